This is an optimization exercise on Yosys and OpenROAD, whose aim is small area and a short achievable clock period, not a production implementation.
In this exercise RTL edits were held to simulation tests only and were not proved equivalent to the original.
Order is by start time. A run may have started before the one above it ended, and the first run may already hold edits.
The series may have gaps, and a smaller design here may also do less where the tests do not look.
Power and IR drop assume default switching activity.

### flow/constraint.sdc
create_clock -name core_clock -period 4.0 [get_ports {clk}]
set_input_delay 0.8000 -clock core_clock [delete_from_list [all_inputs] [get_ports {clk}]]
set_output_delay 0.8000 -clock core_clock [all_outputs]
set_load 0.01 [all_outputs]
### flow/run.sh
#!/bin/bash
# synth_recipe.tcl (not shown) runs the flow's synth.tcl, then flattens the netlist and writes it again
# the make line also repeats each setting of config.mk as NAME=value (left out here)
make -C /OpenROAD-flow-scripts/flow DESIGN_CONFIG=/design/flow/config.mk WORK_HOME=/design/flow/orfs CLKGATE_MAP_FILE= SYNTH_SCRIPT=/design/flow/synth_recipe.tcl finish
### flow/design.v
package lfsr_trng_core_pkg;
    localparam int LFSR_W = 32;
    localparam logic [LFSR_W-1:0] LFSR_TAPS_DEFAULT = 32'h80200003;
    localparam logic [LFSR_W-1:0] LFSR_SEED_DEFAULT = 32'h00000001;
    function automatic logic [LFSR_W-1:0] lfsr_step(
        input logic [LFSR_W-1:0] s,
        input logic [LFSR_W-1:0] taps
    );
        lfsr_step = s[0] ? ((s >> 1) ^ taps) : (s >> 1);
    endfunction
endpackage
module lfsr_trng_ram #(
    parameter int DATA_WIDTH = 32,
    parameter int ADDR_WIDTH = 32,
    parameter int RAM_DEPTH  = 100
) (
    input  logic                  clk,
    input  logic                  rst,
    input  logic                  we_i,
    input  logic                  rd_i,
    input  logic [ADDR_WIDTH-1:0] addr_i,
    input  logic [DATA_WIDTH-1:0] wdata_i,
    output logic [DATA_WIDTH-1:0] data_o
);
    localparam int IDX_W = (RAM_DEPTH > 1) ? $clog2(RAM_DEPTH) : 1;
    logic [DATA_WIDTH-1:0] mem_q [RAM_DEPTH];
    logic [DATA_WIDTH-1:0] data_d, data_q;
    logic                  in_range;
    logic [IDX_W-1:0]      idx;
    always_comb begin
        in_range = (addr_i < ADDR_WIDTH'(RAM_DEPTH));
        idx      = addr_i[IDX_W-1:0];
    end
    always_ff @(posedge clk) begin
        if (rst && we_i && in_range) begin
            mem_q[idx] <= wdata_i;
        end
    end
    always_comb begin
        data_d = data_q;
        if (rd_i) begin
            data_d = in_range ? mem_q[idx] : '0;
        end
    end
    always_ff @(posedge clk) begin
        if (!rst) begin
            data_q <= '0;
        end else begin
            data_q <= data_d;
        end
    end
    assign data_o = data_q;
endmodule
module lfsr_trng_core #(
    parameter int              n          = 32,
    parameter int              DATA_WIDTH = 32,
    parameter int              ADDR_WIDTH = 32,
    parameter int              RAM_DEPTH  = 100,
    parameter logic [DATA_WIDTH-1:0] LFSR_TAPS = lfsr_trng_core_pkg::LFSR_TAPS_DEFAULT,
    parameter logic [DATA_WIDTH-1:0] LFSR_SEED = lfsr_trng_core_pkg::LFSR_SEED_DEFAULT
) (
    input  logic                  clk,
    input  logic                  rst,
    input  logic                  request,
    input  logic                  we_i,
    input  logic                  rd_i,
    input  logic [ADDR_WIDTH-1:0] addr_i,
    output logic [DATA_WIDTH-1:0] rnd,
    output logic [DATA_WIDTH-1:0] data_o,
    output logic [n-1:0]          count
);
    logic [n-1:0]          count_d, count_q;
    logic [DATA_WIDTH-1:0] lfsr_d, lfsr_q;
    logic [DATA_WIDTH-1:0] rnd_d, rnd_q;
    logic                  req_d, req_q;
    logic [DATA_WIDTH-1:0] mix;
    logic [DATA_WIDTH-1:0] src;
    always_comb begin
        count_d = count_q + 1'b1;
        req_d   = request;
        lfsr_d  = lfsr_q;
        rnd_d   = rnd_q;
        mix     = lfsr_q ^ count_q;
        if (mix == '0) begin
            mix = LFSR_SEED;     
        end
        src = req_q ? lfsr_q : mix;
        if (request) begin
            lfsr_d = lfsr_trng_core_pkg::lfsr_step(src, LFSR_TAPS);
            rnd_d  = lfsr_d;
        end
    end
    always_ff @(posedge clk) begin
        if (!rst) begin
            count_q <= '0;
            lfsr_q  <= LFSR_SEED;
            rnd_q   <= '0;
            req_q   <= 1'b0;
        end else begin
            count_q <= count_d;
            lfsr_q  <= lfsr_d;
            rnd_q   <= rnd_d;
            req_q   <= req_d;
        end
    end
    assign rnd   = rnd_q;
    assign count = count_q;
    lfsr_trng_ram #(
        .DATA_WIDTH (DATA_WIDTH),
        .ADDR_WIDTH (ADDR_WIDTH),
        .RAM_DEPTH  (RAM_DEPTH)
    ) u_ram (
        .clk     (clk),
        .rst     (rst),
        .we_i    (we_i),
        .rd_i    (rd_i),
        .addr_i  (addr_i),
        .wdata_i (rnd_q),
        .data_o  (data_o)
    );
endmodule
### flow/config.mk
export PLATFORM = sky130hd
export DESIGN_NAME = lfsr_trng_core
export DESIGN_NICKNAME = lfsr_trng_core
export VERILOG_FILES = /design/flow/design.v
export SDC_FILE = /design/flow/constraint.sdc
export NUM_CORES = 4
export LEC_CHECK = 0
export CAP_MARGIN = 20
export CORE_MARGIN = 2
export CORE_UTILIZATION = 40
export SLEW_MARGIN = 20
==> reports/results.tsv, run 1 <==
stage	metric	value	unit
grt	Most Crowded Layer GR	met2	
finish	nets@finish	7956	
route	Detailed Route Iter0 Violations	13169	
clocking	cts hold-fix bufs	0	
finish	fraction of final layout cells sized beyond drive strength 1	0.257	
critical_path	critical path fanouts, max	34	
power	P per Cell Area	486	nW/µm²
place	DP Cell Count	11752	
timing	Least-Margin Pin Slew	1.34	ns
clocking	Inserted Clock Buffers	344	
critical_path	critical path arrival	4.68	ns
route	Antenna Nets Post-Route	0	
power	LEAKAGE	49.4	nW
route	routed length per placed instance	38.5	µm
timing	hold slack	0.422	ns
clocking	clock sinks	3298	
timing	final worst slack	0.215	ns
grt	initial antenna violation count	41	
synth	Mapped Area	128000	µm²
place	hpwl dp	305000	µm
critical_path	CP Capture Type	flip-flop	
clocking	Worst-path clk slew	0.06	ns
grt	Tot GR Track Use	0.289	
place	worst slack at placement	-0.614	ns
route	DR vias	78560	
finish	Layout Area Growth over Synthesis	19.9	%
timing	crit share post-route	0.946	
floorplan	Die ar.	324000	µm²
critical_path	Setup Crit Path Kind	primary input to flip-flop	
power	total chip power	74.3	mW
route	DR pass1 iterations	6	
critical_path	R2R depth	10	
place	GP Congestion	0.957	
grt	met3 Resource Use GR	0.0537	
route	DR DRC count	0	
route	Vias/cell	6.35	
clocking	post-cts resize count	0	
grt	M2 GR Usage	0.444	
worst_hold_path	worst hold-check path type	primary input to flip-flop	
timing	final hold violation count	0	
synth	Avg Cell Area, Syn	18.2	µm²
synth	top post-synthesis cells by area	edfxtp_1, mux4_2, mux2_2	
timing	RSZ-0062 raised after global routing	no	
synth	FF+latch count, synth	3298	
synth	Mapped Cells	7030	
synth	Synth Warn #	2	
finish	final instance area	153000	µm²
timing	Setup-failing EPs final	0	
timing	Tmin final	3.79	ns
run_status	status	timing/DRC/antenna clean	
floorplan	Top Ports	133	
clocking	clock tree from TritonCTS	built	
grt	M1 GR Usage	0.384	
grt	number of global-route vias before repair	74867	
clocking	CTS root buf	clkbuf_16	
synth	Yosys cell types	87	
timing	fmax	264	MHz
timing	Clock Skews	0.0741	ns
worst_hold_path	Hold Path Depth	3	
synth	cell taking the most area after synthesis	edfxtp_1	
floorplan	Die X	569	µm
synth	Synth top area share	0.753	
power	peak supply drop	0.000322	V
grt	GRT overflow	0	
clocking	CTS max path bufs	4	
synth	sequential share of the synthesized area	0.768	
run	Max Cap Viol	0	
place	dpl cell area	142000	µm²
grt	largest net degree at the start of global routing	100	
floorplan	core area	318000	µm²
route	Final Routed Wirelength	477000	µm
place	buffers added on ports	132	
synth	most frequently used flop master after synthesis	edfxtp_1	
synth	Post-synth ARST share	0	
floorplan	die height	569	µm
synth	net count after synthesis	7068	
floorplan	Initial Util	0.402	
clocking	htree depth	5	
grt	global-route wire length before repair	643000	µm
timing	Slew HR	0.108	
clocking	Post-CTS Setup Bufs	0	
critical_path	WP data required	4.90	ns
timing	sum of negative setup slack	0	ns
timing	Slew Viols, Final	0	
floorplan	number of placement rows	207	
finish	fin cells	12377	
critical_path	nature of the critical path startpoint	primary input	
synth	Post-synth EDFFs	3200	
clocking	Clk Latency, worst-skew pair	0.95	ns
finish	Util after Layout	0.481	
cell families after synthesis:
kind of cell,synth area share
xor+xnor,0.00549
mux,0.0860
fa+ha+maj,0.0000980
simple gates,0.0279
flops,0.768
compound gates,0.0862
buf+inv,0.0260
cell usage after synthesis, types with 43 or more instances:
| cell | count |
|---|---|
| nand3_1 | 43 |
| mux4_2 | 259 |
| buf_2 | 136 |
| o22ai_1 | 420 |
| nand2_1 | 197 |
| o221ai_1 | 279 |
| mux2i_1 | 202 |
| mux2_2 | 262 |
| a211oi_1 | 67 |
| xor2_1 | 44 |
| a21oi_1 | 194 |
| buf_6 | 51 |
| edfxtp_1 | 3200 |
| nor2_1 | 385 |
| o21ai_0 | 195 |
| clkbuf_1 | 172 |
| a221oi_1 | 84 |
| buf_4 | 104 |
| dfxtp_1 | 98 |
worst paths after layout:
check / endpoint / slack [ns] / start
max: u_ram.data_q[0] / 0.21 / addr_i[2]
min: rnd_q[7] / 0.42 / request
max reg2reg: u_ram.data_q[0] / 1.14 / u_ram.mem_q[90][0]
min reg2reg: u_ram.data_q[31] / 0.54 / u_ram.data_q[31]
routing by layer:
layer	part of all wire	routed length [µm]
met1	0.37	176000
met4	0.068	32400
met2	0.46	217000
met5	0.00022	107
met3	0.11	51300
final cells by class:
class / instances / area (µm²)
Fill cell: 26028 / 165000
Clock inverter: 189 / 1750
Tap cell: 4180 / 5230
Clock buffer: 419 / 8970
Timing Repair Buffer: 1061 / 11500
Inverter: 23 / 109
Sequential cell: 3298 / 98200
Multi-Input combinational cell: 3190 / 27200
Antenna cell: 17 / 42.5
state kept, by name, summed over array words and instances, names as in the netlist:
register,count
count_q,32
u_ram.mem_q,3200
req_q,1
u_ram.data_q,32
lfsr_q,1
rnd_q,32
power breakdown:
| group | total (mW) | leakage [nW] | switching, mW | internal (mW) |
|---|---|---|---|---|
| Combinational | 5.29 | 14.2 | 3.72 | 1.56 |
| Clock | 30.9 | 5.21 | 13.7 | 17.1 |
| Sequential | 38.2 | 30.0 | 0.0984 | 38.1 |
| Total | 74.3 | 49.4 | 17.6 | 56.8 |
cell usage in the layout (no fill, tap or decap), types with 16 or more instances in the layout:
| cell type | count |
|---|---|
| xnor2_1 | 36 |
| mux2i_1 | 202 |
| buf_4 | 671 |
| nand4_1 | 17 |
| clkbuf_16 | 344 |
| nand3_1 | 35 |
| xor2_1 | 44 |
| a22o_1 | 18 |
| o22ai_1 | 420 |
| nor3_1 | 16 |
| a221oi_1 | 84 |
| nor2_4 | 102 |
| or3_1 | 17 |
| diode_2 | 17 |
| a211oi_1 | 67 |
| o21ai_0 | 195 |
| mux2_2 | 262 |
| buf_12 | 259 |
| clkdlybuf4s50_1 | 126 |
| dfxtp_4 | 32 |
| clkinv_2 | 50 |
| a22oi_1 | 32 |
| nor2_1 | 279 |
| dfxtp_1 | 66 |
| o221ai_1 | 279 |
| inv_1 | 17 |
| o22a_1 | 22 |
| nor4_1 | 21 |
| edfxtp_1 | 3200 |
| a221o_1 | 28 |
| bufinv_16 | 16 |
| nand2_1 | 195 |
| clkbuf_1 | 67 |
| clkinv_1 | 87 |
| mux4_2 | 259 |
| o21ai_1 | 36 |
| a21oi_1 | 194 |
| nor2b_1 | 33 |
| a2bb2oi_1 | 33 |
worst max-delay path, stage by stage:
cell and delay (ns):
buf_8 0.18, inv_4 0.40, a21oi_1 0.25, nor3_2 0.75
buf_4 0.27, nand3_1 0.22, buf_4 0.28, a2111oi_1 1.05
buf_4 0.26, a22o_1 0.12
==> run 2: changes to the inputs <==
--- a/flow/design.v
+++ b/flow/design.v
@@ -26,29 +26,137 @@
     logic [DATA_WIDTH-1:0] mem_q [RAM_DEPTH];
     logic [DATA_WIDTH-1:0] data_d, data_q;
-    logic                  in_range;
-    logic [IDX_W-1:0]      idx;
-    always_comb begin
-        in_range = (addr_i < ADDR_WIDTH'(RAM_DEPTH));
-        idx      = addr_i[IDX_W-1:0];
+    logic                  hi_zero;
+    logic [7:0]            lo_n;      
+    logic [12:0]           hi_n;      
+    logic                  rd_ok_n;   
+    logic                  wr_ok_n;   
+    logic [RAM_DEPTH-1:0]  rsel;
+    logic [RAM_DEPTH-1:0]  wsel;
+    assign hi_zero = ~|addr_i[ADDR_WIDTH-1:IDX_W];
+    assign rd_ok_n = ~(rd_i & hi_zero);
+    assign wr_ok_n = ~(rst & we_i & hi_zero);
+    lfsr_trng_ram_dec u_dec (
+        .idx  (addr_i[IDX_W-1:0]),
+        .lo_n (lo_n),
+        .hi_n (hi_n)
+    );
+    for (genvar k = 0; k < RAM_DEPTH; k++) begin : g_sel
+        lfsr_trng_ram_nor3 u_rsel (.a (lo_n[k % 8]), .b (hi_n[k / 8]), .c (rd_ok_n), .y (rsel[k]));
+        lfsr_trng_ram_nor3 u_wsel (.a (lo_n[k % 8]), .b (hi_n[k / 8]), .c (wr_ok_n), .y (wsel[k]));
     end
     always_ff @(posedge clk) begin
-        if (rst && we_i && in_range) begin
-            mem_q[idx] <= wdata_i;
-        end
-    end
-    always_comb begin
-        data_d = data_q;
-        if (rd_i) begin
-            data_d = in_range ? mem_q[idx] : '0;
-        end
+        for (int k = 0; k < RAM_DEPTH; k++) begin
+            if (wsel[k]) begin
+                mem_q[k] <= wdata_i;
+            end
+        end
+    end
+    for (genvar b = 0; b < DATA_WIDTH; b++) begin : g_bit
+        logic [11:0] grp;         
+        logic [2:0]  grp_n;       
+        for (genvar g = 0; g < 12; g++) begin : g_grp
+            lfsr_trng_ram_or8 u_or8 (
+                .m ({mem_q[8*g+7][b], mem_q[8*g+6][b], mem_q[8*g+5][b], mem_q[8*g+4][b],
+                     mem_q[8*g+3][b], mem_q[8*g+2][b], mem_q[8*g+1][b], mem_q[8*g][b]}),
+                .s (rsel[8*g+7:8*g]),
+                .y (grp[g])
+            );
+        end
+        for (genvar g = 0; g < 3; g++) begin : g_nor
+            lfsr_trng_ram_nor4 u_nor (
+                .a (grp[4*g]), .b (grp[4*g+1]), .c (grp[4*g+2]), .d (grp[4*g+3]),
+                .y (grp_n[g])
+            );
+        end
+        lfsr_trng_ram_tail u_tail (
+            .n    (grp_n),
+            .m    ({mem_q[99][b], mem_q[98][b], mem_q[97][b], mem_q[96][b]}),
+            .s    (rsel[99:96]),
+            .hold (~rd_i & data_q[b]),
+            .rst  (rst),
+            .d    (data_d[b])
+        );
     end
     always_ff @(posedge clk) begin
-        if (!rst) begin
-            data_q <= '0;
-        end else begin
-            data_q <= data_d;
-        end
+        data_q <= data_d;
     end
     assign data_o = data_q;
+endmodule
+module lfsr_trng_ram_dec (
+    input  logic [6:0]  idx,
+    output logic [7:0]  lo_n,
+    output logic [12:0] hi_n
+);
+    logic [6:0] idx_n;
+    for (genvar i = 0; i < 7; i++) begin : g_inv
+        lfsr_trng_ram_inv u_inv (.a (idx[i]), .y (idx_n[i]));
+    end
+    for (genvar a = 0; a < 8; a++) begin : g_lo
+        lfsr_trng_ram_nand3 u_lo (
+            .a (a[0] ? idx[0] : idx_n[0]),
+            .b (a[1] ? idx[1] : idx_n[1]),
+            .c (a[2] ? idx[2] : idx_n[2]),
+            .y (lo_n[a])
+        );
+    end
+    for (genvar h = 0; h < 13; h++) begin : g_hi
+        lfsr_trng_ram_nand4 u_hi (
+            .a (h[0] ? idx[3] : idx_n[3]),
+            .b (h[1] ? idx[4] : idx_n[4]),
+            .c (h[2] ? idx[5] : idx_n[5]),
+            .d (h[3] ? idx[6] : idx_n[6]),
+            .y (hi_n[h])
+        );
+    end
+endmodule
+module lfsr_trng_ram_inv (
+    input  logic a,
+    output logic y
+);
+    assign y = ~a;
+endmodule
+module lfsr_trng_ram_nand3 (
+    input  logic a, b, c,
+    output logic y
+);
+    assign y = ~(a & b & c);
+endmodule
+module lfsr_trng_ram_nand4 (
+    input  logic a, b, c, d,
+    output logic y
+);
+    assign y = ~(a & b & c & d);
+endmodule
+module lfsr_trng_ram_nor3 (
+    input  logic a, b, c,
+    output logic y
+);
+    assign y = ~(a | b | c);
+endmodule
+module lfsr_trng_ram_nor4 (
+    input  logic a, b, c, d,
+    output logic y
+);
+    assign y = ~(a | b | c | d);
+endmodule
+module lfsr_trng_ram_or8 (
+    input  logic [7:0] m,
+    input  logic [7:0] s,
+    output logic       y
+);
+    assign y = ~(~((m[0] & s[0]) | (m[1] & s[1])) & ~((m[2] & s[2]) | (m[3] & s[3])) &
+                 ~((m[4] & s[4]) | (m[5] & s[5])) & ~((m[6] & s[6]) | (m[7] & s[7])));
+endmodule
+module lfsr_trng_ram_tail (
+    input  logic [2:0] n,
+    input  logic [3:0] m,
+    input  logic [3:0] s,
+    input  logic       hold,
+    input  logic       rst,
+    output logic       d
+);
+    logic last_n;
+    assign last_n = ~((m[0] & s[0]) | (m[1] & s[1])) & ~((m[2] & s[2]) | (m[3] & s[3])) & ~hold;
+    assign d = rst & ~(n[0] & n[1] & n[2] & last_n);
 endmodule
 module lfsr_trng_core #(
--- a/flow/config.mk
+++ b/flow/config.mk
@@ -6,6 +6,10 @@
 export NUM_CORES = 4
 export LEC_CHECK = 0
-export CAP_MARGIN = 20
+export CAP_MARGIN = 5
 export CORE_MARGIN = 2
-export CORE_UTILIZATION = 40
-export SLEW_MARGIN = 20
+export CORE_UTILIZATION = 55
+export CTS_CLUSTER_DIAMETER = 80
+export CTS_CLUSTER_SIZE = 20
+export SETUP_SLACK_MARGIN = 1.7
+export SLEW_MARGIN = 5
+export SYNTH_HIERARCHICAL = 1
==> reports/results.tsv, run 2 <==
stage	metric	value	unit
run_status	status	timing/DRC/antenna clean	
synth	Post-synth EDFFs	3200	
power	P_sw	12.6	mW
synth	fraction of synthesized cell area in xor and xnor cells	0.00705	
timing	Clock Skews	0.0428	ns
synth	cell taking the most area after synthesis	edfxtp_1	
power	Int Pwr	47.2	mW
route	DR DRC count	0	
clocking	CTS max path bufs	3	
power	Clk pwr share	0.329	
route	Vias/cell	6.97	
synth	Mapped Cells	6130	
synth	top post-synthesis cells by area	edfxtp_1, a22oi_1, nand4_1	
critical_path	Setup Crit Path Kind	primary input to flip-flop	
finish	Reg with most FFs	u_ram.mem_q	
worst_hold_path	Hold Path Depth	3	
floorplan	Die ar.	220000	µm²
floorplan	number of placement rows	170	
route	routed length per placed instance	39.6	µm
finish	most common cell after layout, fill and taps aside	edfxtp_1	
synth	sequential share of the synthesized area	0.823	
grt	largest net degree at the start of global routing	104	
route	DR pass1 iterations	8	
power	P per Cell Area	391	nW/µm²
grt	GRT overflow	0	
timing	final hold violation count	0	
grt	initial antenna violation count	29	
critical_path	worst r2r src	u_ram.mem_q[85][20]	
clocking	Inserted Clock Buffers	185	
power	peak supply drop	0.000527	V
synth	Synth top area share	0.806	
timing	final worst slack	0.780	ns
floorplan	core area	215000	µm²
timing	Slew HR	0.245	
synth	Post-synth ARST share	0	
grt	Tot GR Track Use	0.353	
critical_path	critical path arrival	4.03	ns
timing	Least-Margin Pin Slew	1.13	ns
grt	global-route wire length before repair	541000	µm
power	combinational share of power	0.034	
run	Max Cap Viol	0	
critical_path	CP Capture Type	flip-flop	
worst_hold_path	critical hold path startpoint	request	
finish	flip-flop and latch area	98400	µm²
power	sequential power share	0.637	
synth	Avg Cell Area, Syn	19.4	µm²
floorplan	Top Ports	133	
timing	RSZ-0062 raised after global routing	yes	
critical_path	crit path from	addr_i[24]	
finish	max reg flops	3200	
synth	FF+latch count, synth	3298	
finish	nets@finish	7935	
critical_path	critical path fanouts, max	5	
finish	FILL cells	13094	
finish	area of the multi-input gates	22600	µm²
finish	Util after Layout	0.710	
route	Detailed Route Iter0 Violations	13029	
synth	simple-gate portion of the synthesized area	0.0605	
synth	Compound-Gate Fraction of Synth Area	0.105	
clocking	clock sinks	3298	
clocking	Clk Latency, worst-skew pair	0.91	ns
synth	Synth top cells by count	edfxtp_1, a22oi_1, nand4_1, nor3_2, dfxtp_1	
floorplan	Die X	470	µm
place	hpwl dp	227000	µm
floorplan	Initial Util	0.554	
timing	Slew Viols, Final	0	
synth	largest family of logic cells by synthesized area	compound AO/OA/AOI/OAI gates	
worst_hold_path	worst hold-check path type	primary input to flip-flop	
clocking	htree depth	4	
place	buffers added on ports	132	
synth	count leader, synth	edfxtp_1	
finish	fraction of final layout cells sized beyond drive strength 1	0.292	
timing	crit share post-route	0.805	
place	GP Congestion	0.894	
route	Final Routed Wirelength	428000	µm
power	LEAKAGE	51.4	nW
clocking	clock tree from TritonCTS	built	
synth	Yosys cell types	44	
synth	Mapped Area	119000	µm²
power	sw frac	0.211	
synth	net count after synthesis	6168	
synth	most frequently used flop master after synthesis	edfxtp_1	
critical_path	nature of the critical path startpoint	primary input	
finish	Layout Area Growth over Synthesis	28.2	%
timing	fmax	311	MHz
critical_path	WP data required	4.81	ns
synth	area share of fa/ha/maj cells after synthesis	0.000105	
synth	Synth Warn #	9	
grt	number of global-route vias before repair	67339	
place	worst slack at placement	-0.628	ns
critical_path	R2R depth	6	
clocking	Worst-path clk slew	0.09	ns
finish	most frequent cells in the layout	edfxtp_1, a22oi_1, buf_4, buf_12, nand4_1	
route	Antenna Nets Post-Route	0	
floorplan	die height	470	µm
timing	Setup-failing EPs final	0	
route	DR vias	75366	
synth	multiplexer area fraction after synthesis	0.000168	
timing	Tmin final	3.22	ns
clocking	CTS root buf	clkbuf_16	
run 2: cell types whose count changed after synthesis, sizes merged, moves of 277 or more:
cell,delta
o221ai,-280
nor2,-319
mux2,-277
o22ai,-419
buf,-305
a22oi,+1568
nand4,+403
run 2: per-module statistics from Yosys (local to each module, per instance), excerpt:
module	cell area, µm²	copies in the design	flip-flops and latches	cells
lfsr_trng_core	3780	1	66	446
lfsr_trng_ram_inv	3.75	7	0	1
lfsr_trng_ram_nand3	5.00	8	0	1
lfsr_trng_ram_nand4	6.26	13	0	1
lfsr_trng_ram_nor3	10.0	200	0	1
lfsr_trng_ram_nor4	12.5	96	0	1
lfsr_trng_ram_or8	36.3	384	0	5
lfsr_trng_ram_tail	35.0	32	0	5
run 2: cell families after synthesis:
group | after synthesis
flops | 3298
compound gates | 1677
simple gates | 948
buf+inv | 108
xor+xnor | 96
mux | 2
fa+ha+maj | 1
run 2: worst max-delay path, cell delays in order:
cell and delay (ns):
buf_2 0.11, nor4_2 0.26, nand2_1 0.13, or3_4 0.45, buf_12 0.15, buf_12 0.14, buf_8 0.12, buf_12 0.12
buf_16 0.14, nor3_4 0.16, buf_6 0.13, buf_12 0.11, buf_8 0.11, buf_6 0.09, a22oi_2 0.05, nand4_1 0.29
nor4_4 0.11, buf_4 0.18, and4b_1 0.18, a31oi_1 0.16
run 2: power by group through the flow:
stage                     Clock (mW)  Combinational [mW]  Sequential (mW)
after detailed placement           0                1.39             39.2
after floorplan                    0               0.264             39.3
after global routing            20.9                2.05             38.1
after global placement             0                1.35             39.2
after CTS                       19.7                1.96             38.1
final                           19.7                2.03             38.1
run 2: worst paths after layout:
| path | endpoint | slack (ns) |
|---|---|---|
| worst max-delay path | u_ram.data_q[21] | 0.78 |
| worst min-delay path | rnd_q[27] | 0.53 |
| worst max register to register | u_ram.data_q[20] | 1.77 |
| worst min register to register | count_q[0] | 0.55 |
run 2: area by class of cell:
type	instances	area share
sequential	3298	0.644
timing repair buffer	1644	0.150
multi-input combinational	2725	0.148
clock buffer	235	0.0317
tap	2838	0.0232
clock inverter	26	0.00230
inverter	43	0.00111
antenna	10	0.000164
run 2: repair_timing:
action                                  in CTS  in global routing
gates resized for setup                    883                344
cloned                                      37                190
endpoints found under the setup margin    3203               2017
pin swaps                                  137                114
setup buffers                              253                153
hold buffers                                 0                  0
run 2: through the flow:
| stage | power [mW] | hold WS [ns] | instance area [µm²] | TNS [ns] | instances |
|---|---|---|---|---|---|
| 2_1_floorplan | 39.6 | 0.500 | 119000 | 0 | 6130 |
| 3_3_place_gp | 40.5 | 0.510 | 136000 | -8.54 | 9915 |
| 3_5_place_dp | 40.6 | 0.521 | 136000 | -8.38 | 9915 |
| 4_1_cts | 59.8 | 0.483 | 146000 | 0 | 10466 |
| 5_1_grt | 61.0 | 0.532 | 153000 | 0 | 10810 |
| 6_report | 59.8 | 0.530 | 153000 | 0 | 10819 |
run 2: per-layer routing:
| metal | global-route usage | vias to the layer above | wire length [µm] |
|---|---|---|---|
| li1 | - | 30157 | - |
| met1 | 0.490 | 39024 | 151000 |
| met2 | 0.541 | 5435 | 198000 |
| met3 | 0.0711 | 748 | 53700 |
| met4 | 0.171 | 2 | 25500 |
| met5 | 0 | - | 13 |
==> run 3: changes to the inputs <==
--- a/flow/design.v
+++ b/flow/design.v
@@ -29,11 +29,11 @@
     logic [7:0]            lo_n;      
     logic [12:0]           hi_n;      
-    logic                  rd_ok_n;   
-    logic                  wr_ok_n;   
+    logic                  rd_ok;     
+    logic                  wr_ok;     
     logic [RAM_DEPTH-1:0]  rsel;
     logic [RAM_DEPTH-1:0]  wsel;
     assign hi_zero = ~|addr_i[ADDR_WIDTH-1:IDX_W];
-    assign rd_ok_n = ~(rd_i & hi_zero);
-    assign wr_ok_n = ~(rst & we_i & hi_zero);
+    assign rd_ok   = rd_i & hi_zero;
+    assign wr_ok   = rst & we_i & hi_zero;
     lfsr_trng_ram_dec u_dec (
         .idx  (addr_i[IDX_W-1:0]),
@@ -42,6 +42,6 @@
     );
     for (genvar k = 0; k < RAM_DEPTH; k++) begin : g_sel
-        lfsr_trng_ram_nor3 u_rsel (.a (lo_n[k % 8]), .b (hi_n[k / 8]), .c (rd_ok_n), .y (rsel[k]));
-        lfsr_trng_ram_nor3 u_wsel (.a (lo_n[k % 8]), .b (hi_n[k / 8]), .c (wr_ok_n), .y (wsel[k]));
+        lfsr_trng_ram_nor2 u_rsel (.a (lo_n[k % 8]), .b (hi_n[k / 8]),               .y (rsel[k]));
+        lfsr_trng_ram_and2 u_wsel (.a (rsel[k]), .b (wr_ok), .y (wsel[k]));
     end
     always_ff @(posedge clk) begin
@@ -73,4 +73,5 @@
             .m    ({mem_q[99][b], mem_q[98][b], mem_q[97][b], mem_q[96][b]}),
             .s    (rsel[99:96]),
+            .rd   (rd_ok),
             .hold (~rd_i & data_q[b]),
             .rst  (rst),
@@ -128,9 +129,15 @@
     assign y = ~(a & b & c & d);
 endmodule
-module lfsr_trng_ram_nor3 (
-    input  logic a, b, c,
-    output logic y
-);
-    assign y = ~(a | b | c);
+module lfsr_trng_ram_and2 (
+    input  logic a, b,
+    output logic y
+);
+    assign y = a & b;
+endmodule
+module lfsr_trng_ram_nor2 (
+    input  logic a, b,
+    output logic y
+);
+    assign y = ~(a | b);
 endmodule
 module lfsr_trng_ram_nor4 (
@@ -152,11 +159,13 @@
     input  logic [3:0] m,
     input  logic [3:0] s,
+    input  logic       rd,
     input  logic       hold,
     input  logic       rst,
     output logic       d
 );
-    logic last_n;
-    assign last_n = ~((m[0] & s[0]) | (m[1] & s[1])) & ~((m[2] & s[2]) | (m[3] & s[3])) & ~hold;
-    assign d = rst & ~(n[0] & n[1] & n[2] & last_n);
+    logic word_n;
+    assign word_n = n[0] & n[1] & n[2] &
+                    ~((m[0] & s[0]) | (m[1] & s[1])) & ~((m[2] & s[2]) | (m[3] & s[3]));
+    assign d = rst & ((rd & ~word_n) | hold);
 endmodule
 module lfsr_trng_core #(
==> reports/results.tsv, run 3 <==
stage	metric	value	unit
run_status	status	timing/DRC/antenna clean	
timing	Slew Viols, Final	0	
route	routed length per placed instance	38.5	µm
timing	RSZ-0062 raised after global routing	yes	
finish	area of the multi-input gates	22200	µm²
finish	Reg with most FFs	u_ram.mem_q	
timing	sum of negative setup slack	0	ns
synth	Post-synth EDFFs	3200	
grt	largest net degree at the start of global routing	103	
critical_path	critical path fanouts, max	5	
critical_path	worst r2r src	u_ram.mem_q[21][26]	
power	Clk pwr share	0.326	
route	Final Routed Wirelength	404000	µm
route	DR DRC count	0	
timing	crit share post-route	0.686	
clocking	clock tree from TritonCTS	built	
floorplan	Die ar.	219000	µm²
run	Max Cap Viol	0	
power	LEAKAGE	46.3	nW
power	P_sw	13.0	mW
timing	Setup-failing EPs final	0	
critical_path	R2R depth	6	
timing	Tmin final	2.74	ns
synth	Avg Cell Area, Syn	19.3	µm²
floorplan	die height	468	µm
worst_hold_path	critical hold path startpoint	request	
synth	Synth Warn #	9	
floorplan	core area	214000	µm²
finish	nets@finish	7583	
finish	most frequent cells in the layout	edfxtp_1, a22oi_1, buf_4, nand4_1, buf_12	
finish	Util after Layout	0.679	
power	sequential power share	0.627	
synth	net count after synthesis	6168	
route	DR pass1 iterations	6	
synth	sequential share of the synthesized area	0.829	
critical_path	crit path to	u_ram.data_q[26]	
place	buffers added on ports	132	
finish	final instance area	145000	µm²
power	Int Pwr	47.9	mW
finish	most common cell after layout, fill and taps aside	edfxtp_1	
grt	initial antenna violation count	44	
floorplan	number of placement rows	170	
clocking	Inserted Clock Buffers	185	
critical_path	r2r setup slk	1.60	ns
clocking	Clk Latency, worst-skew pair	0.89	ns
critical_path	Setup Crit Path Kind	primary input to flip-flop	
power	peak supply drop	0.000503	V
critical_path	WP data required	4.76	ns
route	Vias/cell	6.93	
power	P per Cell Area	418	nW/µm²
timing	final hold violation count	0	
synth	Synth top cells by count	edfxtp_1, a22oi_1, nand4_1, nor2_1, and2_1	
finish	fraction of final layout cells sized beyond drive strength 1	0.274	
synth	Post-synth ARST share	0	
critical_path	crit path from	addr_i[4]	
critical_path	CP Capture Type	flip-flop	
finish	FILL cells	13880	
synth	Yosys cell types	44	
grt	number of global-route vias before repair	66584	
clocking	htree depth	4	
timing	Least-Margin Pin Slew	1.34	ns
route	DR vias	72652	
finish	fin cells	10487	
timing	Slew HR	0.110	
synth	Mapped Area	118000	µm²
synth	Synth top area share	0.813	
synth	Mapped Cells	6130	
worst_hold_path	worst hold-check path type	primary input to flip-flop	
timing	fmax	364	MHz
power	sw frac	0.213	
grt	GRT overflow	0	
place	DP Cell Count	9789	
place	GP Congestion	0.890	
place	worst slack at placement	-0.477	ns
floorplan	Die X	468	µm
synth	top post-synthesis cells by area	edfxtp_1, a22oi_1, nand4_1	
critical_path	critical path arrival	3.50	ns
critical_path	nature of the critical path startpoint	primary input	
finish	Layout Area Growth over Synthesis	23.0	%
route	Detailed Route Iter0 Violations	11436	
synth	FF+latch count, synth	3298	
grt	global-route wire length before repair	542000	µm
synth	count leader, synth	edfxtp_1	
synth	cell taking the most area after synthesis	edfxtp_1	
timing	hold slack	0.486	ns
critical_path	reg-to-reg endpoint	u_ram.data_q[26]	
floorplan	Top Ports	133	
clocking	Worst-path clk slew	0.08	ns
place	hpwl dp	228000	µm
floorplan	Initial Util	0.552	
finish	max reg flops	3200	
clocking	CTS max path bufs	3	
finish	flip-flop and latch area	98400	µm²
route	Antenna Nets Post-Route	0	
clocking	CTS root buf	clkbuf_16	
timing	Clock Skews	0.0391	ns
synth	most frequently used flop master after synthesis	edfxtp_1	
power	total chip power	60.8	mW
place	dpl cell area	132000	µm²
power	combinational share of power	0.048	
clocking	clock sinks	3298	
grt	Tot GR Track Use	0.361	
timing	final worst slack	1.26	ns
==> run 3: changes by cell type after synthesis <==
cell,previous run,this run
and2b_1,0,7
nor2b_1,66,59
inv_1,43,11
nor3_2,201,1
o21ai_0,3,35
nor3_1,4,6
and2_1,4,104
or3_1,2,0
nor2_1,67,167
==> run 3: power groups by stage <==
stage               Clock, mW  Combinational, mW  Sequential, mW
finish                   19.8               2.89            38.1
global route             21.0               2.91            38.1
floorplan                   0              0.487            39.3
global placement            0               2.10            39.2
CTS                      19.9               2.76            38.1
detailed placement          0               2.14            39.2
==> run 3: layout make-up <==
class	instances	area share
flip-flops and latches	3298	0.677
repair buffers	1292	0.109
diodes	20	0.000344
inverters	11	0.000318
clock inverters	19	0.00183
multi-input cells	2757	0.153
well taps	2838	0.0244
clock buffers	252	0.0344
==> run 3: worst min path at each step <==
stage,endpoint,slack (ns),cells past startpoint
2_1_floorplan,u_ram.data_q[0],0.50,2
3_3_place_gp,u_ram.data_q[4],0.51,2
3_5_place_dp,u_ram.data_q[13],0.53,2
4_1_cts,rnd_q[28],0.42,3
5_1_grt,req_q,0.49,2
6_report,rnd_q[28],0.49,3
==> run 3: per-module statistics from Yosys (local to each module, per instance), excerpt <==
module / flip-flops and latches / cell area (µm²) / copies in the design / cells inside
lfsr_trng_core: 66 / 3780 / 1 / 446
lfsr_trng_ram_and2: 0 / 6.26 / 100 / 1
lfsr_trng_ram_inv: 0 / 3.75 / 7 / 1
lfsr_trng_ram_nand3: 0 / 5.00 / 8 / 1
lfsr_trng_ram_nand4: 0 / 6.26 / 13 / 1
lfsr_trng_ram_nor2: 0 / 3.75 / 100 / 1
lfsr_trng_ram_nor4: 0 / 12.5 / 96 / 1
lfsr_trng_ram_or8: 0 / 36.3 / 384 / 5
lfsr_trng_ram_tail: 0 / 36.3 / 32 / 5
==> run 3: cell families (layout without fill, tap and decap cells) <==
family / Yosys count / count (layout) / share of synthesized area
DFF: 3298 / 3298 / 0.829
AOI/OAI and AO/OA: 1709 / 1709 / 0.107
and+or+nand+nor: 948 / 949 / 0.0526
xor gates and xnor gates: 96 / 96 / 0.00711
buffers and inverters: 76 / 1574 / 0.00347
muxes: 2 / 2 / 0.000169
adders and majority gates: 1 / 1 / 0.000106
other: 0 / 20 / 0
==> run 3: routing by layer <==
| metal | vias to the layer above | share of wire | track usage |
|---|---|---|---|
| met5 | - | 0.00028 | 0 |
| met4 | 16 | 0.061 | 0.184 |
| met3 | 637 | 0.11 | 0.0602 |
| met2 | 4734 | 0.47 | 0.560 |
| met1 | 37969 | 0.36 | 0.499 |
| li1 | 29296 | - | - |
==> run 3: critical path: stages <==
cell and delay [ns]:
buf_12 0.11, buf_8 0.12, nand4_1 0.19, buf_12 0.17
buf_12 0.11, nor2_4 0.04, buf_12 0.13, a22oi_2 0.16
nand4_1 0.55, nor4_4 0.67, buf_4 0.19, and4b_1 0.17
a31oi_1 0.07
==> run 3: repair_timing <==
action,CTS,global route
setup buffers,267,64
cloned,54,22
gates resized for setup,974,202
pin swaps,177,137
endpoints found under the setup margin,3034,2813
hold buffers,0,0
==> run 4: changes to the inputs <==
==> flow/design.v (replaced) <==
package lfsr_trng_core_pkg;
    localparam int LFSR_W = 32;
    localparam logic [LFSR_W-1:0] LFSR_TAPS_DEFAULT = 32'h80200003;
    localparam logic [LFSR_W-1:0] LFSR_SEED_DEFAULT = 32'h00000001;
    function automatic logic [LFSR_W-1:0] lfsr_step(
        input logic [LFSR_W-1:0] s,
        input logic [LFSR_W-1:0] taps
    );
        lfsr_step = s[0] ? ((s >> 1) ^ taps) : (s >> 1);
    endfunction
endpackage
module lfsr_trng_ram #(
    parameter int DATA_WIDTH = 32,
    parameter int ADDR_WIDTH = 32,
    parameter int RAM_DEPTH  = 100
) (
    input  logic                  clk,
    input  logic                  rst,
    input  logic                  we_i,
    input  logic                  rd_i,
    input  logic [ADDR_WIDTH-1:0] addr_i,
    input  logic [DATA_WIDTH-1:0] wdata_n_i,
    output logic [DATA_WIDTH-1:0] data_o
);
    localparam int IDX_W = (RAM_DEPTH > 1) ? $clog2(RAM_DEPTH) : 1;
    logic [DATA_WIDTH-1:0] mem_n_q [RAM_DEPTH];    
    logic [DATA_WIDTH-1:0] data_d, data_q;
    logic                  hi_zero;
    logic [7:0]            lo;        
    logic [12:0]           hi;        
    logic                  rd_ok;     
    logic                  wr_ok;     
    logic [RAM_DEPTH-1:0]  sel_n;     
    logic [RAM_DEPTH-1:0]  wsel;
    assign hi_zero = ~|addr_i[ADDR_WIDTH-1:IDX_W];
    assign rd_ok   = rd_i & hi_zero;
    assign wr_ok   = rst & we_i & hi_zero;
    lfsr_trng_ram_dec u_dec (
        .idx (addr_i[IDX_W-1:0]),
        .lo  (lo),
        .hi  (hi)
    );
    for (genvar k = 0; k < RAM_DEPTH; k++) begin : g_sel
        lfsr_trng_ram_nand2 u_sel  (.a (lo[k % 8]), .b (hi[k / 8]), .y (sel_n[k]));
        lfsr_trng_ram_andn  u_wsel (.a_n (sel_n[k]), .b (wr_ok), .y (wsel[k]));
    end
    always_ff @(posedge clk) begin
        for (int k = 0; k < RAM_DEPTH; k++) begin
            if (wsel[k]) begin
                mem_n_q[k] <= wdata_n_i;
            end
        end
    end
    for (genvar b = 0; b < DATA_WIDTH; b++) begin : g_bit
        logic [24:0] g4_n;        
        logic [5:0]  g16;         
        logic [1:0]  g48_n;       
        for (genvar g = 0; g < 25; g++) begin : g_g4
            lfsr_trng_ram_or4n u_g4 (
                .mn    ({mem_n_q[4*g+3][b], mem_n_q[4*g+2][b], mem_n_q[4*g+1][b], mem_n_q[4*g][b]}),
                .sn    (sel_n[4*g+3:4*g]),
                .y_n   (g4_n[g])
            );
        end
        for (genvar g = 0; g < 6; g++) begin : g_g16
            lfsr_trng_ram_nand4 u_g16 (
                .a (g4_n[4*g]), .b (g4_n[4*g+1]), .c (g4_n[4*g+2]), .d (g4_n[4*g+3]),
                .y (g16[g])
            );
        end
        for (genvar g = 0; g < 2; g++) begin : g_g48
            lfsr_trng_ram_nor3 u_g48 (
                .a (g16[3*g]), .b (g16[3*g+1]), .c (g16[3*g+2]),
                .y (g48_n[g])
            );
        end
        lfsr_trng_ram_tail u_tail (
            .n    ({g4_n[24], g48_n}),
            .rd   (rd_ok),
            .hold (~rd_i & data_q[b]),
            .rst  (rst),
            .d    (data_d[b])
        );
    end
    always_ff @(posedge clk) begin
        data_q <= data_d;
    end
    assign data_o = data_q;
endmodule
module lfsr_trng_ram_dec (
    input  logic [6:0]  idx,
    output logic [7:0]  lo,
    output logic [12:0] hi
);
    logic [6:0] idx_n;
    for (genvar i = 0; i < 7; i++) begin : g_inv
        lfsr_trng_ram_inv u_inv (.a (idx[i]), .y (idx_n[i]));
    end
    for (genvar a = 0; a < 8; a++) begin : g_lo
        lfsr_trng_ram_nor3 u_lo (
            .a (a[0] ? idx_n[0] : idx[0]),
            .b (a[1] ? idx_n[1] : idx[1]),
            .c (a[2] ? idx_n[2] : idx[2]),
            .y (lo[a])
        );
    end
    for (genvar h = 0; h < 13; h++) begin : g_hi
        lfsr_trng_ram_nor4 u_hi (
            .a (h[0] ? idx_n[3] : idx[3]),
            .b (h[1] ? idx_n[4] : idx[4]),
            .c (h[2] ? idx_n[5] : idx[5]),
            .d (h[3] ? idx_n[6] : idx[6]),
            .y (hi[h])
        );
    end
endmodule
module lfsr_trng_ram_inv (
    input  logic a,
    output logic y
);
    assign y = ~a;
endmodule
module lfsr_trng_ram_nand2 (
    input  logic a, b,
    output logic y
);
    assign y = ~(a & b);
endmodule
module lfsr_trng_ram_andn (
    input  logic a_n, b,
    output logic y
);
    assign y = ~a_n & b;
endmodule
module lfsr_trng_ram_nand4 (
    input  logic a, b, c, d,
    output logic y
);
    assign y = ~(a & b & c & d);
endmodule
module lfsr_trng_ram_nor3 (
    input  logic a, b, c,
    output logic y
);
    assign y = ~(a | b | c);
endmodule
module lfsr_trng_ram_nor4 (
    input  logic a, b, c, d,
    output logic y
);
    assign y = ~(a | b | c | d);
endmodule
module lfsr_trng_ram_or4n (
    input  logic [3:0] mn,
    input  logic [3:0] sn,
    output logic       y_n
);
    assign y_n = ~(~((mn[0] | sn[0]) & (mn[1] | sn[1])) | ~((mn[2] | sn[2]) & (mn[3] | sn[3])));
endmodule
module lfsr_trng_ram_tail (
    input  logic [2:0] n,
    input  logic       rd,
    input  logic       hold,
    input  logic       rst,
    output logic       d
);
    assign d = rst & ((rd & ~(n[0] & n[1] & n[2])) | hold);
endmodule
module lfsr_trng_core #(
    parameter int              n          = 32,
    parameter int              DATA_WIDTH = 32,
    parameter int              ADDR_WIDTH = 32,
    parameter int              RAM_DEPTH  = 100,
    parameter logic [DATA_WIDTH-1:0] LFSR_TAPS = lfsr_trng_core_pkg::LFSR_TAPS_DEFAULT,
    parameter logic [DATA_WIDTH-1:0] LFSR_SEED = lfsr_trng_core_pkg::LFSR_SEED_DEFAULT
) (
    input  logic                  clk,
    input  logic                  rst,
    input  logic                  request,
    input  logic                  we_i,
    input  logic                  rd_i,
    input  logic [ADDR_WIDTH-1:0] addr_i,
    output logic [DATA_WIDTH-1:0] rnd,
    output logic [DATA_WIDTH-1:0] data_o,
    output logic [n-1:0]          count
);
    logic [n-1:0]          count_d, count_q;
    logic [DATA_WIDTH-1:0] lfsr_d, lfsr_q;
    logic                  lfsr0_n_q;    
    logic [DATA_WIDTH-1:0] rnd_d, rnd_q;
    logic [DATA_WIDTH-1:0] wdn_q;        
    logic                  req_d, req_q;
    logic [DATA_WIDTH-1:0] mix;
    logic [DATA_WIDTH-1:0] src;
    assign lfsr_q = {rnd_q[DATA_WIDTH-1:1], ~lfsr0_n_q};
    always_comb begin
        count_d = count_q + 1'b1;
        req_d   = request;
        lfsr_d  = lfsr_q;
        rnd_d   = rnd_q;
        mix     = lfsr_q ^ count_q;
        if (mix == '0) begin
            mix = LFSR_SEED;     
        end
        src = req_q ? lfsr_q : mix;
        if (request) begin
            lfsr_d = lfsr_trng_core_pkg::lfsr_step(src, LFSR_TAPS);
            rnd_d  = lfsr_d;
        end
    end
    always_ff @(posedge clk) begin
        if (!rst) begin
            count_q <= '0;
            lfsr0_n_q <= ~LFSR_SEED[0];
            rnd_q   <= '0;
            req_q   <= 1'b0;
        end else begin
            count_q <= count_d;
            lfsr0_n_q <= ~lfsr_d[0];
            rnd_q   <= rnd_d;
            req_q   <= req_d;
        end
    end
    always_ff @(posedge clk) begin
        if (!rst) begin
            wdn_q <= '1;
        end else if (request) begin
            wdn_q <= ~lfsr_d;
        end
    end
    assign rnd   = rnd_q;
    assign count = count_q;
    lfsr_trng_ram #(
        .DATA_WIDTH (DATA_WIDTH),
        .ADDR_WIDTH (ADDR_WIDTH),
        .RAM_DEPTH  (RAM_DEPTH)
    ) u_ram (
        .clk     (clk),
        .rst     (rst),
        .we_i    (we_i),
        .rd_i    (rd_i),
        .addr_i  (addr_i),
        .wdata_n_i (wdn_q),
        .data_o  (data_o)
    );
endmodule
--- a/flow/config.mk
+++ b/flow/config.mk
@@ -11,5 +11,5 @@
 export CTS_CLUSTER_DIAMETER = 80
 export CTS_CLUSTER_SIZE = 20
-export SETUP_SLACK_MARGIN = 1.7
+export SETUP_SLACK_MARGIN = 1.8
 export SLEW_MARGIN = 5
 export SYNTH_HIERARCHICAL = 1
==> reports/results.tsv, run 4 <==
stage	metric	value	unit
place	buffers added on ports	132	
synth	Avg Cell Area, Syn	17.6	µm²
timing	fmax	392	MHz
finish	fraction of final layout cells sized beyond drive strength 1	0.254	
timing	hold slack	0.514	ns
synth	multiplexer area fraction after synthesis	0.000168	
synth	Post-synth ARST share	0	
timing	final hold violation count	0	
critical_path	critical path arrival	3.29	ns
grt	GRT overflow	0	
place	hpwl dp	219000	µm
finish	most common cell after layout, fill and taps aside	edfxtp_1	
finish	max reg flops	3200	
floorplan	Die X	470	µm
grt	largest net degree at the start of global routing	103	
synth	Synth top cells by count	edfxtp_1, o22ai_1, nor2_1, nand4_1, dfxtp_1	
clocking	CTS root buf	clkbuf_16	
critical_path	WP data required	4.74	ns
clocking	clock sinks	3330	
floorplan	Die ar.	221000	µm²
timing	RSZ-0062 raised after global routing	yes	
place	DP Cell Count	10412	
timing	crit share post-route	0.638	
synth	Synth Warn #	9	
timing	Clock Skews	0.0306	ns
critical_path	R2R depth	8	
route	Vias/cell	6.71	
grt	global-route wire length before repair	535000	µm
route	Detailed Route Iter0 Violations	11777	
grt	initial antenna violation count	10	
timing	Setup-failing EPs final	0	
grt	number of global-route vias before repair	69756	
synth	Compound-Gate Fraction of Synth Area	0.0960	
timing	Slew HR	0.227	
critical_path	nature of the critical path startpoint	primary input	
route	DR vias	74961	
synth	net count after synthesis	6799	
route	DR pass1 iterations	8	
power	LEAKAGE	46.4	nW
finish	Util after Layout	0.688	
grt	Tot GR Track Use	0.344	
clocking	Inserted Clock Buffers	186	
run_status	status	timing/DRC/antenna clean	
finish	most frequent cells in the layout	edfxtp_1, o22ai_1, nor2_1, buf_4, buf_12	
finish	Layout Area Growth over Synthesis	24.0	%
floorplan	Initial Util	0.555	
clocking	clock tree from TritonCTS	built	
place	GP Congestion	0.869	
synth	count leader, synth	edfxtp_1	
synth	sequential share of the synthesized area	0.828	
synth	top post-synthesis cells by area	edfxtp_1, o22ai_1, nor2_1	
synth	simple-gate portion of the synthesized area	0.0663	
synth	FF+latch count, synth	3330	
finish	Reg with most FFs	u_ram.mem_n_q	
floorplan	Top Ports	133	
floorplan	die height	470	µm
timing	final worst slack	1.45	ns
route	DR DRC count	0	
clocking	Clk Latency, worst-skew pair	0.87	ns
synth	cell taking the most area after synthesis	edfxtp_1	
route	Antenna Nets Post-Route	0	
route	routed length per placed instance	35.3	µm
clocking	cts hold-fix bufs	0	
synth	largest family of logic cells by synthesized area	compound AO/OA/AOI/OAI gates	
timing	sum of negative setup slack	0	ns
critical_path	critical path fanouts, max	11	
synth	Post-synth EDFFs	3200	
worst_hold_path	Hold Path Depth	1	
floorplan	core area	215000	µm²
timing	Least-Margin Pin Slew	1.16	ns
power	P per Cell Area	408	nW/µm²
finish	fin cells	11167	
synth	fraction of synthesized cell area in xor and xnor cells	0.00668	
critical_path	Setup Crit Path Kind	primary input to flip-flop	
worst_hold_path	worst hold-check path type	flip-flop to flip-flop	
synth	Mapped Area	119000	µm²
run	Max Cap Viol	0	
synth	Mapped Cells	6761	
critical_path	CP Capture Type	flip-flop	
clocking	htree depth	4	
synth	area share of fa/ha/maj cells after synthesis	0.000105	
clocking	CTS max path bufs	3	
clocking	Worst-path clk slew	0.08	ns
finish	nets@finish	8290	
synth	Yosys cell types	50	
synth	Synth top area share	0.806	
place	worst slack at placement	-0.450	ns
power	peak supply drop	0.000468	V
synth	most frequently used flop master after synthesis	edfxtp_1	
timing	Slew Viols, Final	0	
floorplan	number of placement rows	170	
timing	Tmin final	2.55	ns
route	Final Routed Wirelength	394000	µm
==> run 4: cell types whose count changed in the layout (fill, tap and decap cells not counted), moves of 100 or more <==
cell | previous run | this run
a22oi_1 | 1405 | 0
a22oi_2 | 195 | 0
nand4_1 | 418 | 200
nor2_1 | 67 | 755
nor2b_4 | 0 | 100
o22ai_1 | 1 | 1510
==> run 4: worst paths after layout <==
path	endpoint	startpoint	slack, ns
setup / recovery	u_ram.data_q[30]	addr_i[0]	1.45
hold reg to reg	rnd_q[20]	rnd_q[20]	0.51
hold / removal	rnd_q[20]	rnd_q[20]	0.51
setup reg to reg	wdn_q[31]	rnd_q[31]	1.85
==> run 4: area by class of cell <==
type	instances	area, µm²
timing repair buffer	1332	17500
tap	2838	3550
antenna	1	2.50
sequential	3330	99200
multi-input combinational	3328	22200
fill	14011	67200
clock buffer	251	5060
inverter	74	297
clock inverter	13	145
==> run 4: what timing repair did <==
action,4_1_cts,5_1_grt
pin swaps,119,101
setup buffers,253,108
gates cloned,87,42
resized for setup,1199,265
setup endpoints to repair,3347,1322
==> run 4: Yosys stat by module (local to each module, per instance), excerpt <==
module	times used	flops+latches	area [µm²]
lfsr_trng_core	1	98	4570
lfsr_trng_ram_tail	32	0	25.0
lfsr_trng_ram_or4n	800	0	16.3
lfsr_trng_ram_andn	100	0	13.8
lfsr_trng_ram_nor4	13	0	12.5
lfsr_trng_ram_nor3	72	0	10.0
lfsr_trng_ram_nand4	192	0	6.26
lfsr_trng_ram_inv	7	0	3.75
lfsr_trng_ram_nand2	100	0	3.75
==> run 4: kinds of logic (layout without fill, tap and decap cells) <==
kind of cell	after synthesis	after routing
buffers and inverters	103	1670
muxes	2	2
DFF	3330	3330
xor gates and xnor gates	91	91
adders and majority gates	1	1
AOI/OAI and AO/OA	1778	1778
and+or+nand+nor	1456	1456
other	0	1
==> run 4: worst max-delay path, stage by stage <==
cell and delay [ns]:
buf_6 0.10, buf_12 0.13, clkinv_4 0.04, buf_8 0.12, nor3_4 0.05, buf_6 0.11, buf_12 0.16, buf_12 0.14
nand2_4 0.13, buf_12 0.16, o22ai_1 0.11, nor2_2 0.21, nand4_1 0.46, nor3_2 0.30, buf_4 0.17, a41oi_2 0.08
==> run 4: stage by stage <==
stage	area (µm²)	power, mW
final	148000	60.4
after CTS	145000	60.4
after global routing	148000	61.7
after floorplan	119000	40.0
after detailed placement	133000	41.2
after global placement	133000	41.2
==> run 4: per-layer routing <==
layer  track usage  up-vias  part of all wire
met1         0.473    38650              0.37
met4         0.162        0             0.058
met3        0.0554      766              0.10
met2         0.546     4694              0.47
li1              -    30851                 -
met5             0        -                 0
==> run 4: where the power goes <==
part	switching (mW)	leakage, nW	internal, mW	total [mW]
sequential	0.508	28.0	38.3	38.8
clock	10.8	2.52	8.84	19.7
combinational	1.27	15.9	0.632	1.90
==> run 5: changes to the inputs <==
==> flow/flow/run.sh (new file) <==
#!/bin/bash
# The standard layout, with the resizer allowed to change a cell's drive
# strength during timing repair (the platform otherwise only swaps cells of
# the same footprint, which in sky130hd means no resizing at all).
set -euo pipefail
bash standard.sh MATCH_CELL_FOOTPRINT=0 finish > flow_make.log 2>&1
==> flow/standard.sh (new file) <==
#!/bin/bash
# synth_recipe.tcl (not shown) runs the flow's synth.tcl, then flattens the netlist and writes it again
# the make line also repeats each setting of config.mk as NAME=value (left out here)
make -C /OpenROAD-flow-scripts/flow DESIGN_CONFIG=/design/flow/config.mk WORK_HOME=/design/flow/orfs CLKGATE_MAP_FILE= SYNTH_SCRIPT=/design/flow/synth_recipe.tcl "${@:-finish}"
removed: flow/run.sh
==> reports/results.tsv, run 5 <==
stage	metric	value	unit
clocking	CTS max path bufs	3	
critical_path	nature of the critical path startpoint	primary input	
finish	Util after Layout	0.686	
run_status	status	timing/DRC/antenna clean	
grt	largest net degree at the start of global routing	103	
finish	nets@finish	8267	
place	worst slack at placement	-0.450	ns
timing	Setup-failing EPs final	0	
critical_path	reg-to-reg endpoint	count_q[28]	
synth	simple-gate portion of the synthesized area	0.0663	
synth	Synth Warn #	9	
synth	fraction of synthesized cell area in xor and xnor cells	0.00668	
critical_path	delay-heaviest family, CP	simple AND/OR/NAND/NOR gates	
place	GP Congestion	0.869	
floorplan	die height	470	µm
finish	most frequent cells in the layout	edfxtp_1, o22ai_1, nor2_1, buf_4, clkbuf_16	
synth	Yosys cell types	50	
critical_path	slowest stage delay, CP	0.41	ns
finish	most common cell after layout, fill and taps aside	edfxtp_1	
power	P per Cell Area	409	nW/µm²
critical_path	R2R depth	6	
critical_path	CP Buf/Inv Count	6	
critical_path	crit path from	addr_i[6]	
finish	max reg flops	3200	
route	Final Routed Wirelength	395000	µm
synth	multiplexer area fraction after synthesis	0.000168	
clocking	Inserted Clock Buffers	186	
run	Max Cap Viol	0	
synth	Post-synth ARST share	0	
floorplan	core area	215000	µm²
floorplan	Initial Util	0.555	
finish	FILL cells	14097	
critical_path	Slowest-stage cell, CP	nor3_2	
route	DR DRC count	0	
critical_path	worst r2r src	count_q[15]	
timing	Tmin final	2.55	ns
place	buffers added on ports	132	
finish	Layout Area Growth over Synthesis	23.7	%
grt	initial antenna violation count	11	
critical_path	critical path fanouts, max	14	
timing	final hold violation count	0	
route	routed length per placed instance	35.4	µm
synth	Compound-Gate Fraction of Synth Area	0.0960	
clocking	clock tree from TritonCTS	built	
place	dpl cell area	133000	µm²
finish	fraction of final layout cells sized beyond drive strength 1	0.258	
worst_hold_path	worst hold-check path type	flip-flop to flip-flop	
grt	Tot GR Track Use	0.349	
clocking	htree depth	4	
synth	Synth top cells by count	edfxtp_1, o22ai_1, nor2_1, nand4_1, dfxtp_1	
grt	global-route wire length before repair	540000	µm
synth	Synth top area share	0.806	
clocking	Clk Latency, worst-skew pair	0.87	ns
timing	crit share post-route	0.638	
grt	GRT overflow	0	
synth	top post-synthesis cells by area	edfxtp_1, o22ai_1, nor2_1	
route	Detailed Route Iter0 Violations	11764	
floorplan	Die X	470	µm
critical_path	worst path cell trace	buf_12, buf_12, clkinvlp_4, buf_4, nor4_4, buf_6, nand2_2, buf_12, o22ai_1, nor2_1, nand4_1, nor3_2, a41oi_2	
critical_path	r2r setup slk	1.85	ns
timing	fmax	392	MHz
timing	final worst slack	1.45	ns
synth	net count after synthesis	6799	
timing	Slew HR	0.203	
critical_path	CP Capture Type	flip-flop	
synth	FF+latch count, synth	3330	
floorplan	Die ar.	221000	µm²
synth	Mapped Area	119000	µm²
synth	Mapped Cells	6761	
critical_path	Setup Crit Path Kind	primary input to flip-flop	
timing	Clock Skews	0.0348	ns
clocking	CTS root buf	clkbuf_16	
power	LEAKAGE	46.2	nW
critical_path	Critical Path Stages	13	
synth	Avg Cell Area, Syn	17.6	µm²
synth	Post-synth EDFFs	3200	
clocking	cts hold-fix bufs	0	
route	Vias/cell	6.69	
route	Antenna Nets Post-Route	0	
power	peak supply drop	0.000457	V
clocking	Worst-path clk slew	0.09	ns
synth	most frequently used flop master after synthesis	edfxtp_1	
floorplan	Top Ports	133	
critical_path	most frequent CP cell	buf_12	
clocking	clock sinks	3330	
worst_hold_path	Hold Path Depth	1	
timing	Slew Viols, Final	0	
synth	count leader, synth	edfxtp_1	
synth	cell taking the most area after synthesis	edfxtp_1	
synth	largest family of logic cells by synthesized area	compound AO/OA/AOI/OAI gates	
timing	Least-Margin Pin Slew	1.20	ns
worst_hold_path	Hold EP	rnd_q[15]	
synth	area share of fa/ha/maj cells after synthesis	0.000105	
worst_hold_path	critical hold path startpoint	rnd_q[15]	
route	DR vias	74572	
timing	RSZ-0062 raised after global routing	yes	
finish	Reg with most FFs	u_ram.mem_n_q	
floorplan	number of placement rows	170	
grt	number of global-route vias before repair	70031	
critical_path	WP data required	4.72	ns
finish	final instance area	148000	µm²
place	hpwl dp	219000	µm
route	DR pass1 iterations	6	
critical_path	critical path arrival	3.27	ns
synth	sequential share of the synthesized area	0.828	
==> run 5: cell counts after synthesis <==
No cell type changed its count.
==> run 5: where the power goes <==
part | switching, mW | internal (mW) | total [mW]
sequential | 0.511 | 38.3 | 38.8
combinational | 1.30 | 0.659 | 1.96
clock | 10.8 | 8.84 | 19.6
total | 12.6 | 47.8 | 60.4
==> run 5: cell families (layout without fill, tap and decap cells) <==
| logic type | count (synthesis) | after routing |
|---|---|---|
| flops | 3330 | 3330 |
| xor+xnor | 91 | 91 |
| fa+ha+maj | 1 | 1 |
| simple gates | 1456 | 1456 |
| compound gates | 1778 | 1778 |
| other cells | 0 | 3 |
| mux | 2 | 2 |
| buf+inv | 103 | 1647 |
==> run 5: layer usage <==
metal  track usage  share of wire
met1         0.479           0.37
met2         0.558           0.48
met3        0.0538           0.10
met4         0.157          0.053
met5             0              0
==> run 5: what timing repair did <==
action / 4_1_cts / 5_1_grt
setup buffers: 287 / 54
endpoints found under the setup margin: 3347 / 591
cloned: 108 / 18
gates resized for setup: 1163 / 175
pin swaps: 211 / 119
==> run 5: per-module statistics from Yosys, one instance, submodules excluded, excerpt <==
module	cell area, µm²	flip-flops and latches
lfsr_trng_core	4570	98
lfsr_trng_ram_tail	25.0	0
lfsr_trng_ram_or4n	16.3	0
lfsr_trng_ram_andn	13.8	0
lfsr_trng_ram_nor4	12.5	0
lfsr_trng_ram_nor3	10.0	0
lfsr_trng_ram_nand4	6.26	0
lfsr_trng_ram_nand2	3.75	0
==> run 5: stage by stage <==
step	power, mW	setup TNS, ns	cells	hold slack (ns)
finish	60.4	0	11146	0.511
detailed placement	41.2	-7.47	10412	0.541
global route	61.8	0	11145	0.535
floorplan	40.0	-807.09	6761	0.526
CTS	60.4	0	11071	0.513
global placement	41.2	-19.36	10412	0.533
==> run 5: worst max path at each step <==
stage / endpoint / slack [ns]
6_report: u_ram.data_q[22] / 1.45
5_1_grt: u_ram.data_q[16] / 1.54
4_1_cts: u_ram.data_q[31] / 1.62
3_5_place_dp: u_ram.data_q[31] / -0.45
3_3_place_gp: u_ram.data_q[30] / -0.43
2_1_floorplan: u_ram.mem_n_q[11][0] / -0.25
==> run 5: cell type report <==
| cell class | instances | area, µm² | area share |
|---|---|---|---|
| Sequential cell | 3330 | 99200 | 0.672 |
| Antenna cell | 3 | 7.51 | 0.0000509 |
| Clock buffer | 251 | 5060 | 0.0343 |
| Multi-Input combinational cell | 3328 | 22700 | 0.154 |
| Tap cell | 2838 | 3550 | 0.0241 |
| Inverter | 74 | 299 | 0.00203 |
| Clock inverter | 13 | 145 | 0.000984 |
| Timing Repair Buffer | 1309 | 16700 | 0.113 |
==> run 5: worst reg2reg max path: stages (launching register included) <==
cell and delay, ns:
dfxtp_4 0.37, and4_1 0.28, nand4_1 0.32, or4_4 0.57, nor3_1 0.26, xor2_1 0.10, and2_1 0.16
==> run 6: changes to the inputs <==
==> flow/run.sh (new file) <==
#!/bin/bash
# synth_recipe.tcl (not shown) runs the flow's synth.tcl, then flattens the netlist and writes it again
# the make line also repeats each setting of config.mk as NAME=value (left out here)
make -C /OpenROAD-flow-scripts/flow DESIGN_CONFIG=/design/flow/config.mk WORK_HOME=/design/flow/orfs CLKGATE_MAP_FILE= SYNTH_SCRIPT=/design/flow/synth_recipe.tcl finish
--- a/flow/config.mk
+++ b/flow/config.mk
@@ -8,5 +8,5 @@
 export CAP_MARGIN = 5
 export CORE_MARGIN = 2
-export CORE_UTILIZATION = 55
+export CORE_UTILIZATION = 68
 export CTS_CLUSTER_DIAMETER = 80
 export CTS_CLUSTER_SIZE = 20
removed: flow/flow/run.sh
removed: flow/standard.sh
==> reports/results.tsv, run 6 <==
stage	metric	value	unit
critical_path	r2r setup slk	1.83	ns
run	Max Cap Viol	0	
timing	Setup-failing EPs final	0	
timing	RSZ-0062 raised after global routing	yes	
power	combinational share of power	0.030	
power	P per Cell Area	414	nW/µm²
critical_path	Critical Path Stages	14	
critical_path	worst r2r src	rnd_q[17]	
route	Final Routed Wirelength	394000	µm
synth	Post-synth ARST share	0	
floorplan	Die ar.	179000	µm²
worst_hold_path	critical hold path startpoint	rnd_q[17]	
power	Clk pwr share	0.324	
synth	Post-synth EDFFs	3200	
floorplan	Top Ports	133	
synth	count leader, synth	edfxtp_1	
place	dpl cell area	131000	µm²
power	peak supply drop	0.000504	V
route	DR vias	77136	
synth	most frequently used flop master after synthesis	edfxtp_1	
route	routed length per placed instance	37.2	µm
power	sequential power share	0.647	
timing	Clock Skews	0.0430	ns
synth	Synth Warn #	9	
clocking	clock tree from TritonCTS	built	
run_status	status	timing/DRC/antenna clean	
floorplan	die height	423	µm
route	wire length on met2	182000	µm
power	LEAKAGE	45.6	nW
floorplan	core area	174000	µm²
route	DR pass1 iterations	13	
timing	final worst slack	1.27	ns
grt	GRT overflow	0	
grt	number of global-route vias before repair	72341	
synth	Synth top cells by count	edfxtp_1, o22ai_1, nor2_1, nand4_1, dfxtp_1	
timing	Slew HR	0.152	
clocking	cts hold-fix bufs	0	
critical_path	delay-heaviest family, CP	simple AND/OR/NAND/NOR gates	
place	worst slack at placement	-0.454	ns
finish	FILL cells	8056	
synth	Mapped Area	119000	µm²
synth	top post-synthesis cells by area	edfxtp_1, o22ai_1, nor2_1	
finish	Util after Layout	0.835	
route	Antenna Nets Post-Route	0	
synth	Yosys cell types	50	
critical_path	WP data required	4.72	ns
finish	most frequent cells in the layout	edfxtp_1, o22ai_1, nor2_1, buf_4, buf_12	
timing	fmax	366	MHz
timing	hold slack	0.498	ns
finish	fin cells	10584	
grt	Tot GR Track Use	0.433	
critical_path	Setup Crit Path Kind	primary input to flip-flop	
clocking	clock sinks	3330	
critical_path	slowest stage delay, CP	0.60	ns
place	hpwl dp	220000	µm
timing	Tmin final	2.73	ns
timing	Least-Margin Pin Slew	1.27	ns
clocking	Inserted Clock Buffers	185	
finish	final instance area	145000	µm²
timing	crit share post-route	0.683	
clocking	htree depth	4	
synth	Synth top area share	0.806	
synth	sequential share of the synthesized area	0.828	
critical_path	most frequent CP cell	buf_6	
finish	Reg with most FFs	u_ram.mem_n_q	
place	GP Congestion	0.937	
critical_path	nature of the critical path startpoint	primary input	
place	buffers added on ports	132	
timing	final hold violation count	0	
critical_path	CP Capture Type	flip-flop	
finish	max reg flops	3200	
power	total chip power	60.2	mW
route	met3 wire length	54800	µm
power	sw frac	0.209	
timing	sum of negative setup slack	0	ns
synth	net count after synthesis	6799	
synth	cell taking the most area after synthesis	edfxtp_1	
grt	global-route wire length before repair	539000	µm
route	DR DRC count	0	
power	P_sw	12.6	mW
critical_path	critical path arrival	3.45	ns
finish	nets@finish	8215	
clocking	CTS max path bufs	3	
finish	Layout Area Growth over Synthesis	21.9	%
synth	Avg Cell Area, Syn	17.6	µm²
floorplan	Initial Util	0.685	
synth	FF+latch count, synth	3330	
critical_path	CP Buf/Inv Count	7	
critical_path	R2R depth	8	
critical_path	crit path to	u_ram.data_q[2]	
route	top sig layer	met5	
worst_hold_path	worst hold-check path type	flip-flop to flip-flop	
route	Vias/cell	7.29	
grt	initial antenna violation count	14	
clocking	CTS root buf	clkbuf_16	
critical_path	crit path from	addr_i[1]	
synth	Mapped Cells	6761	
clocking	Worst-path clk slew	0.08	ns
grt	largest net degree at the start of global routing	81	
route	Post-Route M1 WL	126000	µm
floorplan	Die X	423	µm
critical_path	reg-to-reg endpoint	wdn_q[31]	
route	Detailed Route Iter0 Violations	14442	
critical_path	critical path fanouts, max	7	
finish	fraction of final layout cells sized beyond drive strength 1	0.251	
critical_path	Slowest-stage cell, CP	nor3_4	
clocking	Clk Latency, worst-skew pair	0.89	ns
power	Int Pwr	47.6	mW
floorplan	number of placement rows	153	
finish	most common cell after layout, fill and taps aside	edfxtp_1	
place	DP Cell Count	9866	
timing	Slew Viols, Final	0	
critical_path	worst path cell trace	buf_6, buf_6, buf_4, buf_6, nor3_4, buf_12, buf_6, nand2_8, buf_12, o22ai_1, nor2_1, nand4_1, nor3_4, a41oi_2	
==> run 6: cell counts after synthesis <==
Identical to the previous run, type by type.
==> run 6: kinds of logic (layout without fill, tap and decap cells) <==
| group | count (synthesis) | after routing | share of synthesized area |
|---|---|---|---|
| flops | 3330 | 3330 | 0.828 |
| compound gates | 1778 | 1778 | 0.0960 |
| simple gates | 1456 | 1456 | 0.0663 |
| buf+inv | 103 | 1600 | 0.00327 |
| xor+xnor | 91 | 91 | 0.00668 |
| mux | 2 | 2 | 0.000168 |
| fa+ha+maj | 1 | 1 | 0.000105 |
| other cells | 0 | 1 | 0 |
==> run 6: worst min path at each step <==
stage | to | slack (ns) | cells after the start
global placement | rnd_q[3] | 0.53 | 1
finish | rnd_q[17] | 0.50 | 1
detailed placement | count_q[0] | 0.55 | 1
floorplan | count_q[0] | 0.53 | 1
CTS | rnd_q[17] | 0.50 | 1
global route | rnd_q[17] | 0.51 | 1
==> run 6: per-layer routing <==
layer  up-vias  global-route usage
met5         -                   0
met2      6742               0.662
met4        10               0.275
li1      30651                   -
met1     38568               0.573
met3      1165              0.0943
==> run 6: what timing repair did <==
action / CTS / global route
pin swaps: 170 / 149
gates cloned: 75 / 10
setup buffers: 285 / 79
gates resized for setup: 1213 / 208
endpoints found under the hold margin: 0 / 0
endpoints found under the setup margin: 3346 / 3023
==> run 6: final cells by class <==
cell class | count | area (µm²) | share of cell area
well taps | 2325 | 2910 | 0.0200
flip-flops and latches | 3330 | 99200 | 0.682
clock buffers | 256 | 5020 | 0.0346
repair buffers | 1258 | 15500 | 0.107
diodes | 1 | 2.50 | 0.0000172
multi-input cells | 3328 | 22300 | 0.154
inverters | 74 | 300 | 0.00207
clock inverters | 12 | 120 | 0.000827
==> run 6: modules after synthesis, one instance, submodules excluded, excerpt <==
module	area [µm²]	cells
lfsr_trng_core	4570	501
lfsr_trng_ram_nor3	10.0	1
lfsr_trng_ram_tail	25.0	3
lfsr_trng_ram_nor4	12.5	1
lfsr_trng_ram_andn	13.8	1
lfsr_trng_ram_or4n	16.3	3
lfsr_trng_ram_inv	3.75	1
lfsr_trng_ram_nand4	6.26	1
lfsr_trng_ram_nand2	3.75	1
==> run 6: power groups by stage <==
stage / combinational, mW / sequential [mW] / clock (mW)
detailed placement: 1.44 / 39.7 / 0
global placement: 1.40 / 39.7 / 0
global route: 1.81 / 38.9 / 20.5
floorplan: 0.412 / 39.6 / 0
finish: 1.79 / 38.9 / 19.5
CTS: 1.67 / 38.9 / 19.3
==> run 7: changes to the inputs <==
==> flow/flow/run.sh (new file) <==
#!/bin/bash
# The standard layout, with the resizer allowed to change a cell's drive
# strength during timing repair (the platform otherwise only swaps cells of
# the same footprint, which in sky130hd means no resizing at all).
set -euo pipefail
bash standard.sh MATCH_CELL_FOOTPRINT=0 finish > flow_make.log 2>&1
==> flow/standard.sh (new file) <==
#!/bin/bash
# synth_recipe.tcl (not shown) runs the flow's synth.tcl, then flattens the netlist and writes it again
# the make line also repeats each setting of config.mk as NAME=value (left out here)
make -C /OpenROAD-flow-scripts/flow DESIGN_CONFIG=/design/flow/config.mk WORK_HOME=/design/flow/orfs CLKGATE_MAP_FILE= SYNTH_SCRIPT=/design/flow/synth_recipe.tcl "${@:-finish}"
--- a/flow/config.mk
+++ b/flow/config.mk
@@ -8,8 +8,9 @@
 export CAP_MARGIN = 5
 export CORE_MARGIN = 2
-export CORE_UTILIZATION = 68
+export CORE_UTILIZATION = 55
 export CTS_CLUSTER_DIAMETER = 80
 export CTS_CLUSTER_SIZE = 20
-export SETUP_SLACK_MARGIN = 1.8
+export SETUP_SLACK_MARGIN = 1.9
 export SLEW_MARGIN = 5
 export SYNTH_HIERARCHICAL = 1
+export TNS_END_PERCENT = 10
removed: flow/run.sh
==> reports/results.tsv, run 7 <==
stage	metric	value	unit
run_status	status	timing/DRC/antenna clean	
synth	multiplexer area fraction after synthesis	0.000168	
finish	most common cell after layout, fill and taps aside	edfxtp_1	
synth	Synth Warn #	9	
route	Final Routed Wirelength	394000	µm
synth	Mapped Cells	6761	
route	DR vias	74442	
clocking	clock tree from TritonCTS	built	
synth	Mapped Area	119000	µm²
worst_hold_path	critical hold path startpoint	count_q[0]	
floorplan	core area	215000	µm²
place	DP Cell Count	10412	
clocking	CTS max path bufs	3	
timing	fmax	398	MHz
timing	RSZ-0062 raised after global routing	yes	
route	Vias/cell	6.67	
clocking	CTS root buf	clkbuf_16	
critical_path	reg-to-reg endpoint	count_q[18]	
floorplan	Die X	470	µm
finish	FILL cells	14067	
timing	final hold violation count	0	
finish	Layout Area Growth over Synthesis	23.8	%
synth	simple-gate portion of the synthesized area	0.0663	
timing	Slew Viols, Final	0	
synth	Synth top cells by count	edfxtp_1, o22ai_1, nor2_1, nand4_1, dfxtp_1	
clocking	clock sinks	3330	
timing	Tmin final	2.51	ns
synth	most frequently used flop master after synthesis	edfxtp_1	
grt	GRT overflow	0	
grt	Tot GR Track Use	0.347	
synth	net count after synthesis	6799	
place	hpwl dp	219000	µm
timing	Slew HR	0.208	
finish	nets@finish	8280	
grt	initial antenna violation count	10	
clocking	htree depth	4	
worst_hold_path	Hold Path Depth	1	
timing	crit share post-route	0.628	
critical_path	nature of the critical path startpoint	primary input	
critical_path	CP Capture Type	flip-flop	
worst_hold_path	worst hold-check path type	flip-flop to flip-flop	
synth	Yosys cell types	50	
route	Detailed Route Iter0 Violations	11638	
grt	number of global-route vias before repair	69490	
floorplan	Initial Util	0.555	
synth	Post-synth ARST share	0	
critical_path	critical path arrival	3.26	ns
route	routed length per placed instance	35.3	µm
synth	Compound-Gate Fraction of Synth Area	0.0960	
floorplan	Top Ports	133	
synth	area share of fa/ha/maj cells after synthesis	0.000105	
critical_path	critical path fanouts, max	7	
finish	flip-flop and latch area	99200	µm²
route	DR DRC count	0	
floorplan	die height	470	µm
synth	cell taking the most area after synthesis	edfxtp_1	
clocking	Worst-path clk slew	0.08	ns
place	GP Congestion	0.869	
critical_path	Setup Crit Path Kind	primary input to flip-flop	
critical_path	WP data required	4.75	ns
finish	area of the multi-input gates	22700	µm²
synth	Synth top area share	0.806	
timing	Clock Skews	0.0422	ns
run	Max Cap Viol	0	
critical_path	r2r setup slk	1.84	ns
route	Antenna Nets Post-Route	0	
synth	largest family of logic cells by synthesized area	compound AO/OA/AOI/OAI gates	
grt	largest net degree at the start of global routing	103	
timing	sum of negative setup slack	0	ns
synth	Post-synth EDFFs	3200	
clocking	Clk Latency, worst-skew pair	0.88	ns
power	P per Cell Area	409	nW/µm²
critical_path	R2R depth	7	
synth	top post-synthesis cells by area	edfxtp_1, o22ai_1, nor2_1	
finish	fin cells	11159	
grt	global-route wire length before repair	537000	µm
finish	max reg flops	3200	
finish	fraction of final layout cells sized beyond drive strength 1	0.259	
finish	most frequent cells in the layout	edfxtp_1, o22ai_1, nor2_1, buf_4, clkbuf_16	
floorplan	number of placement rows	170	
synth	sequential share of the synthesized area	0.828	
timing	Least-Margin Pin Slew	1.19	ns
power	total chip power	60.4	mW
clocking	Inserted Clock Buffers	186	
worst_hold_path	Hold EP	count_q[0]	
place	buffers added on ports	132	
synth	count leader, synth	edfxtp_1	
synth	FF+latch count, synth	3330	
route	DR pass1 iterations	6	
floorplan	Die ar.	221000	µm²
power	LEAKAGE	46.4	nW
power	peak supply drop	0.000467	V
synth	fraction of synthesized cell area in xor and xnor cells	0.00668	
clocking	cts hold-fix bufs	0	
critical_path	worst r2r src	count_q[0]	
finish	Reg with most FFs	u_ram.mem_n_q	
timing	Setup-failing EPs final	0	
synth	Avg Cell Area, Syn	17.6	µm²
==> run 7: cell counts after synthesis <==
Identical to the previous run, type by type.
==> run 7: modules after synthesis (local to each module, per instance), a selection <==
module	cells	cell area, µm²
lfsr_trng_ram_or4n	3	16.3
lfsr_trng_ram_tail	3	25.0
lfsr_trng_ram_nor3	1	10.0
lfsr_trng_ram_nor4	1	12.5
lfsr_trng_ram_nand2	1	3.75
lfsr_trng_ram_nand4	1	6.26
==> run 7: metrics by stage <==
step	util	hold slack, ns	instance area [µm²]	setup slack (ns)
4_1_cts	0.675	0.493	145000	1.62
3_5_place_dp	0.616	0.541	133000	-0.450
6_report	0.687	0.486	148000	1.49
5_1_grt	0.687	0.493	148000	1.53
2_1_floorplan	-	0.526	119000	-0.252
3_3_place_gp	0.616	0.533	133000	-0.434
==> run 7: power breakdown <==
| part | internal, mW | leakage (nW) | switching (mW) |
|---|---|---|---|
| clock | 8.84 | 2.52 | 10.8 |
| combinational | 0.670 | 15.9 | 1.29 |
| sequential | 38.3 | 28.0 | 0.520 |
==> run 7: cell families (layout without fill, tap and decap cells) <==
| group | Yosys count | after routing |
|---|---|---|
| adders and majority gates | 1 | 1 |
| buffers and inverters | 103 | 1660 |
| AOI/OAI and AO/OA | 1778 | 1778 |
| muxes | 2 | 2 |
| and+or+nand+nor | 1456 | 1456 |
| other | 0 | 3 |
| DFF | 3330 | 3330 |
| xor gates and xnor gates | 91 | 91 |
==> run 7: critical path: stages <==
cell and delay [ns]:
buf_6 0.09, buf_6 0.13, inv_4 0.06, buf_6 0.13, nor3_4 0.07, buf_12 0.19, nand2_8 0.16, buf_8 0.14
buf_6 0.12, o22ai_2 0.08, nor2_1 0.15, nand4_1 0.38, nor3_4 0.46, buf_4 0.19, a41oi_2 0.07
==> run 7: repair_timing <==
action	CTS	global route
pin swaps	213	124
endpoints found under the setup margin	3347	1969
setup buffers	214	146
gates resized for setup	858	485
gates cloned	100	20
==> run 7: area by class of cell <==
type | count | share of cell area
Antenna cell | 3 | 0.0000508
Clock buffer | 251 | 0.0342
Clock inverter | 13 | 0.000983
Inverter | 74 | 0.00202
Multi-Input combinational cell | 3328 | 0.154
Sequential cell | 3330 | 0.671
Tap cell | 2838 | 0.0240
Timing Repair Buffer | 1322 | 0.113
==> run 7: how the worst max path moves through the flow <==
| stage | start | to | slack (ns) | cells past startpoint |
|---|---|---|---|---|
| floorplan | addr_i[12] | u_ram.mem_n_q[11][0] | -0.25 | 4 |
| global placement | addr_i[2] | u_ram.data_q[30] | -0.43 | 12 |
| detailed placement | addr_i[2] | u_ram.data_q[31] | -0.45 | 12 |
| CTS | u_ram.data_q[25] | data_o[25] | 1.62 | 1 |
| global route | addr_i[0] | u_ram.data_q[8] | 1.53 | 16 |
| finish | addr_i[1] | u_ram.data_q[30] | 1.49 | 15 |
==> run 7: routing by layer <==
layer	GRT usage	vias up	routed length (µm)
met5	0	-	0
met1	0.478	38321	146000
li1	-	30819	-
met3	0.0514	676	40000
met2	0.554	4626	187000
met4	0.154	0	21400
==> run 8: changes to the inputs <==
==> flow/run.sh (new file) <==
#!/bin/bash
# synth_recipe.tcl (not shown) runs the flow's synth.tcl, then flattens the netlist and writes it again
# the make line also repeats each setting of config.mk as NAME=value (left out here)
make -C /OpenROAD-flow-scripts/flow DESIGN_CONFIG=/design/flow/config.mk WORK_HOME=/design/flow/orfs CLKGATE_MAP_FILE= SYNTH_SCRIPT=/design/flow/synth_recipe.tcl finish
--- a/flow/config.mk
+++ b/flow/config.mk
@@ -11,6 +11,5 @@
 export CTS_CLUSTER_DIAMETER = 80
 export CTS_CLUSTER_SIZE = 20
-export SETUP_SLACK_MARGIN = 1.9
+export SETUP_SLACK_MARGIN = 1.5
 export SLEW_MARGIN = 5
 export SYNTH_HIERARCHICAL = 1
-export TNS_END_PERCENT = 10
removed: flow/flow/run.sh
removed: flow/standard.sh
==> reports/results.tsv, run 8 <==
stage	metric	value	unit
run_status	status	timing/DRC/antenna clean	
clocking	CTS root buf	clkbuf_16	
floorplan	Die ar.	221000	µm²
timing	fmax	383	MHz
critical_path	slowest stage delay, CP	0.43	ns
place	DP Cell Count	10412	
finish	most common cell after layout, fill and taps aside	edfxtp_1	
route	DR DRC count	0	
synth	Post-synth EDFFs	3200	
place	dpl cell area	133000	µm²
floorplan	core area	215000	µm²
finish	FILL cells	14455	
timing	Slew Viols, Final	0	
synth	most frequently used flop master after synthesis	edfxtp_1	
finish	most frequent cells in the layout	edfxtp_1, o22ai_1, nor2_1, buf_4, buf_12	
route	Final Routed Wirelength	380000	µm
clocking	Clk Latency, worst-skew pair	0.87	ns
critical_path	WP data required	4.75	ns
grt	Tot GR Track Use	0.336	
route	Detailed Route Iter0 Violations	11067	
worst_hold_path	Hold Path Depth	1	
critical_path	critical path fanouts, max	21	
synth	Avg Cell Area, Syn	17.6	µm²
timing	Setup-failing EPs final	0	
grt	GRT overflow	0	
clocking	clock sinks	3330	
clocking	Worst-path clk slew	0.08	ns
floorplan	number of placement rows	170	
synth	Synth top cells by count	edfxtp_1, o22ai_1, nor2_1, nand4_1, dfxtp_1	
synth	Synth top area share	0.806	
floorplan	die height	470	µm
finish	Layout Area Growth over Synthesis	20.9	%
critical_path	Slowest-stage cell, CP	nand4_1	
critical_path	critical path arrival	3.36	ns
synth	top post-synthesis cells by area	edfxtp_1, o22ai_1, nor2_1	
synth	sequential share of the synthesized area	0.828	
timing	crit share post-route	0.653	
power	LEAKAGE	45.1	nW
synth	Synth Warn #	9	
synth	net count after synthesis	6799	
finish	nets@finish	8091	
timing	Slew HR	0.205	
synth	Yosys cell types	50	
synth	FF+latch count, synth	3330	
synth	Mapped Area	119000	µm²
clocking	htree depth	4	
timing	RSZ-0062 raised after global routing	yes	
route	routed length per placed instance	34.7	µm
route	DR vias	73247	
critical_path	worst path cell trace	buf_6, buf_6, buf_6, inv_4, buf_6, nor3_4, buf_6, buf_12, nand2_1, buf_12, o22ai_1, nor2_1, nand4_1, nor3_2, buf_4, a41oi_2	
clocking	Inserted Clock Buffers	186	
timing	final hold violation count	0	
critical_path	most frequent CP cell	buf_6	
place	GP Congestion	0.869	
power	total chip power	60.3	mW
run	Max Cap Viol	0	
finish	fin cells	10974	
clocking	CTS max path bufs	3	
finish	max reg flops	3200	
grt	global-route wire length before repair	524000	µm
power	P per Cell Area	418	nW/µm²
floorplan	Die X	470	µm
critical_path	Critical Path Stages	16	
timing	Clock Skews	0.0322	ns
critical_path	R2R depth	6	
place	hpwl dp	219000	µm
critical_path	nature of the critical path startpoint	primary input	
place	buffers added on ports	132	
timing	Tmin final	2.61	ns
route	Vias/cell	6.67	
clocking	clock tree from TritonCTS	built	
finish	fraction of final layout cells sized beyond drive strength 1	0.215	
power	peak supply drop	0.000468	V
synth	Post-synth ARST share	0	
worst_hold_path	worst hold-check path type	flip-flop to flip-flop	
synth	count leader, synth	edfxtp_1	
route	Antenna Nets Post-Route	0	
floorplan	Initial Util	0.555	
grt	number of global-route vias before repair	68579	
synth	Mapped Cells	6761	
critical_path	delay-heaviest family, CP	simple AND/OR/NAND/NOR gates	
grt	initial antenna violation count	9	
critical_path	CP Buf/Inv Count	9	
grt	largest net degree at the start of global routing	103	
floorplan	Top Ports	133	
finish	final instance area	144000	µm²
finish	Reg with most FFs	u_ram.mem_n_q	
timing	Least-Margin Pin Slew	1.19	ns
synth	cell taking the most area after synthesis	edfxtp_1	
route	DR pass1 iterations	6	
critical_path	Setup Crit Path Kind	primary input to flip-flop	
critical_path	CP Capture Type	flip-flop	
## run 8: cell counts after synthesis
No cell type changed its count.
## run 8: power breakdown
part           total, mW  internal (mW)  switching [mW]
sequential          38.9           38.3           0.522
combinational       1.85          0.610            1.24
clock               19.6           8.84            10.8
total               60.3           47.8            12.5
## run 8: repair_timing
item | 4_1_cts | 5_1_grt
resized for setup | 541 | 212
setup buffers | 144 | 75
cloned | 61 | 11
endpoints found under the setup margin | 2760 | 339
hold endpoints to repair | 0 | 0
pin swaps | 93 | 125
hold buffers | 0 | 0
## run 8: through the flow
step	hold slack [ns]	utilization	setup TNS, ns	setup WS (ns)
global route	0.510	0.671	0	1.42
detailed placement	0.541	0.616	-7.47	-0.450
CTS	0.493	0.662	0	1.41
finish	0.490	0.671	0	1.39
floorplan	0.526	-	-807.09	-0.252
global placement	0.533	0.616	-19.36	-0.434
## run 8: final timing paths
check,startpoint,to,slack (ns)
setup reg to reg,count_q[6],count_q[29],1.70
hold reg to reg,count_q[0],count_q[0],0.49
setup / recovery,addr_i[1],u_ram.data_q[30],1.39
hold / removal,count_q[0],count_q[0],0.49
## run 8: Yosys stat by module (local to each module, per instance), excerpt
module / copies in the design / flops+latches
lfsr_trng_ram_andn: 100 / 0
lfsr_trng_ram_inv: 7 / 0
lfsr_trng_ram_nand2: 100 / 0
lfsr_trng_ram_nand4: 192 / 0
lfsr_trng_ram_nor4: 13 / 0
lfsr_trng_ram_or4n: 800 / 0
lfsr_trng_ram_tail: 32 / 0
## run 8: cell type report
class                           count  area, µm²  share of cell area
Antenna cell                        7       17.5            0.000121
Clock buffer                      251       5060              0.0351
Clock inverter                     13        145             0.00101
Inverter                           74        297             0.00206
Multi-Input combinational cell   3328      21800               0.151
Sequential cell                  3330      99000               0.687
Tap cell                         2838       3550              0.0246
Timing Repair Buffer             1133      14300              0.0992
## run 8: metal layers
metal / part of all wire / global-route usage / up-vias
met5: 0 / 0 / -
met4: 0.052 / 0.150 / 0
met3: 0.098 / 0.0473 / 611
met2: 0.47 / 0.534 / 4389
met1: 0.38 / 0.470 / 37810
li1: - / - / 30437
## run 8: cell families after synthesis
logic type,count (synthesis),synth area share
and+or+nand+nor,1456,0.0663
muxes,2,0.000168
xor gates and xnor gates,91,0.00668
DFF,3330,0.828
adders and majority gates,1,0.000105
AOI/OAI and AO/OA,1778,0.0960
buffers and inverters,103,0.00327
==> run 9: changes to the inputs <==
==> flow/flow/run.sh (new file) <==
#!/bin/bash
# The standard layout, with the resizer allowed to change a cell's drive
# strength during timing repair (the platform otherwise only swaps cells of
# the same footprint, which in sky130hd means no resizing at all).
set -euo pipefail
bash standard.sh MATCH_CELL_FOOTPRINT=0 finish > flow_make.log 2>&1
==> flow/standard.sh (new file) <==
#!/bin/bash
# synth_recipe.tcl (not shown) runs the flow's synth.tcl, then flattens the netlist and writes it again
# the make line also repeats each setting of config.mk as NAME=value (left out here)
make -C /OpenROAD-flow-scripts/flow DESIGN_CONFIG=/design/flow/config.mk WORK_HOME=/design/flow/orfs CLKGATE_MAP_FILE= SYNTH_SCRIPT=/design/flow/synth_recipe.tcl "${@:-finish}"
--- a/flow/config.mk
+++ b/flow/config.mk
@@ -11,5 +11,6 @@
 export CTS_CLUSTER_DIAMETER = 80
 export CTS_CLUSTER_SIZE = 20
-export SETUP_SLACK_MARGIN = 1.5
+export SETUP_SLACK_MARGIN = 2.0
 export SLEW_MARGIN = 5
 export SYNTH_HIERARCHICAL = 1
+export TNS_END_PERCENT = 10
removed: flow/run.sh
==> reports/results.tsv, run 9 <==
stage	metric	value	unit
run_status	status	timing/DRC/antenna clean	
worst_hold_path	critical hold path startpoint	rnd_q[16]	
power	sw frac	0.209	
finish	Layout Area Growth over Synthesis	24.7	%
timing	RSZ-0062 raised after global routing	yes	
worst_hold_path	Hold Path Depth	1	
critical_path	WP data required	4.73	ns
floorplan	Initial Util	0.555	
synth	Avg Cell Area, Syn	17.6	µm²
clocking	Worst-path clk slew	0.08	ns
synth	cell taking the most area after synthesis	edfxtp_1	
synth	net count after synthesis	6799	
power	P_sw	12.7	mW
clocking	CTS max path bufs	3	
synth	FF+latch count, synth	3330	
timing	Clock Skews	0.0385	ns
grt	GRT overflow	0	
finish	most common cell after layout, fill and taps aside	edfxtp_1	
power	P per Cell Area	407	nW/µm²
timing	sum of negative setup slack	0	ns
finish	most frequent cells in the layout	edfxtp_1, o22ai_1, nor2_1, buf_4, clkbuf_16	
critical_path	worst r2r src	count_q[12]	
power	peak supply drop	0.000478	V
route	DR DRC count	0	
route	Antenna Nets Post-Route	0	
critical_path	Setup Crit Path Kind	primary input to flip-flop	
floorplan	Die X	470	µm
place	hpwl dp	219000	µm
floorplan	Top Ports	133	
grt	number of global-route vias before repair	69721	
floorplan	die height	470	µm
grt	global-route wire length before repair	539000	µm
clocking	clock sinks	3330	
grt	M2 GR Usage	0.550	
timing	Slew HR	0.221	
clocking	cts hold-fix bufs	0	
synth	Post-synth EDFFs	3200	
route	Detailed Route Iter0 Violations	11457	
critical_path	reg-to-reg endpoint	count_q[30]	
grt	Most Crowded Layer GR	met2	
route	Vias/cell	6.69	
power	LEAKAGE	46.6	nW
power	total chip power	60.5	mW
synth	top post-synthesis cells by area	edfxtp_1, o22ai_1, nor2_1	
clocking	htree depth	4	
timing	Setup-failing EPs final	0	
timing	Least-Margin Pin Slew	1.17	ns
timing	fmax	396	MHz
power	Clk pwr share	0.325	
critical_path	nature of the critical path startpoint	primary input	
floorplan	core area	215000	µm²
synth	most frequently used flop master after synthesis	edfxtp_1	
finish	FILL cells	13966	
clocking	CTS root buf	clkbuf_16	
worst_hold_path	worst hold-check path type	flip-flop to flip-flop	
clocking	clock tree from TritonCTS	built	
grt	Tot GR Track Use	0.348	
synth	Post-synth ARST share	0	
place	GP Congestion	0.869	
synth	sequential share of the synthesized area	0.828	
grt	M1 GR Usage	0.476	
critical_path	R2R depth	8	
route	routed length per placed instance	35.3	µm
synth	Mapped Area	119000	µm²
finish	area of the multi-input gates	22800	µm²
worst_hold_path	Hold EP	rnd_q[16]	
run	Max Cap Viol	0	
synth	Synth top area share	0.806	
route	DR vias	75076	
power	Int Pwr	47.8	mW
synth	Mapped Cells	6761	
power	sequential power share	0.642	
clocking	Inserted Clock Buffers	186	
synth	Yosys cell types	50	
place	buffers added on ports	132	
route	DR pass1 iterations	7	
route	Final Routed Wirelength	397000	µm
critical_path	r2r setup slk	1.92	ns
critical_path	critical path arrival	3.25	ns
grt	initial antenna violation count	9	
finish	Reg with most FFs	u_ram.mem_n_q	
grt	met3 Resource Use GR	0.0574	
critical_path	CP Capture Type	flip-flop	
floorplan	Die ar.	221000	µm²
timing	Tmin final	2.53	ns
timing	Slew Viols, Final	0	
clocking	Clk Latency, worst-skew pair	0.89	ns
timing	final hold violation count	0	
grt	largest net degree at the start of global routing	103	
synth	Synth Warn #	9	
synth	Synth top cells by count	edfxtp_1, o22ai_1, nor2_1, nand4_1, dfxtp_1	
power	combinational share of power	0.033	
critical_path	critical path fanouts, max	7	
synth	count leader, synth	edfxtp_1	
finish	flip-flop and latch area	99200	µm²
finish	nets@finish	8345	
finish	max reg flops	3200	
timing	crit share post-route	0.632	
floorplan	number of placement rows	170	
finish	fraction of final layout cells sized beyond drive strength 1	0.267	
[run 9: changes by cell type in the layout (fill, tap and decap cells not counted), sizes merged]
cell / previous run / this run
dlymetal6s2s: 0 / 15
clkdlybuf4s15: 6 / 0
diode: 7 / 2
clkinv: 8 / 9
inv: 78 / 77
buf: 951 / 1242
bufbuf: 46 / 0
dlygate4sd2: 90 / 0
clkbuf: 264 / 380
clkdlybuf4s50: 27 / 1
[run 9: worst max-delay path by stage]
stage / to / slack, ns / from
global route: u_ram.data_q[9] / 1.49 / addr_i[4]
detailed placement: u_ram.data_q[31] / -0.45 / addr_i[2]
floorplan: u_ram.mem_n_q[11][0] / -0.25 / addr_i[12]
CTS: data_o[25] / 1.62 / u_ram.data_q[25]
finish: u_ram.data_q[31] / 1.47 / addr_i[0]
global placement: u_ram.data_q[30] / -0.43 / addr_i[2]
[run 9: layer usage]
layer | wire length (µm) | vias to the layer above | share of wire
met2 | 187000 | 4752 | 0.47
met5 | 11 | - | 0.000028
met4 | 23000 | 2 | 0.058
met1 | 146000 | 38674 | 0.37
li1 | - | 30937 | -
met3 | 41000 | 711 | 0.10
[run 9: logic make-up after synthesis]
group	Yosys count	share of synthesized area
adder cells (fa/ha/maj)	1	0.000105
multiplexers	2	0.000168
buffers and inverters	103	0.00327
flip-flops	3330	0.828
AO/OA/AOI/OAI	1778	0.0960
XOR/XNOR	91	0.00668
AND/OR/NAND/NOR	1456	0.0663
[run 9: layout make-up]
type	instances	share of cell area
sequential	3330	0.667
tap	2838	0.0239
clock buffer	251	0.0340
clock inverter	13	0.000976
multi-input combinational	3328	0.153
timing repair buffer	1387	0.119
antenna	2	0.0000337
inverter	74	0.00203
[run 9: metrics by stage]
stage	setup slack [ns]	util	instance area, µm²	cells	hold slack (ns)
2_1_floorplan	-0.252	-	119000	6761	0.526
3_3_place_gp	-0.434	0.616	133000	10412	0.533
3_5_place_dp	-0.450	0.616	133000	10412	0.541
4_1_cts	1.62	0.676	145000	11001	0.493
5_1_grt	1.49	0.691	149000	11223	0.491
6_report	1.47	0.691	149000	11223	0.480
[run 9: what timing repair did]
item | 4_1_cts | 5_1_grt
hold endpoints to repair | 0 | 0
setup buffers | 218 | 194
setup endpoints to repair | 3353 | 3063
pin swaps | 213 | 162
gates resized for setup | 872 | 567
gates cloned | 107 | 26
[run 9: worst max-delay path, cell delays in order]
cell and delay (ns):
buf_6 0.10, buf_12 0.13, clkinv_4 0.04, buf_8 0.12
nor3_4 0.05, buf_6 0.13, clkbuf_16 0.18, buf_8 0.14
nand2_8 0.08, buf_12 0.16, buf_12 0.16, o22ai_1 0.10
nor2_2 0.16, nand4_1 0.28, buf_6 0.24, nor3_4 0.24
a41oi_2 0.13
[run 9: power by group through the flow]
stage	combinational (mW)	sequential (mW)	clock [mW]
floorplan	0.412	39.6	0
global placement	1.55	39.6	0
detailed placement	1.58	39.7	0
CTS	1.81	38.8	19.8
global route	2.04	38.8	20.9
finish	1.98	38.8	19.7
[run 9: Yosys stat by module, one instance, submodules excluded, a selection]
module / cells inside / area (µm²)
lfsr_trng_ram_nor4: 1 / 12.5
lfsr_trng_core: 501 / 4570
lfsr_trng_ram_inv: 1 / 3.75
lfsr_trng_ram_or4n: 3 / 16.3
lfsr_trng_ram_nand4: 1 / 6.26
lfsr_trng_ram_nor3: 1 / 10.0
lfsr_trng_ram_nand2: 1 / 3.75
lfsr_trng_ram_andn: 1 / 13.8
lfsr_trng_ram_tail: 3 / 25.0
==> run 10: changes to the inputs <==
--- a/flow/config.mk
+++ b/flow/config.mk
@@ -8,9 +8,9 @@
 export CAP_MARGIN = 5
 export CORE_MARGIN = 2
-export CORE_UTILIZATION = 55
+export CORE_UTILIZATION = 60
 export CTS_CLUSTER_DIAMETER = 80
 export CTS_CLUSTER_SIZE = 20
-export SETUP_SLACK_MARGIN = 2.0
+export SETUP_SLACK_MARGIN = 1.9
 export SLEW_MARGIN = 5
 export SYNTH_HIERARCHICAL = 1
-export TNS_END_PERCENT = 10
+export TNS_END_PERCENT = 5
==> reports/results.tsv, run 10 <==
stage	metric	value	unit
run_status	status	timing/DRC/antenna clean	
power	Clk pwr share	0.322	
grt	largest net degree at the start of global routing	103	
timing	Tmin final	2.54	ns
clocking	Worst-path clk slew	0.09	ns
floorplan	Die ar.	202000	µm²
power	combinational share of power	0.033	
clocking	CTS root buf	clkbuf_16	
power	P per Cell Area	405	nW/µm²
timing	Least-Margin Pin Slew	1.30	ns
timing	final hold violation count	0	
synth	Yosys cell types	50	
synth	most frequently used flop master after synthesis	edfxtp_1	
grt	GRT overflow	0	
floorplan	core area	197000	µm²
finish	Reg with most FFs	u_ram.mem_n_q	
synth	Avg Cell Area, Syn	17.6	µm²
synth	net count after synthesis	6799	
critical_path	worst path cell trace	buf_6, buf_12, clkinv_4, buf_8, nor3_4, clkbuf_16, nand2_2, buf_12, o22ai_1, nor2_2, nand4_1, nor3_2, buf_4, a41oi_2	
floorplan	die height	450	µm
route	DR vias	76693	
finish	area of the multi-input gates	23200	µm²
clocking	htree depth	4	
synth	sequential share of the synthesized area	0.828	
run	Max Cap Viol	0	
timing	final worst slack	1.46	ns
floorplan	Die X	450	µm
route	routed length per placed instance	37.6	µm
grt	met3 Resource Use GR	0.0843	
critical_path	slowest stage delay, CP	0.51	ns
timing	Setup-failing EPs final	0	
grt	Most Crowded Layer GR	met2	
place	buffers added on ports	132	
power	sequential power share	0.645	
clocking	Inserted Clock Buffers	184	
place	worst slack at placement	-0.369	ns
critical_path	worst r2r src	count_q[27]	
timing	hold slack	0.480	ns
route	Final Routed Wirelength	414000	µm
timing	Clock Skews	0.0386	ns
worst_hold_path	Hold Path Depth	1	
timing	Slew Viols, Final	0	
power	peak supply drop	0.000480	V
synth	Post-synth EDFFs	3200	
place	hpwl dp	227000	µm
critical_path	reg-to-reg endpoint	wdn_q[31]	
critical_path	critical path fanouts, max	14	
finish	Util after Layout	0.754	
finish	Layout Area Growth over Synthesis	24.9	%
grt	initial antenna violation count	22	
critical_path	Slowest-stage cell, CP	nand4_1	
timing	crit share post-route	0.635	
place	GP Congestion	0.920	
synth	Synth top cells by count	edfxtp_1, o22ai_1, nor2_1, nand4_1, dfxtp_1	
timing	fmax	393	MHz
power	P_sw	12.6	mW
grt	M2 GR Usage	0.596	
grt	global-route wire length before repair	562000	µm
timing	Slew HR	0.131	
route	DR DRC count	0	
clocking	clock sinks	3330	
critical_path	r2r setup slk	1.80	ns
critical_path	Setup Crit Path Kind	primary input to flip-flop	
critical_path	CP Capture Type	flip-flop	
critical_path	R2R depth	7	
worst_hold_path	Hold EP	count_q[0]	
finish	nets@finish	8321	
critical_path	most frequent CP cell	buf_12	
finish	flip-flop and latch area	99100	µm²
synth	top post-synthesis cells by area	edfxtp_1, o22ai_1, nor2_1	
clocking	clock tree from TritonCTS	built	
synth	Mapped Cells	6761	
critical_path	nature of the critical path startpoint	primary input	
grt	number of global-route vias before repair	71398	
floorplan	Initial Util	0.604	
critical_path	WP data required	4.76	ns
worst_hold_path	critical hold path startpoint	count_q[0]	
power	LEAKAGE	47.5	nW
grt	Tot GR Track Use	0.400	
finish	most common cell after layout, fill and taps aside	edfxtp_1	
route	Antenna Nets Post-Route	0	
synth	Mapped Area	119000	µm²
synth	Synth Warn #	9	
finish	fraction of final layout cells sized beyond drive strength 1	0.262	
worst_hold_path	worst hold-check path type	flip-flop to flip-flop	
clocking	CTS max path bufs	3	
critical_path	crit path from	addr_i[0]	
synth	cell taking the most area after synthesis	edfxtp_1	
floorplan	number of placement rows	163	
critical_path	critical path arrival	3.30	ns
floorplan	Top Ports	133	
grt	M1 GR Usage	0.559	
route	Vias/cell	6.98	
route	DR pass1 iterations	6	
power	Int Pwr	47.7	mW
power	sw frac	0.209	
finish	max reg flops	3200	
clocking	Clk Latency, worst-skew pair	0.90	ns
route	Detailed Route Iter0 Violations	14348	
synth	Post-synth ARST share	0	
synth	FF+latch count, synth	3330	
synth	Synth top area share	0.806	
timing	RSZ-0062 raised after global routing	yes	
synth	count leader, synth	edfxtp_1	
finish	most frequent cells in the layout	edfxtp_1, o22ai_1, nor2_1, buf_4, buf_12	
finish	FILL cells	11582	
-- run 10: cell type report --
cell class              instances  area share
diodes                          5   0.0000840
flip-flops and latches       3330       0.665
clock inverters                11    0.000638
inverters                      74     0.00193
well taps                    2640      0.0222
multi-input cells            3328       0.156
clock buffers                 240      0.0333
repair buffers               1365       0.121
-- run 10: through the flow --
| step | std cells | total power [mW] | instance area (µm²) | TNS, ns |
|---|---|---|---|---|
| 6_report | 10993 | 60.3 | 149000 | 0 |
| 5_1_grt | 10991 | 61.5 | 149000 | 0 |
| 4_1_cts | 10877 | 60.1 | 146000 | 0 |
| 3_5_place_dp | 10297 | 41.3 | 133000 | -6.95 |
| 3_3_place_gp | 10295 | 41.3 | 133000 | -230.96 |
| 2_1_floorplan | 6761 | 40.0 | 119000 | -807.09 |
-- run 10: how the worst max path moves through the flow --
stage	endpoint	slack, ns	cells past startpoint
detailed placement	u_ram.data_q[16]	-0.37	15
global placement	u_ram.data_q[16]	-1.15	13
floorplan	u_ram.mem_n_q[11][0]	-0.25	4
finish	u_ram.data_q[26]	1.46	14
global route	u_ram.data_q[7]	1.50	16
CTS	u_ram.data_q[7]	1.58	18
-- run 10: timing repair --
action,4_1_cts,5_1_grt
endpoints found under the setup margin,3348,3346
hold buffers,0,0
hold endpoints to repair,0,0
gates cloned,108,16
setup buffers,221,95
gates resized for setup,833,381
pin swaps,215,159
-- run 10: layer usage --
metal,vias to the layer above,part of all wire
li1,30866,-
met1,39011,0.35
met2,5895,0.45
met3,919,0.13
met4,2,0.067
met5,-,0.000027
-- run 10: Yosys stat by module, one instance, submodules excluded, excerpt --
module               flops+latches  cells  cell area [µm²]
lfsr_trng_core                  98    501             4570
lfsr_trng_ram_nand4              0      1             6.26
lfsr_trng_ram_nand2              0      1             3.75
lfsr_trng_ram_nor3               0      1             10.0
lfsr_trng_ram_inv                0      1             3.75
lfsr_trng_ram_andn               0      1             13.8
lfsr_trng_ram_tail               0      3             25.0
-- run 10: critical path: cells and delay by family --
| family | cells | cell delay, ns |
|---|---|---|
| AO/OA/AOI/OAI | 2 | 0.21 |
| buffers and inverters | 7 | 0.94 |
| AND/OR/NAND/NOR | 5 | 1.31 |
-- run 10: cells by family (layout without fill, tap and decap cells) --
| family | Yosys count | after routing | share of synthesized area |
|---|---|---|---|
| flip-flops | 3330 | 3330 | 0.828 |
| AO/OA/AOI/OAI | 1778 | 1778 | 0.0960 |
| AND/OR/NAND/NOR | 1456 | 1456 | 0.0663 |
| buffers and inverters | 103 | 1690 | 0.00327 |
| XOR/XNOR | 91 | 91 | 0.00668 |
| multiplexers | 2 | 2 | 0.000168 |
| adder cells (fa/ha/maj) | 1 | 1 | 0.000105 |
| other | 0 | 5 | 0 |
-- run 10: power by group through the flow --
stage / combinational [mW] / clock (mW) / sequential, mW
floorplan: 0.412 / 0 / 39.6
global placement: 1.58 / 0 / 39.7
detailed placement: 1.62 / 0 / 39.7
CTS: 1.83 / 19.4 / 38.9
global route: 2.00 / 20.6 / 38.9
finish: 1.97 / 19.4 / 38.9

-- port drivers added, routing unchanged --
No port has a modelled driver above. Below, the same layouts with a new extraction and two added sets of constraints.
Step 1, drivers: a clkbuf_16 drives clk and a buf_2 each remaining input, both assumed.
Step 2 moves the port delays by t, midway between the first and last clock arrival at a register: inputs arrive t later, outputs are due t later. That takes back most of the time a late clock gives input paths.
Slacks: no drivers / after step 1 / after step 2; pairs: no drivers / after step 1.
run	t, ns	setup slack, ns	clock arrival spread, ns	pins driven straight from the clock port
run 1	1.018	0.215 / 0.263 / -0.755	0.085 / 0.086	1
run 2	0.972	0.780 / 0.832 / -0.140	0.049 / 0.049	1
run 3	0.965	1.256 / 1.303 / 0.338	0.043 / 0.042	1
run 4	0.951	1.446 / 1.481 / 0.530	0.048 / 0.048	1
run 5	0.949	1.446 / 1.484 / 0.535	0.043 / 0.043	1
run 6	0.963	1.269 / 1.325 / 0.362	0.046 / 0.046	1
run 7	0.959	1.486 / 1.555 / 0.596	0.051 / 0.050	1
run 8	0.952	1.386 / 1.452 / 0.501	0.044 / 0.043	1
run 9	0.966	1.474 / 1.542 / 0.577	0.045 / 0.045	1
run 10	0.980	1.458 / 1.454 / 0.474	0.040 / 0.040	1
Met with ideal ports but missed after step 2: setup timing in run 1 and run 2. For run 10, which loses most, drivers alone change the setup slack by -0.004 ns; drivers and shift together by -0.984 ns.
